This design comes from an exercise in tuning for small area, a short achievable clock period and few clock cycles on the open sky130 flow, not from production work. The RTL was checked by simulation tests, not by an equivalence proof against the original design. Order is by start time. A run may have started before the one above it ended, and the first run may already hold edits. The series may have gaps, and a smaller design here may also do less where the tests do not look. Power figures rest on the tool's default switching activity, not on a simulated workload.

## flow/run.sh

```bash
#!/bin/bash
# synth_recipe.tcl (not shown) runs the flow's synth.tcl, then flattens the netlist and writes it again
# the make line also repeats each setting of config.mk as NAME=value (left out here)
make -C /OpenROAD-flow-scripts/flow DESIGN_CONFIG=/design/flow/config.mk WORK_HOME=/design/flow/orfs CLKGATE_MAP_FILE= SYNTH_SCRIPT=/design/flow/synth_recipe.tcl finish
```

## flow/config.mk

```make
export PLATFORM = sky130hd
export DESIGN_NAME = mem_hierarchy
export DESIGN_NICKNAME = mem_hierarchy
export VERILOG_FILES = /design/flow/design.v
export SDC_FILE = /design/flow/constraint.sdc
export NUM_CORES = 4
export LEC_CHECK = 0
export CAP_MARGIN = 20
export CORE_MARGIN = 2
export CORE_UTILIZATION = 40
export SLEW_MARGIN = 20
```

## flow/constraint.sdc

```tcl
create_clock -name core_clock -period 9.0 [get_ports {clk}]
set_input_delay 1.8000 -clock core_clock [delete_from_list [all_inputs] [get_ports {clk}]]
set_output_delay 1.8000 -clock core_clock [all_outputs]
set_load 0.01 [all_outputs]
```

## flow/design.v

```verilog
package lc3b_pkg;
	localparam int word_bits = 16;   
	localparam int line_bits = 128;   
	localparam int offset_bits = 4;   
	localparam int index_bits = 3;   
	localparam int l1_tag_bits = 9;   
	localparam int line_tag_bits = 12;   
	localparam int l1_sets = 8;   
	localparam int victim_entries = 4;   
	localparam int victim_slot_bits = $clog2(victim_entries);   
	typedef logic [word_bits-1:0] lc3b_word;
	typedef logic [line_bits-1:0] lc3b_cache_line;
	typedef logic [victim_slot_bits-1:0] victim_slot_t;
	typedef struct packed {
		logic read;   
		logic write;   
		logic [1:0] byte_enable;   
		lc3b_word address;   
		lc3b_word wdata;   
	} mem_req_t;
	typedef struct packed {
		logic read;   
		logic write;   
		logic dirty;   
		lc3b_word address;   
		lc3b_cache_line wdata;   
	} line_req_t;
	typedef enum logic [1:0] {
		l1_idle,   
		l1_evict,   
		l1_fill,   
		l1_respond   
	} l1_state_e;
	typedef enum logic [1:0] {
		vc_idle,   
		vc_writeback,   
		vc_fetch,   
		vc_done   
	} victim_state_e;
endpackage
`timescale 1ns/1ps
module l1_cache #(
	parameter bit writable = 1'b1   
) (
	input logic clk,
	input logic reset,
	input lc3b_pkg::mem_req_t cpu_req,
	output lc3b_pkg::lc3b_word cpu_rdata,
	output logic cpu_resp,
	output lc3b_pkg::line_req_t line_req,
	input lc3b_pkg::lc3b_cache_line line_rdata,
	input logic line_dirty,
	input logic line_resp
);
	logic [lc3b_pkg::l1_tag_bits-1:0] tag_array [lc3b_pkg::l1_sets];
	lc3b_pkg::lc3b_cache_line data_array [lc3b_pkg::l1_sets];
	logic [lc3b_pkg::l1_sets-1:0] valid;   
	lc3b_pkg::l1_state_e state, next_state;
	logic [lc3b_pkg::l1_tag_bits-1:0] tag;
	logic [lc3b_pkg::index_bits-1:0] index;
	logic [lc3b_pkg::offset_bits-2:0] word_sel;   
	logic access;   
	logic hit;
	logic do_write;   
	logic hit_now;   
	logic set_dirty;   
	lc3b_pkg::lc3b_cache_line cur_line, merged_line;
	assign tag = cpu_req.address[lc3b_pkg::word_bits-1 -: lc3b_pkg::l1_tag_bits];
	assign index = cpu_req.address[lc3b_pkg::offset_bits +: lc3b_pkg::index_bits];
	assign word_sel = cpu_req.address[lc3b_pkg::offset_bits-1:1];
	assign access = cpu_req.read | cpu_req.write;
	assign hit = valid[index] && (tag_array[index] == tag);
	assign do_write = writable && cpu_req.write;   
	assign hit_now = (state == lc3b_pkg::l1_idle) && access && hit;
	assign cur_line = data_array[index];
	always_comb begin
		merged_line = cur_line;
		if (cpu_req.byte_enable[0])
			merged_line[word_sel*lc3b_pkg::word_bits +: 8] = cpu_req.wdata[7:0];
		if (cpu_req.byte_enable[1])
			merged_line[word_sel*lc3b_pkg::word_bits + 8 +: 8] = cpu_req.wdata[15:8];
	end
	if (writable) begin : g_dirty
		logic [lc3b_pkg::l1_sets-1:0] dirty;
		always_ff @(posedge clk) begin
			if (reset) begin
				dirty <= '0;
			end else if (hit_now && do_write) begin
				dirty[index] <= 1'b1;   
			end else if (state == lc3b_pkg::l1_fill && line_resp) begin
				dirty[index] <= line_dirty;   
			end
		end
		assign set_dirty = dirty[index];
	end else begin : g_clean
		assign set_dirty = 1'b0;   
	end
	always_comb begin
		next_state = state;
		unique case (state)
			lc3b_pkg::l1_idle: begin
				if (access && hit)
					next_state = lc3b_pkg::l1_respond;
				else if (access)
					next_state = valid[index] ? lc3b_pkg::l1_evict : lc3b_pkg::l1_fill;
			end
			lc3b_pkg::l1_evict: begin
				if (line_resp)
					next_state = lc3b_pkg::l1_fill;
			end
			lc3b_pkg::l1_fill: begin
				if (line_resp)
					next_state = lc3b_pkg::l1_idle;   
			end
			lc3b_pkg::l1_respond: begin
				next_state = lc3b_pkg::l1_idle;
			end
		endcase
	end
	always_ff @(posedge clk) begin
		if (reset) begin
			state <= lc3b_pkg::l1_idle;
			valid <= '0;
		end else begin
			state <= next_state;
			if (state == lc3b_pkg::l1_fill && line_resp)
				valid[index] <= 1'b1;
		end
	end
	logic fill_now, array_we;
	lc3b_pkg::lc3b_cache_line array_wdata;
	assign fill_now = (state == lc3b_pkg::l1_fill) && line_resp;
	assign array_we = fill_now || (hit_now && do_write);
	assign array_wdata = fill_now ? line_rdata : merged_line;
	always_ff @(posedge clk) begin
		if (hit_now)
			cpu_rdata <= cur_line[word_sel*lc3b_pkg::word_bits +: lc3b_pkg::word_bits];
		if (array_we)
			data_array[index] <= array_wdata;   
		if (fill_now)
			tag_array[index] <= tag;
	end
	assign cpu_resp = (state == lc3b_pkg::l1_respond);
	always_comb begin
		line_req = '0;
		line_req.read = (state == lc3b_pkg::l1_fill);
		line_req.write = (state == lc3b_pkg::l1_evict);
		line_req.dirty = (state == lc3b_pkg::l1_evict) && set_dirty;
		if (state == lc3b_pkg::l1_evict)
			line_req.address = {tag_array[index], index, {lc3b_pkg::offset_bits{1'b0}}};
		else
			line_req.address = {tag, index, {lc3b_pkg::offset_bits{1'b0}}};
		line_req.wdata = cur_line;   
	end
endmodule
`timescale 1ns/1ps
module line_arbiter (
	input logic clk,
	input logic reset,
	input lc3b_pkg::line_req_t i_req,
	input lc3b_pkg::line_req_t d_req,
	output lc3b_pkg::lc3b_cache_line i_rdata,
	output lc3b_pkg::lc3b_cache_line d_rdata,
	output logic i_dirty,
	output logic d_dirty,
	output logic i_resp,
	output logic d_resp,
	output lc3b_pkg::line_req_t req,
	input lc3b_pkg::lc3b_cache_line rdata,
	input logic dirty,
	input logic resp
);
	logic busy;   
	logic owner_d;   
	logic i_pending, d_pending;
	logic i_owns, d_owns;
	assign i_pending = i_req.read | i_req.write;
	assign d_pending = d_req.read | d_req.write;
	always_ff @(posedge clk) begin
		if (reset) begin
			busy <= 1'b0;
			owner_d <= 1'b0;
		end else if (!busy) begin
			if (d_pending || i_pending) begin
				busy <= 1'b1;
				owner_d <= d_pending;   
			end
		end else if (resp) begin
			busy <= 1'b0;   
		end
	end
	assign i_owns = busy && !owner_d;
	assign d_owns = busy && owner_d;
	always_comb begin
		req = '0;
		if (d_owns)
			req = d_req;
		else if (i_owns)
			req = i_req;
	end
	assign i_resp = i_owns && resp;
	assign d_resp = d_owns && resp;
	assign i_dirty = i_owns && dirty;
	assign d_dirty = d_owns && dirty;
	assign i_rdata = i_owns ? rdata : '0;
	assign d_rdata = d_owns ? rdata : '0;
endmodule
`timescale 1ns/1ps
module victim_cache (
	input logic clk,
	input logic reset,
	input lc3b_pkg::line_req_t l1_req,
	output lc3b_pkg::lc3b_cache_line l1_rdata,
	output logic l1_dirty,
	output logic l1_resp,
	input lc3b_pkg::lc3b_cache_line pmem_rdata,
	input logic pmem_resp,
	output lc3b_pkg::lc3b_word pmem_address,
	output lc3b_pkg::lc3b_cache_line pmem_wdata,
	output logic pmem_read,
	output logic pmem_write
);
	logic [lc3b_pkg::line_tag_bits-1:0] tag_q [lc3b_pkg::victim_entries];
	lc3b_pkg::lc3b_cache_line line_q [lc3b_pkg::victim_entries];
	logic [lc3b_pkg::victim_entries-1:0] valid_q;
	logic [lc3b_pkg::victim_entries-1:0] dirty_q;
	lc3b_pkg::victim_slot_t rank_q [lc3b_pkg::victim_entries];   
	lc3b_pkg::victim_state_e state, next_state;
	lc3b_pkg::victim_slot_t slot_q;   
	logic [lc3b_pkg::line_tag_bits-1:0] req_tag;
	logic hit, has_free;
	lc3b_pkg::victim_slot_t hit_slot, free_slot, lru_slot, target;
	logic wb_needed;   
	logic install;   
	lc3b_pkg::victim_slot_t install_slot;
	logic read_hit;   
	assign req_tag = l1_req.address[lc3b_pkg::word_bits-1 -: lc3b_pkg::line_tag_bits];
	always_comb begin
		hit = 1'b0;
		hit_slot = '0;
		has_free = 1'b0;
		free_slot = '0;
		lru_slot = '0;
		for (int i = 0; i < lc3b_pkg::victim_entries; i++) begin
			if (valid_q[i] && tag_q[i] == req_tag) begin
				hit = 1'b1;
				hit_slot = lc3b_pkg::victim_slot_t'(i);
			end
			if (!valid_q[i] && !has_free) begin
				has_free = 1'b1;   
				free_slot = lc3b_pkg::victim_slot_t'(i);
			end
			if (rank_q[i] == lc3b_pkg::victim_slot_t'(lc3b_pkg::victim_entries - 1))
				lru_slot = lc3b_pkg::victim_slot_t'(i);
		end
	end
	assign target = hit ? hit_slot : (has_free ? free_slot : lru_slot);
	assign wb_needed = !hit && !has_free && dirty_q[lru_slot];
	assign read_hit = (state == lc3b_pkg::vc_idle) && !l1_req.write && l1_req.read && hit;
	assign install = ((state == lc3b_pkg::vc_idle) && l1_req.write && !wb_needed)
		|| ((state == lc3b_pkg::vc_writeback) && pmem_resp);
	assign install_slot = (state == lc3b_pkg::vc_writeback) ? slot_q : target;
	always_comb begin
		next_state = state;
		unique case (state)
			lc3b_pkg::vc_idle: begin
				if (l1_req.write)
					next_state = wb_needed ? lc3b_pkg::vc_writeback : lc3b_pkg::vc_done;
				else if (l1_req.read)
					next_state = hit ? lc3b_pkg::vc_done : lc3b_pkg::vc_fetch;
			end
			lc3b_pkg::vc_writeback: begin
				if (pmem_resp)
					next_state = lc3b_pkg::vc_done;   
			end
			lc3b_pkg::vc_fetch: begin
				if (pmem_resp)
					next_state = lc3b_pkg::vc_done;
			end
			lc3b_pkg::vc_done: begin
				next_state = lc3b_pkg::vc_idle;
			end
		endcase
	end
	always_ff @(posedge clk) begin
		if (reset) begin
			state <= lc3b_pkg::vc_idle;
			valid_q <= '0;
			dirty_q <= '0;
			slot_q <= '0;
			for (int i = 0; i < lc3b_pkg::victim_entries; i++)
				rank_q[i] <= lc3b_pkg::victim_slot_t'(i);   
		end else begin
			state <= next_state;
			if (state == lc3b_pkg::vc_idle && l1_req.write)
				slot_q <= target;
			if (read_hit)
				valid_q[hit_slot] <= 1'b0;   
			if (install) begin
				valid_q[install_slot] <= 1'b1;
				dirty_q[install_slot] <= l1_req.dirty;
				for (int i = 0; i < lc3b_pkg::victim_entries; i++)
					if (rank_q[i] < rank_q[install_slot])
						rank_q[i] <= rank_q[i] + 1'b1;   
				rank_q[install_slot] <= '0;   
			end
		end
	end
	always_ff @(posedge clk) begin
		if (install) begin
			tag_q[install_slot] <= req_tag;
			line_q[install_slot] <= l1_req.wdata;
		end
		if (read_hit) begin
			l1_rdata <= line_q[hit_slot];
			l1_dirty <= dirty_q[hit_slot];   
		end else if (state == lc3b_pkg::vc_fetch && pmem_resp) begin
			l1_rdata <= pmem_rdata;
			l1_dirty <= 1'b0;   
		end
	end
	assign l1_resp = (state == lc3b_pkg::vc_done);
	assign pmem_read = (state == lc3b_pkg::vc_fetch);
	assign pmem_write = (state == lc3b_pkg::vc_writeback);
	assign pmem_wdata = line_q[slot_q];
	assign pmem_address = (state == lc3b_pkg::vc_writeback)
		? {tag_q[slot_q], {lc3b_pkg::offset_bits{1'b0}}}
		: {req_tag, {lc3b_pkg::offset_bits{1'b0}}};
endmodule
`timescale 1ns/1ps
module mem_hierarchy (
	input logic clk,
	input logic reset,
	input lc3b_pkg::mem_req_t i_req,
	output lc3b_pkg::lc3b_word i_rdata,
	output logic i_resp,
	input lc3b_pkg::mem_req_t d_req,
	output lc3b_pkg::lc3b_word d_rdata,
	output logic d_resp,
	input logic pmem_resp,
	input lc3b_pkg::lc3b_cache_line pmem_rdata,
	output lc3b_pkg::lc3b_word pmem_address,
	output lc3b_pkg::lc3b_cache_line pmem_wdata,
	output logic pmem_read,
	output logic pmem_write
);
	lc3b_pkg::line_req_t i_line_req, d_line_req;
	lc3b_pkg::lc3b_cache_line i_line_rdata, d_line_rdata;
	logic i_line_dirty, d_line_dirty;
	logic i_line_resp, d_line_resp;
	lc3b_pkg::line_req_t v_req;
	lc3b_pkg::lc3b_cache_line v_rdata;
	logic v_dirty, v_resp;
	l1_cache #(.writable(1'b0)) icache (   
		.clk,
		.reset,
		.cpu_req(i_req),
		.cpu_rdata(i_rdata),
		.cpu_resp(i_resp),
		.line_req(i_line_req),
		.line_rdata(i_line_rdata),
		.line_dirty(i_line_dirty),
		.line_resp(i_line_resp)
	);
	l1_cache #(.writable(1'b1)) dcache (
		.clk,
		.reset,
		.cpu_req(d_req),
		.cpu_rdata(d_rdata),
		.cpu_resp(d_resp),
		.line_req(d_line_req),
		.line_rdata(d_line_rdata),
		.line_dirty(d_line_dirty),
		.line_resp(d_line_resp)
	);
	line_arbiter arbiter (
		.clk,
		.reset,
		.i_req(i_line_req),
		.d_req(d_line_req),
		.i_rdata(i_line_rdata),
		.d_rdata(d_line_rdata),
		.i_dirty(i_line_dirty),
		.d_dirty(d_line_dirty),
		.i_resp(i_line_resp),
		.d_resp(d_line_resp),
		.req(v_req),
		.rdata(v_rdata),
		.dirty(v_dirty),
		.resp(v_resp)
	);
	victim_cache victim (   
		.clk,
		.reset,
		.l1_req(v_req),
		.l1_rdata(v_rdata),
		.l1_dirty(v_dirty),
		.l1_resp(v_resp),
		.pmem_rdata,
		.pmem_resp,
		.pmem_address,
		.pmem_wdata,
		.pmem_read,
		.pmem_write
	);
endmodule
```

==> results of run 1 <==
flip-flops by register name, summed over array words and instances (netlist names), named ones only:
| register | flops |
|---|---|
| victim.line_q | 512 |
| icache.valid | 8 |
| victim.dirty_q | 4 |
| dcache.g_dirty.dirty | 8 |
| arbiter.busy | 1 |
| icache.state | 2 |
| dcache.tag_array | 72 |
| icache.cpu_rdata | 16 |
| dcache.valid | 8 |
| icache.tag_array | 72 |
| icache.data_array | 1024 |
| victim.valid_q | 4 |
| dcache.state | 2 |
| victim.slot_q | 2 |
| victim.state | 2 |
| victim.tag_q | 48 |
| victim.l1_dirty | 1 |
| dcache.data_array | 1024 |
| victim.rank_q | 8 |
| dcache.cpu_rdata | 16 |
| victim.l1_rdata | 128 |
| arbiter.owner_d | 1 |
final timing paths:
kind / cells after the start / slack (ns) / endpoint
min: 2 / 0.45 / dcache.valid[7]$_SDFFE_PP0P_
min reg2reg: 2 / 0.45 / dcache.valid[7]$_SDFFE_PP0P_
max: 16 / 1.32 / victim.line_q[0][68]$_DFFE_PP_
max reg2reg: 15 / 2.54 / victim.line_q[0][68]$_DFFE_PP_
final cells by class:
class,instances,share of cell area
well taps,3939,0.0357
clock buffers,368,0.0580
flip-flops and latches,2965,0.641
inverters,48,0.00142
diodes,20,0.000363
clock inverters,159,0.0105
repair buffers,551,0.0427
multi-input cells,3920,0.210
kinds of logic after synthesis:
family | Yosys count | synth area share
multiplexers | 415 | 0.0581
other | 1 | 0.0000314
flip-flops | 2965 | 0.741
XOR/XNOR | 68 | 0.00499
adder cells (fa/ha/maj) | 34 | 0.00356
AND/OR/NAND/NOR | 1414 | 0.0583
buffers and inverters | 579 | 0.0189
AO/OA/AOI/OAI | 1985 | 0.115
metal layers:
| layer | GRT usage | vias to the layer above | wire [um] | part of all wire |
|---|---|---|---|---|
| met5 | 0 | - | 298 | 0.00073 |
| met4 | 0.128 | 44 | 22300 | 0.054 |
| met3 | 0.0678 | 750 | 48900 | 0.12 |
| met2 | 0.388 | 4883 | 182000 | 0.44 |
| met1 | 0.359 | 38400 | 157000 | 0.38 |
| li1 | - | 30800 | - | - |
stage by stage:
stage	worst slack [ns]	cell area [um2]	hold WS, ns
4_1_cts	1.69	138000	0.457
3_5_place_dp	0.795	128000	0.444
6_report	1.32	138000	0.454
2_1_floorplan	-3.34	119000	0.422
3_3_place_gp	0.864	128000	0.440
5_1_grt	1.06	138000	0.494
cells in the final DEF, fill, tap and decap left out, types with 64 or more instances in the layout:
cell,n
clkinv_1,64
clkbuf_16,311
and2_1,139
buf_12,72
clkdlybuf4s50_1,350
o211a_1,64
nor2b_1,93
edfxtp_1,2913
mux2i_1,154
nor2_1,398
nand2_1,369
o21ai_0,243
mux4_2,218
buf_4,119
a22oi_1,1055
a21oi_1,387
a221oi_1,106
nand4_1,186
power breakdown:
part	switching (W)	internal, W
Combinational	0.00187	0.000731
Clock	0.00526	0.00700
Sequential	0.000241	0.0156
critical path, stage by stage:
cell             delay (ns)
clkdlybuf4s50_1        0.60
buf_4                  0.33
nand2b_1               0.34
nor2_1                 0.17
nor4_2                 0.95
o22ai_1                0.54
xor2_1                 0.29
or4b_4                 0.61
nor4b_4                0.46
nor3_2                 0.12
and2_1                 0.22
nand2_1                0.09
a22o_1                 0.40
nand2_1                0.26
inv_6                  0.53
buf_4                  0.38
==> flow_metrics.tcl, run 1 <==
set metrics [dict create \
    period_needed_ns 7.68 \
    ys_warn_count 4 \
    async_flop_share 0 \
    critPathLaunchType "primary input" \
    cp-startpoint "i_req[21]" \
    rows 200 \
    antenna_found_initial 53 \
    cp.arrival_ns 8.23 \
    setup_viol 0 \
    power_w 0.0307 \
    route.detailed.drc 0 \
    die_w_um 550 \
    num_io_pins 383 \
    maxSlewViolCount 0 \
    synth.distinct_cells 90 \
    track_usage 0.262 \
    root_buffer "clkbuf_16" \
    first_global_vias 70500 \
    slew_headroom 0.190 \
    drtAntennaViolNets 0 \
    htree_levels 5 \
    crit_type "in2reg" \
    synth_area_leaders "edfxtp_1 73%, a22oi_1 6.6%, mux4_2 4.1%, a21oi_1 1.6%, clkbuf_1 1.4%" \
    synth_area_per_cell_um2 16.0 \
    clock_skew_ns 0.0537 \
    cts.clk_slew.worst_paths_ns 0.06 \
    ys_seq_area_frac 0.741 \
    worstPathRequired_ns 9.55 \
    synth-edff-count 2913 \
    initial_utilization 0.402 \
    clockBufferDepth 4 \
    clock_latency_ns 0.89 \
    grt_pass1_wl_mm 559 \
    synthToLayoutAreaGrowth_pct 15.5 \
    fmax_mhz 130 \
    gp_congestion 0.986 \
    yosysTopAreaCell "edfxtp_1" \
    wl_per_cell_um 34.3 \
    r2r_start "icache.state[1]$_SDFFE_PP0P_" \
    hp-class "reg2reg" \
    worst_pin_slew_ns 1.21 \
    die_h_um 550 \
    synth_top_flop_cell "edfxtp_1" \
    dp_hpwl_mm 263 \
    rsz0062_at_grt "no" \
    cts.sinks 2965 \
    final-seq-area_um2 88500 \
    status "timing/DRC/antenna clean" \
    final_core_util 0.465 \
    ys_seq_elements 2965 \
    die_area_um2 303000 \
    min-delay-start "dcache.valid[7]$_SDFFE_PP0P_" \
    p_per_area_nw_per_um2 222 \
    drtIter0Drc 11600 \
    placed_cells 11400 \
    drtPass1Iterations 6 \
    drv_cap 0 \
    layout.cells.non_filler 12000 \
    nets 8025 \
    cts_tree "done" \
    syn_area_um2 119000 \
    overflow 0 \
    cts_made_buffers 302 \
    coreArea_um2 297000 \
    wl_mm 410 \
    drt-vias-per-instance 6.26 \
    post_cts_buffers 0 \
    netlist_top_cells_count "2,913 x edfxtp_1, 1,055 x a22oi_1, 446 x clkbuf_1" \
    multi_input_area_um2 29000 \
    cts_hold_buf 0 \
    synth.top_cell.area_share 0.732 \
    cts_resized 0 \
    grt_max_degree 151 \
    fill_cells 25100 \
    netlist_instances 7461 \
    drive_gt1_frac 0.118 \
    peakVddDrop_mv 0.133 \
    finalHoldViolCount 0 \
    fin_crit_sh 0.854 \
    cp_max_fo 46 \
    p_leak_nw 43.7 \
    vias 74900 \
    io_buffers 358 \
    end_kind "flip-flop" \
    fin_setup_tns_ns 0 \
    synth_most_common_cell "edfxtp_1" \
]
Testbench counts, summed over its fixed seeds: cycles 233,885.
==> inputs of run 2 (changes only) <==
==> flow/design.v (replaced) <==
package lc3b_pkg;
	localparam int word_bits = 16;   
	localparam int line_bits = 128;   
	localparam int offset_bits = 4;   
	localparam int index_bits = 3;   
	localparam int l1_tag_bits = 9;   
	localparam int line_tag_bits = 12;   
	localparam int l1_sets = 8;   
	localparam int victim_entries = 4;   
	localparam int victim_slot_bits = $clog2(victim_entries);   
	typedef logic [word_bits-1:0] lc3b_word;
	typedef logic [line_bits-1:0] lc3b_cache_line;
	typedef logic [line_tag_bits-1:0] line_addr_t;
	typedef logic [victim_slot_bits-1:0] victim_slot_t;
	typedef struct packed {
		logic read;   
		logic write;   
		logic [1:0] byte_enable;   
		lc3b_word address;   
		lc3b_word wdata;   
	} mem_req_t;
	typedef struct packed {
		logic want;   
		logic miss;   
		line_addr_t y_line;   
		logic x_valid;   
		line_addr_t x_line;   
		logic x_dirty;   
	} l1_miss_t;
endpackage
`timescale 1ns/1ps
module l1_cache #(
	parameter bit writable = 1'b1   
) (
	input logic clk,
	input logic reset,
	input lc3b_pkg::mem_req_t cpu_req,
	output lc3b_pkg::lc3b_word cpu_rdata,
	output logic cpu_resp,
	output lc3b_pkg::l1_miss_t miss_out,
	output lc3b_pkg::lc3b_cache_line x_data,   
	input logic grant,   
	input logic fill,   
	input lc3b_pkg::lc3b_cache_line fill_data,
	input logic fill_dirty
);
	logic [lc3b_pkg::l1_tag_bits-1:0] tag_array [lc3b_pkg::l1_sets];
	lc3b_pkg::lc3b_cache_line data_array [lc3b_pkg::l1_sets];
	logic [lc3b_pkg::l1_sets-1:0] valid;   
	logic st_wait, st_fill, st_resp;
	logic [lc3b_pkg::l1_tag_bits-1:0] tag;
	logic [lc3b_pkg::index_bits-1:0] index;
	logic [lc3b_pkg::offset_bits-2:0] word_sel;
	logic access, idle, hit, lookup_hit, do_write;
	logic set_dirty;   
	lc3b_pkg::lc3b_cache_line cur_line;
	assign tag = cpu_req.address[lc3b_pkg::word_bits-1 -: lc3b_pkg::l1_tag_bits];
	assign index = cpu_req.address[lc3b_pkg::offset_bits +: lc3b_pkg::index_bits];
	assign word_sel = cpu_req.address[lc3b_pkg::offset_bits-1:1];
	assign access = cpu_req.read | cpu_req.write;
	assign idle = !st_wait && !st_fill && !st_resp;
	assign hit = valid[index] && (tag_array[index] == tag);
	assign lookup_hit = idle && access && hit;
	assign do_write = writable && cpu_req.write;   
	assign cur_line = data_array[index];
	assign miss_out.want = st_wait || (idle && access);
	assign miss_out.miss = st_wait || !hit;
	assign miss_out.y_line = {tag, index};
	assign miss_out.x_valid = valid[index];
	assign miss_out.x_line = {tag_array[index], index};
	assign miss_out.x_dirty = set_dirty;
	assign x_data = cur_line;
	always_ff @(posedge clk) begin
		if (reset) begin
			st_wait <= 1'b0;
			st_fill <= 1'b0;
			st_resp <= 1'b0;
		end else begin
			st_resp <= lookup_hit || fill;
			st_fill <= (st_fill && !fill) || ((st_wait || (idle && access && !hit)) && grant);
			st_wait <= (st_wait || (idle && access && !hit)) && !grant;
		end
	end
	always_ff @(posedge clk) begin
		if (reset)
			valid <= '0;
		else if (fill)
			valid[index] <= 1'b1;
	end
	if (writable) begin : g_dirty
		logic [lc3b_pkg::l1_sets-1:0] dirty;
		always_ff @(posedge clk) begin
			if (reset)
				dirty <= '0;
			else if (fill)
				dirty[index] <= fill_dirty || cpu_req.write;   
			else if (lookup_hit && cpu_req.write)
				dirty[index] <= 1'b1;   
		end
		assign set_dirty = dirty[index];
	end else begin : g_clean
		assign set_dirty = 1'b0;   
	end
	lc3b_pkg::lc3b_cache_line array_wdata;
	logic [2*(lc3b_pkg::line_bits/lc3b_pkg::word_bits)-1:0] lane_write;   
	always_comb begin
		for (int b = 0; b < 2*(lc3b_pkg::line_bits/lc3b_pkg::word_bits); b++) begin
			lane_write[b] = do_write && (word_sel == b/2) && cpu_req.byte_enable[b%2];
			array_wdata[8*b +: 8] = lane_write[b] ? cpu_req.wdata[8*(b%2) +: 8] : fill_data[8*b +: 8];
		end
	end
	always_ff @(posedge clk) begin
		for (int s = 0; s < lc3b_pkg::l1_sets; s++) begin
			for (int b = 0; b < 2*(lc3b_pkg::line_bits/lc3b_pkg::word_bits); b++)
				if (index == s && (fill || (lookup_hit && lane_write[b])))
					data_array[s][8*b +: 8] <= array_wdata[8*b +: 8];
			if (index == s && fill)
				tag_array[s] <= tag;
		end
	end
	always_ff @(posedge clk) begin
		if (fill)
			cpu_rdata <= fill_data[word_sel*lc3b_pkg::word_bits +: lc3b_pkg::word_bits];
		else
			cpu_rdata <= cur_line[word_sel*lc3b_pkg::word_bits +: lc3b_pkg::word_bits];
	end
	assign cpu_resp = st_resp;
endmodule
`timescale 1ns/1ps
module line_arbiter (
	input lc3b_pkg::l1_miss_t i_miss,
	input lc3b_pkg::l1_miss_t d_miss,
	input logic ready,   
	output logic sel_d,   
	output logic go,   
	output logic i_grant,
	output logic d_grant
);
	assign sel_d = d_miss.want;
	assign go = ready && (sel_d ? d_miss.miss : (i_miss.want && i_miss.miss));
	assign i_grant = go && !sel_d;
	assign d_grant = go && sel_d;
endmodule
`timescale 1ns/1ps
module victim_cache (
	input logic clk,
	input logic reset,
	input lc3b_pkg::l1_miss_t i_miss,
	input lc3b_pkg::l1_miss_t d_miss,
	input lc3b_pkg::lc3b_cache_line i_xdata,
	input lc3b_pkg::lc3b_cache_line d_xdata,
	input logic sel_d,
	input logic go,
	output logic ready,
	output logic i_fill,
	output logic d_fill,
	output lc3b_pkg::lc3b_cache_line fill_data,
	output logic fill_dirty,
	input lc3b_pkg::lc3b_cache_line pmem_rdata,
	input logic pmem_resp,
	output lc3b_pkg::lc3b_word pmem_address,
	output lc3b_pkg::lc3b_cache_line pmem_wdata,
	output logic pmem_read,
	output logic pmem_write
);
	localparam int n = lc3b_pkg::victim_entries;
	lc3b_pkg::line_addr_t tag_q [n];
	lc3b_pkg::lc3b_cache_line line_q [n];
	logic [n-1:0] valid_q;
	logic [n-1:0] dirty_q;
	lc3b_pkg::victim_slot_t rank_q [n];   
	logic e_wb, e_rd, e_xfer;
	logic port_q;   
	logic inst_pend;   
	lc3b_pkg::victim_slot_t inst_slot_q, y_slot_q;
	logic yhit_q;   
	lc3b_pkg::line_addr_t addr_q;
	lc3b_pkg::lc3b_cache_line wdata_q;
	logic full;
	lc3b_pkg::victim_slot_t lru_slot, free_slot;
	logic [n-1:0] lru_oh;
	always_comb begin
		lru_slot = '0;
		free_slot = '0;
		for (int k = n - 1; k >= 0; k--)
			if (!valid_q[k])
				free_slot = lc3b_pkg::victim_slot_t'(k);   
		for (int k = 0; k < n; k++) begin
			lru_oh[k] = (rank_q[k] == lc3b_pkg::victim_slot_t'(n - 1));
			if (lru_oh[k])
				lru_slot = lc3b_pkg::victim_slot_t'(k);
		end
	end
	assign full = &valid_q;
	logic [n-1:0] i_xh, i_yh, d_xh, d_yh;
	always_comb begin
		for (int k = 0; k < n; k++) begin
			i_xh[k] = valid_q[k] && (tag_q[k] == i_miss.x_line);
			i_yh[k] = valid_q[k] && (tag_q[k] == i_miss.y_line);
			d_xh[k] = valid_q[k] && (tag_q[k] == d_miss.x_line);
			d_yh[k] = valid_q[k] && (tag_q[k] == d_miss.y_line);
		end
	end
	logic [n-1:0] xh, yh, yh_eff;
	logic x_valid, xhit, need_lru, wb, yhit_eff;
	lc3b_pkg::victim_slot_t x_slot, s_x, y_slot;
	lc3b_pkg::line_addr_t y_line;
	assign xh = sel_d ? d_xh : i_xh;
	assign yh = sel_d ? d_yh : i_yh;
	assign x_valid = sel_d ? d_miss.x_valid : i_miss.x_valid;
	assign y_line = sel_d ? d_miss.y_line : i_miss.y_line;
	assign xhit = |xh;
	assign need_lru = x_valid && !xhit && full;   
	assign wb = need_lru && dirty_q[lru_slot];
	assign yh_eff = yh & ~(need_lru ? lru_oh : '0);   
	assign yhit_eff = |yh_eff;
	always_comb begin
		x_slot = '0;
		y_slot = '0;
		for (int k = 0; k < n; k++) begin
			if (xh[k])
				x_slot = lc3b_pkg::victim_slot_t'(k);
			if (yh_eff[k])
				y_slot = lc3b_pkg::victim_slot_t'(k);
		end
	end
	assign s_x = xhit ? x_slot : (full ? lru_slot : free_slot);
	lc3b_pkg::line_addr_t p_x_line, p_y_line;
	logic p_x_dirty;
	lc3b_pkg::lc3b_cache_line p_x_data;
	assign p_x_line = port_q ? d_miss.x_line : i_miss.x_line;
	assign p_y_line = port_q ? d_miss.y_line : i_miss.y_line;
	assign p_x_dirty = port_q ? d_miss.x_dirty : i_miss.x_dirty;
	assign p_x_data = port_q ? d_xdata : i_xdata;
	logic rd_done, wb_done, install_now;
	assign rd_done = e_rd && pmem_resp;
	assign wb_done = e_wb && pmem_resp;
	assign install_now = inst_pend && (!e_wb || pmem_resp);   
	assign ready = !(e_wb || e_rd || e_xfer) || rd_done;
	always_ff @(posedge clk) begin
		if (reset) begin
			e_wb <= 1'b0;
			e_rd <= 1'b0;
			e_xfer <= 1'b0;
			inst_pend <= 1'b0;
		end else begin
			e_wb <= (e_wb && !pmem_resp) || (go && wb);
			e_rd <= (e_rd && !pmem_resp) || (go && !wb && !yhit_eff) || (wb_done && !yhit_q);
			e_xfer <= (go && !wb && yhit_eff) || (wb_done && yhit_q);
			if (go)
				inst_pend <= x_valid;
			else if (install_now)
				inst_pend <= 1'b0;
		end
	end
	always_ff @(posedge clk) begin
		if (go) begin
			port_q <= sel_d;
			inst_slot_q <= s_x;
			y_slot_q <= y_slot;
			yhit_q <= yhit_eff;
			addr_q <= wb ? tag_q[lru_slot] : y_line;
		end else if (wb_done) begin
			addr_q <= p_y_line;
		end
	end
	always_ff @(posedge clk) begin
		if (reset) begin
			valid_q <= '0;
			dirty_q <= '0;
			for (int k = 0; k < n; k++)
				rank_q[k] <= lc3b_pkg::victim_slot_t'(k);   
		end else begin
			if (install_now) begin
				valid_q[inst_slot_q] <= 1'b1;
				dirty_q[inst_slot_q] <= p_x_dirty;
				for (int k = 0; k < n; k++)
					if (rank_q[k] < rank_q[inst_slot_q])
						rank_q[k] <= rank_q[k] + 1'b1;   
				rank_q[inst_slot_q] <= '0;   
			end
			if (e_xfer)
				valid_q[y_slot_q] <= 1'b0;   
		end
	end
	always_ff @(posedge clk) begin
		if (install_now) begin
			tag_q[inst_slot_q] <= p_x_line;
			line_q[inst_slot_q] <= p_x_data;
		end
	end
	lc3b_pkg::lc3b_cache_line vb_out;
	assign vb_out = line_q[e_xfer ? y_slot_q : lru_slot];
	always_ff @(posedge clk)
		wdata_q <= vb_out;   
	assign fill_data = e_xfer ? vb_out : pmem_rdata;
	assign fill_dirty = e_xfer && dirty_q[y_slot_q];
	assign i_fill = (e_xfer || rd_done) && !port_q;
	assign d_fill = (e_xfer || rd_done) && port_q;
	assign pmem_read = e_rd;
	assign pmem_write = e_wb;
	assign pmem_address = {addr_q, {lc3b_pkg::offset_bits{1'b0}}};
	assign pmem_wdata = wdata_q;
endmodule
`timescale 1ns/1ps
module mem_hierarchy (
	input logic clk,
	input logic reset,
	input lc3b_pkg::mem_req_t i_req,
	output lc3b_pkg::lc3b_word i_rdata,
	output logic i_resp,
	input lc3b_pkg::mem_req_t d_req,
	output lc3b_pkg::lc3b_word d_rdata,
	output logic d_resp,
	input logic pmem_resp,
	input lc3b_pkg::lc3b_cache_line pmem_rdata,
	output lc3b_pkg::lc3b_word pmem_address,
	output lc3b_pkg::lc3b_cache_line pmem_wdata,
	output logic pmem_read,
	output logic pmem_write
);
	lc3b_pkg::l1_miss_t i_miss, d_miss;
	lc3b_pkg::lc3b_cache_line i_xdata, d_xdata;
	logic i_grant, d_grant, sel_d, go, ready;
	logic i_fill, d_fill, fill_dirty;
	lc3b_pkg::lc3b_cache_line fill_data;
	l1_cache #(.writable(1'b0)) icache (   
		.clk,
		.reset,
		.cpu_req(i_req),
		.cpu_rdata(i_rdata),
		.cpu_resp(i_resp),
		.miss_out(i_miss),
		.x_data(i_xdata),
		.grant(i_grant),
		.fill(i_fill),
		.fill_data,
		.fill_dirty
	);
	l1_cache #(.writable(1'b1)) dcache (
		.clk,
		.reset,
		.cpu_req(d_req),
		.cpu_rdata(d_rdata),
		.cpu_resp(d_resp),
		.miss_out(d_miss),
		.x_data(d_xdata),
		.grant(d_grant),
		.fill(d_fill),
		.fill_data,
		.fill_dirty
	);
	line_arbiter arbiter (
		.i_miss,
		.d_miss,
		.ready,
		.sel_d,
		.go,
		.i_grant,
		.d_grant
	);
	victim_cache victim (   
		.clk,
		.reset,
		.i_miss,
		.d_miss,
		.i_xdata,
		.d_xdata,
		.sel_d,
		.go,
		.ready,
		.i_fill,
		.d_fill,
		.fill_data,
		.fill_dirty,
		.pmem_rdata,
		.pmem_resp,
		.pmem_address,
		.pmem_wdata,
		.pmem_read,
		.pmem_write
	);
endmodule
==> flow_metrics.tcl, run 2 <==
set metrics [dict create \
    cts_tree "done" \
    rsz0062_at_grt "no" \
    synthToLayoutAreaGrowth_pct 15.8 \
    wl_per_cell_um 35.3 \
    maxSlewViolCount 0 \
    synth_top_flop_cell "edfxtp_1" \
    synth.distinct_cells 85 \
    syn_area_um2 119000 \
    synth_area_per_cell_um2 16.8 \
    cts_resized 0 \
    die_w_um 549 \
    layout_commonest_cell "edfxtp_1" \
    finalHoldViolCount 0 \
    overflow 0 \
    wl_mm 411 \
    layout_common_cells "2,770 x edfxtp_1, 503 x nor2_1, 392 x a21oi_1" \
    hp-class "reg2reg" \
    gp_congestion 0.915 \
    met2_wirelength_mm 193 \
    drtPass1Iterations 11 \
    worst_path_max_delay_cell "clkdlybuf4s50_1" \
    cp_cell_sequence "clkdlybuf4s50_1, inv_1, ha_4, a221oi_1, a21oi_1, o32ai_1, xor2_1, nand2_1, nor4_1, o21ai_0, nand2_2, inv_1, buf_4, a211oi_1, a311oi_1" \
    htree_levels 5 \
    nets 7664 \
    clockBufferDepth 4 \
    post_cts_buffers 0 \
    period_needed_ns 6.77 \
    rows 199 \
    cts_made_buffers 308 \
    vias 72700 \
    cts.clk_slew.worst_paths_ns 0.06 \
    p_leak_nw 43.5 \
    synth.top_cell.area_share 0.701 \
    ys_warn_count 7 \
    synth_area_leaders "edfxtp_1 70%, mux4_2 4.5%, dfxtp_1 3.6%, mux2_2 3.1%, a222oi_1 2.5%" \
    die_area_um2 301000 \
    root_buffer "clkbuf_16" \
    drt-vias-per-instance 6.25 \
    wl_met3_mm 39.9 \
    dp_hpwl_mm 270 \
    die_h_um 549 \
    layout.cells.non_filler 11600 \
    p_per_area_nw_per_um2 250 \
    fin_crit_sh 0.752 \
    crit_path_max_incr_delay_ns 0.98 \
    ys_seq_area_frac 0.737 \
    cts.sinks 2982 \
    cp_max_fo 23 \
    yosysTopAreaCell "edfxtp_1" \
    worstPathRequired_ns 9.60 \
    status "timing/DRC/antenna clean" \
    crit_type "in2reg" \
    drive_gt1_frac 0.175 \
    worst_pin_slew_ns 1.27 \
    coreArea_um2 295000 \
    grt_pass1_wl_mm 559 \
    cp.arrival_ns 7.36 \
    io_buffers 358 \
    crit_top_cell "inv_1" \
    initial_utilization 0.403 \
    end_kind "flip-flop" \
    async_flop_share 0 \
    fmax_mhz 148 \
    netlist_top_cells_count "2,770 x edfxtp_1, 509 x nor2_1, 392 x a21oi_1" \
    cts_hold_buf 0 \
    slew_headroom 0.137 \
    top_regs "dcache.data_array (1024), icache.data_array (1024), victim.line_q (512)" \
    ys_seq_elements 2982 \
    peakVddDrop_mv 0.286 \
    clock_skew_ns 0.0706 \
    clock_latency_ns 0.92 \
    num_io_pins 383 \
    first_global_vias 68500 \
    route.detailed.drc 0 \
    synth_most_common_cell "edfxtp_1" \
    cp.buffers_inverters 4 \
    fin_setup_tns_ns 0 \
    fin_hold_ws_ns 0.461 \
    cpLargestDelayFamily "buffers and inverters" \
    grt_max_degree 136 \
    met1_length_mm 152 \
    antenna_found_initial 42 \
    drv_cap 0 \
    drtIter0Drc 10700 \
    synth-edff-count 2770 \
    drtAntennaViolNets 0 \
    top_layer "met5" \
    critPathLaunchType "primary input" \
    setup_viol 0 \
    netlist_instances 7068 \
    placed_cells 11000 \
    track_usage 0.265 \
]
## run 2: cells by family after synthesis
group / synth area share
DFF: 0.737
AOI/OAI and AO/OA: 0.101
and+or+nand+nor: 0.0323
muxes: 0.0978
buffers and inverters: 0.0212
xor gates and xnor gates: 0.00746
adders and majority gates: 0.00264
other: 0.0000316
## run 2: path summary, 6_finish.rpt
path	endpoint	slack, ns	cells after the start	start
setup / recovery	victim.addr_q[5]$_DFFE_PP_	2.23	15	i_req[20]
hold / removal	icache.st_fill$_SDFF_PP0_	0.46	2	icache.st_fill$_SDFF_PP0_
setup reg to reg	icache.cpu_rdata[12]$_DFF_P_	2.80	11	victim.rank_q[2][0]$_SDFFE_PP0P_
hold reg to reg	icache.st_fill$_SDFF_PP0_	0.46	2	icache.st_fill$_SDFF_PP0_
## run 2: per-layer routing
metal | track usage | vias up
met5 | 0 | -
met1 | 0.341 | 37700
met3 | 0.0530 | 903
met2 | 0.422 | 4527
met4 | 0.147 | 18
li1 | - | 29600
## run 2: tightest hold or removal path, stage by stage, from the launching register on
cell,delay [ns]
dfxtp_1,0.31
nand2_1,0.05
a21oi_1,0.05
## run 2: final cells by class
cell class              count  area (um2)
inverters                 123         482
clock inverters           172        1540
fillers                 24700      157000
diodes                     27        67.6
clock buffers             379        8250
flip-flops and latches   2982       87400
repair buffers            568        5600
multi-input cells        3453       29000
well taps                3919        4900
## run 2: stage by stage
stage / area, um2 / utilization / worst slack (ns) / total power (W)
2_1_floorplan: 119000 / - / 1.90 / 0.0192
3_3_place_gp: 127000 / 0.433 / 1.56 / 0.0218
3_5_place_dp: 127000 / 0.433 / 1.52 / 0.0219
4_1_cts: 137000 / 0.466 / 2.41 / 0.0343
5_1_grt: 137000 / 0.466 / 2.13 / 0.0350
6_report: 137000 / 0.466 / 2.23 / 0.0343
## run 2: where the power goes
part	switching, W	total (W)	internal (W)
Combinational	0.00354	0.00529	0.00175
Clock	0.00540	0.0126	0.00717
Sequential	0.000305	0.0164	0.0161
Testbench counts for the RTL of run 2, summed over its fixed seeds: cycles 161,121.
==> inputs of run 3 (changes only) <==
--- a/flow/config.mk
+++ b/flow/config.mk
@@ -6,6 +6,8 @@
 export NUM_CORES = 4
 export LEC_CHECK = 0
+export ABC_CLOCK_PERIOD_IN_PS = 3000
 export CAP_MARGIN = 20
 export CORE_MARGIN = 2
 export CORE_UTILIZATION = 40
+export SETUP_SLACK_MARGIN = 5
 export SLEW_MARGIN = 20
==> flow_metrics.tcl, run 3 <==
set metrics [dict create \
    reg2regPathDepth 12 \
    gp_congestion 0.912 \
    combPwrFrac 0.199 \
    io_buffers 358 \
    cp.arrival_ns 5.21 \
    grt_use_met2 0.458 \
    drv_cap 0 \
    drtIter0Drc 14100 \
    cts.clk_slew.worst_paths_ns 0.06 \
    worstPathRequired_ns 9.61 \
    vias 80900 \
    min-delay-start "dcache.valid[4]$_SDFFE_PP0P_" \
    yosysTopAreaCell "edfxtp_1" \
    dp_hpwl_mm 278 \
    netlist_instances 7068 \
    p_int_w 0.0262 \
    fill_cells 23000 \
    cts_hold_buf 0 \
    placed_area_um2 128000 \
    synth-edff-count 2770 \
    r2r_start "victim.rank_q[1][1]$_SDFFE_PP0P_" \
    p_clk_frac 0.350 \
    async_flop_share 0 \
    slew_headroom 0.128 \
    cts_made_buffers 311 \
    layout.cells.non_filler 12500 \
    wl_per_cell_um 38.8 \
    antenna_found_initial 67 \
    clockBufferDepth 4 \
    top_regs "dcache.data_array (1024), icache.data_array (1024), victim.line_q (512)" \
    drtAntennaViolNets 0 \
    drtPass1Iterations 13 \
    ys_seq_elements 2982 \
    fmax_mhz 217 \
    finalHoldViolCount 0 \
    hp-class "reg2reg" \
    swShare 0.282 \
    nets 8527 \
    placed_cells 11100 \
    period_needed_ns 4.61 \
    route.detailed.drc 0 \
    die_area_um2 301000 \
    netlist_top_cells_count "2,770 x edfxtp_1, 509 x nor2_1, 392 x a21oi_1" \
    rows 199 \
    peakVddDrop_mv 0.161 \
    use_met1 0.387 \
    synth.top_cell.area_share 0.701 \
    end_kind "flip-flop" \
    rsz0062_at_grt "yes" \
    grt_util_met3 0.0778 \
    p_per_area_nw_per_um2 237 \
    p_leak_nw 50.2 \
    setup_slack_ns 4.39 \
    cts.sinks 2982 \
    wl_mm 484 \
    synth_top_flop_cell "edfxtp_1" \
    coreArea_um2 295000 \
    drive_gt1_frac 0.325 \
    ys_seq_area_frac 0.737 \
    status "timing/DRC/antenna clean" \
    layout_commonest_cell "edfxtp_1" \
    synth.distinct_cells 85 \
    grt_max_degree 91 \
    whs_endpoint "dcache.valid[4]$_SDFFE_PP0P_" \
    worst_pin_slew_ns 1.30 \
    synthToLayoutAreaGrowth_pct 29.5 \
    clock_skew_ns 0.0611 \
    cts_tree "done" \
    cp_max_fo 6 \
    whs_path_depth 2 \
    die_h_um 549 \
    maxSlewViolCount 0 \
    synth_most_common_cell "edfxtp_1" \
    power_frac_seq 0.450 \
    layout_common_cells "2,770 x edfxtp_1, 479 x buf_4, 390 x nor2_1" \
    ys_warn_count 7 \
    crit_type "in2reg" \
    synth_area_per_cell_um2 16.8 \
    critPathLaunchType "primary input" \
    power.net_switching_w 0.0103 \
    track_usage 0.306 \
    initial_utilization 0.403 \
    grt.busiest_layer "met2" \
    die_w_um 549 \
    overflow 0 \
    r2r-end "icache.cpu_rdata[6]$_DFF_P_" \
    rrSetupSlack_ns 4.75 \
    synth_area_leaders "edfxtp_1 70%, mux4_2 4.5%, dfxtp_1 3.6%, mux2_2 3.1%, a222oi_1 2.5%" \
    drt-vias-per-instance 6.47 \
    fin_setup_tns_ns 0 \
    htree_levels 5 \
    grt_pass1_wl_mm 635 \
    first_global_vias 75200 \
    fin_crit_sh 0.512 \
    clock_latency_ns 0.91 \
    root_buffer "clkbuf_16" \
    final_cell_area_um2 154000 \
    preCtsSetupSlack_ns 1.58 \
    num_io_pins 383 \
    syn_area_um2 119000 \
    setup_viol 0 \
]
run 3: cell counts after synthesis:
Identical to the previous run, type by type.
run 3: logic make-up after synthesis:
| family | after synthesis | synth area share |
|---|---|---|
| adders and majority gates | 25 | 0.00264 |
| muxes | 816 | 0.0978 |
| other | 1 | 0.0000316 |
| AOI/OAI and AO/OA | 1632 | 0.101 |
| and+or+nand+nor | 875 | 0.0323 |
| DFF | 2982 | 0.737 |
| xor gates and xnor gates | 101 | 0.00746 |
| buffers and inverters | 636 | 0.0212 |
run 3: power groups by stage:
stage	clock network, W	registers [W]	logic, W
final	0.0128	0.0164	0.00727
after global routing	0.0133	0.0165	0.00731
after CTS	0.0128	0.0164	0.00666
after detailed placement	0	0.0167	0.00528
after global placement	0	0.0167	0.00522
after floorplan	0	0.0166	0.00271
run 3: area by class of cell:
type	instances	area [um2]	area share
sequential	2982	87400	0.569
multi-input combinational	3468	33400	0.217
inverter	123	738	0.00481
timing repair buffer	1410	17200	0.112
antenna	28	70.1	0.000456
tap	3919	4900	0.0319
clock buffer	380	8270	0.0538
timing repair inverter	3	41.3	0.000269
clock inverter	174	1650	0.0108
run 3: repair_timing:
item	CTS	global route
endpoints found under the hold margin	0	0
setup buffers	572	170
setup endpoints to repair	3776	1724
cloned	75	23
gates resized for setup	945	340
pin swaps	215	223
run 3: how the worst max path moves through the flow:
stage / start / to / slack, ns / depth (start not counted)
floorplan: d_req[21] / dcache.data_array[0][56]$_DFFE_PP_ / 4.00 / 15
global placement: d_req[21] / dcache.cpu_rdata[2]$_DFF_P_ / 1.68 / 14
detailed placement: i_req[21] / victim.addr_q[8]$_DFFE_PP_ / 1.58 / 13
CTS: d_req[21] / dcache.data_array[0][126]$_DFFE_PP_ / 4.55 / 17
global route: d_req[21] / dcache.data_array[4][120]$_DFFE_PP_ / 4.36 / 19
finish: d_req[21] / dcache.data_array[2][107]$_DFFE_PP_ / 4.39 / 18
run 3: routing by layer:
layer	routed length (um)	part of all wire
met5	336	0.00069
met4	42600	0.088
met3	64100	0.13
met2	213000	0.44
met1	164000	0.34
run 3: through the flow:
| step | power [W] | hold slack [ns] | utilization |
|---|---|---|---|
| CTS | 0.0359 | 0.470 | 0.510 |
| global route | 0.0371 | 0.495 | 0.521 |
| global placement | 0.0219 | 0.445 | 0.436 |
| finish | 0.0365 | 0.474 | 0.522 |
| detailed placement | 0.0220 | 0.457 | 0.436 |
| floorplan | 0.0193 | 0.432 | - |
run 3: critical path: stages:
cell and delay, ns:
buf_16 0.12, inv_8 0.04, ha_4 0.17, ha_4 0.17, or4_4 0.54, buf_12 0.16, buf_16 0.13, o32a_4 0.23
xnor2_2 0.17, nand2_2 0.09, nor4_4 0.33, buf_6 0.17, buf_12 0.14, buf_16 0.19, a31oi_4 0.19, buf_12 0.21
nor2_4 0.14, buf_6 0.18
==> inputs of run 4 (changes only) <==
--- a/flow/design.v
+++ b/flow/design.v
@@ -40,4 +40,6 @@
 	output lc3b_pkg::l1_miss_t miss_out,
 	output lc3b_pkg::lc3b_cache_line x_data,   
+	input logic [lc3b_pkg::victim_entries*lc3b_pkg::line_tag_bits-1:0] vb_tag,   
+	output logic [lc3b_pkg::victim_entries-1:0] x_in_vb,   
 	input logic grant,   
 	input logic fill,   
@@ -60,5 +62,17 @@
 	assign access = cpu_req.read | cpu_req.write;
 	assign idle = !st_wait && !st_fill && !st_resp;
-	assign hit = valid[index] && (tag_array[index] == tag);
+	logic [lc3b_pkg::l1_sets-1:0] tag_match;
+	always_comb
+		for (int s = 0; s < lc3b_pkg::l1_sets; s++)
+			tag_match[s] = (tag_array[s] == tag);
+	assign hit = valid[index] && tag_match[index];
+	logic [lc3b_pkg::victim_entries-1:0] vb_shared;
+	always_comb
+		for (int k = 0; k < lc3b_pkg::victim_entries; k++)
+			vb_shared[k] = (tag_array[vb_tag[k*lc3b_pkg::line_tag_bits +: lc3b_pkg::index_bits]]
+				== vb_tag[k*lc3b_pkg::line_tag_bits + lc3b_pkg::index_bits +: lc3b_pkg::l1_tag_bits]);
+	always_comb
+		for (int k = 0; k < lc3b_pkg::victim_entries; k++)
+			x_in_vb[k] = vb_shared[k] && (vb_tag[k*lc3b_pkg::line_tag_bits +: lc3b_pkg::index_bits] == index);
 	assign lookup_hit = idle && access && hit;
 	assign do_write = writable && cpu_req.write;   
@@ -71,4 +85,5 @@
 	assign miss_out.x_dirty = set_dirty;
 	assign x_data = cur_line;
+	logic wr_hit;
 	always_ff @(posedge clk) begin
 		if (reset) begin
@@ -76,5 +91,7 @@
 			st_fill <= 1'b0;
 			st_resp <= 1'b0;
+			wr_hit <= 1'b0;
 		end else begin
+			wr_hit <= lookup_hit && do_write;
 			st_resp <= lookup_hit || fill;
 			st_fill <= (st_fill && !fill) || ((st_wait || (idle && access && !hit)) && grant);
@@ -95,5 +112,5 @@
 			else if (fill)
 				dirty[index] <= fill_dirty || cpu_req.write;   
-			else if (lookup_hit && cpu_req.write)
+			else if (wr_hit)
 				dirty[index] <= 1'b1;   
 		end
@@ -113,5 +130,5 @@
 		for (int s = 0; s < lc3b_pkg::l1_sets; s++) begin
 			for (int b = 0; b < 2*(lc3b_pkg::line_bits/lc3b_pkg::word_bits); b++)
-				if (index == s && (fill || (lookup_hit && lane_write[b])))
+				if (index == s && (fill || (wr_hit && lane_write[b])))
 					data_array[s][8*b +: 8] <= array_wdata[8*b +: 8];
 			if (index == s && fill)
@@ -150,4 +167,7 @@
 	input lc3b_pkg::lc3b_cache_line i_xdata,
 	input lc3b_pkg::lc3b_cache_line d_xdata,
+	input logic [lc3b_pkg::victim_entries-1:0] i_x_in_vb,   
+	input logic [lc3b_pkg::victim_entries-1:0] d_x_in_vb,
+	output logic [lc3b_pkg::victim_entries*lc3b_pkg::line_tag_bits-1:0] vb_tag,
 	input logic sel_d,
 	input logic go,
@@ -193,37 +213,46 @@
 	end
 	assign full = &valid_q;
-	logic [n-1:0] i_xh, i_yh, d_xh, d_yh;
-	always_comb begin
-		for (int k = 0; k < n; k++) begin
-			i_xh[k] = valid_q[k] && (tag_q[k] == i_miss.x_line);
-			i_yh[k] = valid_q[k] && (tag_q[k] == i_miss.y_line);
-			d_xh[k] = valid_q[k] && (tag_q[k] == d_miss.x_line);
-			d_yh[k] = valid_q[k] && (tag_q[k] == d_miss.y_line);
-		end
-	end
-	logic [n-1:0] xh, yh, yh_eff;
-	logic x_valid, xhit, need_lru, wb, yhit_eff;
-	lc3b_pkg::victim_slot_t x_slot, s_x, y_slot;
-	lc3b_pkg::line_addr_t y_line;
-	assign xh = sel_d ? d_xh : i_xh;
-	assign yh = sel_d ? d_yh : i_yh;
-	assign x_valid = sel_d ? d_miss.x_valid : i_miss.x_valid;
-	assign y_line = sel_d ? d_miss.y_line : i_miss.y_line;
-	assign xhit = |xh;
-	assign need_lru = x_valid && !xhit && full;   
-	assign wb = need_lru && dirty_q[lru_slot];
-	assign yh_eff = yh & ~(need_lru ? lru_oh : '0);   
-	assign yhit_eff = |yh_eff;
-	always_comb begin
-		x_slot = '0;
-		y_slot = '0;
-		for (int k = 0; k < n; k++) begin
-			if (xh[k])
-				x_slot = lc3b_pkg::victim_slot_t'(k);
-			if (yh_eff[k])
-				y_slot = lc3b_pkg::victim_slot_t'(k);
+	logic [1:0] c_xhit, c_wb, c_yhit;
+	lc3b_pkg::victim_slot_t c_s_x [2];
+	lc3b_pkg::victim_slot_t c_y_slot [2];
+	lc3b_pkg::line_addr_t c_addr [2];
+	logic [1:0] c_x_valid;
+	always_comb begin : decide
+		logic [n-1:0] xh, yh;
+		logic need_lru;
+		lc3b_pkg::l1_miss_t m;
+		logic [n-1:0] x_in;
+		for (int p = 0; p < 2; p++) begin
+			m = p ? d_miss : i_miss;
+			x_in = p ? d_x_in_vb : i_x_in_vb;
+			for (int k = 0; k < n; k++) begin
+				xh[k] = valid_q[k] && x_in[k];
+				yh[k] = valid_q[k] && (tag_q[k] == m.y_line);
+			end
+			c_x_valid[p] = m.x_valid;
+			c_xhit[p] = |xh;
+			need_lru = m.x_valid && !c_xhit[p] && full;   
+			c_wb[p] = need_lru && dirty_q[lru_slot];
+			if (need_lru)
+				yh = yh & ~lru_oh;   
+			c_yhit[p] = |yh;
+			c_y_slot[p] = '0;
+			c_s_x[p] = full ? lru_slot : free_slot;
+			for (int k = 0; k < n; k++) begin
+				if (yh[k])
+					c_y_slot[p] = lc3b_pkg::victim_slot_t'(k);
+				if (xh[k])
+					c_s_x[p] = lc3b_pkg::victim_slot_t'(k);
+			end
+			c_addr[p] = c_wb[p] ? tag_q[lru_slot] : m.y_line;
 		end
 	end
-	assign s_x = xhit ? x_slot : (full ? lru_slot : free_slot);
+	logic x_valid, wb, yhit_eff;
+	lc3b_pkg::victim_slot_t s_x, y_slot;
+	assign x_valid = c_x_valid[sel_d];
+	assign wb = c_wb[sel_d];
+	assign yhit_eff = c_yhit[sel_d];
+	assign s_x = c_s_x[sel_d];
+	assign y_slot = c_y_slot[sel_d];
 	lc3b_pkg::line_addr_t p_x_line, p_y_line;
 	logic p_x_dirty;
@@ -247,5 +276,5 @@
 			e_wb <= (e_wb && !pmem_resp) || (go && wb);
 			e_rd <= (e_rd && !pmem_resp) || (go && !wb && !yhit_eff) || (wb_done && !yhit_q);
-			e_xfer <= (go && !wb && yhit_eff) || (wb_done && yhit_q);
+			e_xfer <= xfer_next;
 			if (go)
 				inst_pend <= x_valid;
@@ -260,5 +289,5 @@
 			y_slot_q <= y_slot;
 			yhit_q <= yhit_eff;
-			addr_q <= wb ? tag_q[lru_slot] : y_line;
+			addr_q <= c_addr[sel_d];
 		end else if (wb_done) begin
 			addr_q <= p_y_line;
@@ -275,13 +304,27 @@
 				valid_q[inst_slot_q] <= 1'b1;
 				dirty_q[inst_slot_q] <= p_x_dirty;
-				for (int k = 0; k < n; k++)
-					if (rank_q[k] < rank_q[inst_slot_q])
-						rank_q[k] <= rank_q[k] + 1'b1;   
-				rank_q[inst_slot_q] <= '0;   
 			end
 			if (e_xfer)
 				valid_q[y_slot_q] <= 1'b0;   
+			for (int k = 0; k < n; k++)
+				rank_q[k] <= rank_next[k];
 		end
 	end
+	lc3b_pkg::victim_slot_t rank_next [n];
+	lc3b_pkg::victim_slot_t lru_next;
+	always_comb begin
+		for (int k = 0; k < n; k++)
+			rank_next[k] = rank_q[k];
+		if (install_now) begin
+			for (int k = 0; k < n; k++)
+				if (rank_q[k] < rank_q[inst_slot_q])
+					rank_next[k] = rank_q[k] + 1'b1;   
+			rank_next[inst_slot_q] = '0;   
+		end
+		lru_next = '0;
+		for (int k = 0; k < n; k++)
+			if (rank_next[k] == lc3b_pkg::victim_slot_t'(n - 1))
+				lru_next = lc3b_pkg::victim_slot_t'(k);
+	end
 	always_ff @(posedge clk) begin
 		if (install_now) begin
@@ -290,6 +333,20 @@
 		end
 	end
+	always_comb
+		for (int k = 0; k < n; k++)
+			vb_tag[k*lc3b_pkg::line_tag_bits +: lc3b_pkg::line_tag_bits] = tag_q[k];
 	lc3b_pkg::lc3b_cache_line vb_out;
-	assign vb_out = line_q[e_xfer ? y_slot_q : lru_slot];
+	lc3b_pkg::victim_slot_t vsel_q;   
+	logic xfer_next;
+	assign xfer_next = (go && !wb && yhit_eff) || (wb_done && yhit_q);
+	always_ff @(posedge clk) begin
+		if (reset)
+			vsel_q <= lc3b_pkg::victim_slot_t'(n - 1);   
+		else if (xfer_next)
+			vsel_q <= go ? y_slot : y_slot_q;
+		else
+			vsel_q <= lru_next;
+	end
+	assign vb_out = line_q[vsel_q];
 	always_ff @(posedge clk)
 		wdata_q <= vb_out;   
@@ -323,4 +380,6 @@
 	lc3b_pkg::lc3b_cache_line i_xdata, d_xdata;
 	logic i_grant, d_grant, sel_d, go, ready;
+	logic [lc3b_pkg::victim_entries*lc3b_pkg::line_tag_bits-1:0] vb_tag;
+	logic [lc3b_pkg::victim_entries-1:0] i_x_in_vb, d_x_in_vb;
 	logic i_fill, d_fill, fill_dirty;
 	lc3b_pkg::lc3b_cache_line fill_data;
@@ -333,4 +392,6 @@
 		.miss_out(i_miss),
 		.x_data(i_xdata),
+		.vb_tag,
+		.x_in_vb(i_x_in_vb),
 		.grant(i_grant),
 		.fill(i_fill),
@@ -346,4 +407,6 @@
 		.miss_out(d_miss),
 		.x_data(d_xdata),
+		.vb_tag,
+		.x_in_vb(d_x_in_vb),
 		.grant(d_grant),
 		.fill(d_fill),
@@ -367,4 +430,7 @@
 		.i_xdata,
 		.d_xdata,
+		.i_x_in_vb,
+		.d_x_in_vb,
+		.vb_tag,
 		.sel_d,
 		.go,
--- a/flow/config.mk
+++ b/flow/config.mk
@@ -6,5 +6,4 @@
 export NUM_CORES = 4
 export LEC_CHECK = 0
-export ABC_CLOCK_PERIOD_IN_PS = 3000
 export CAP_MARGIN = 20
 export CORE_MARGIN = 2
==> flow_metrics.tcl, run 4 <==
set metrics [dict create \
    status "timing/DRC/antenna clean" \
    synthToLayoutAreaGrowth_pct 21.3 \
    fmax_mhz 235 \
    synth_most_common_cell "edfxtp_1" \
    die_w_um 564 \
    netlist_instances 7665 \
    synth_area_leaders "edfxtp_1 66%, mux4_2 5.7%, mux2_2 3.9%, dfxtp_1 3.4%, a222oi_1 2.9%" \
    drtAntennaViolNets 0 \
    synth.top_cell.area_share 0.663 \
    cts_tree "done" \
    layout_common_cells "2,768 x edfxtp_1, 363 x a222oi_1, 330 x clkbuf_16" \
    fin_setup_tns_ns 0 \
    setup_viol 0 \
    preCtsSetupSlack_ns 2.30 \
    top_regs "dcache.data_array (1024), icache.data_array (1024), victim.line_q (512)" \
    drtPass1Iterations 10 \
    die_area_um2 318000 \
    slew_headroom 0.210 \
    p_leak_nw 49.3 \
    wl_per_cell_um 40.1 \
    cts.clk_slew.worst_paths_ns 0.06 \
    setup_slack_ns 4.74 \
    ys_seq_area_frac 0.697 \
    maxSlewViolCount 0 \
    finalHoldViolCount 0 \
    fin_crit_sh 0.474 \
    clock_latency_ns 0.91 \
    power_w 0.0392 \
    wl_met3_mm 64.4 \
    cts.sinks 2983 \
    ys_warn_count 12 \
    grt_max_degree 98 \
    met1_length_mm 188 \
    drv_cap 0 \
    coreArea_um2 312000 \
    cp.arrival_ns 5.03 \
    drive_gt1_frac 0.265 \
    route.detailed.drc 0 \
    fill_cells 25900 \
    clock_skew_ns 0.0700 \
    drtIter0Drc 14300 \
    top_layer "met5" \
    clockBufferDepth 4 \
    hp-class "reg2reg" \
    worst_pin_slew_ns 1.19 \
    crit_type "in2reg" \
    rows 205 \
    worstPathRequired_ns 9.77 \
    initial_utilization 0.402 \
    cp_max_fo 7 \
    met2_wirelength_mm 222 \
    antenna_found_initial 57 \
    ys_seq_elements 2983 \
    io_buffers 358 \
    synth-edff-count 2768 \
    period_needed_ns 4.26 \
    end_kind "flip-flop" \
    overflow 0 \
    cts_hold_buf 0 \
    vias 83900 \
    first_global_vias 78600 \
    wl_mm 506 \
    track_usage 0.307 \
    root_buffer "clkbuf_16" \
    nets 8448 \
    peakVddDrop_mv 0.179 \
    num_io_pins 383 \
    layout_commonest_cell "edfxtp_1" \
    cts_made_buffers 313 \
    syn_area_um2 125000 \
    yosysTopAreaCell "edfxtp_1" \
    netlist_top_cells_count "2,768 x edfxtp_1, 500 x clkbuf_1, 439 x nor2_1" \
    die_h_um 564 \
    critPathLaunchType "primary input" \
    rsz0062_at_grt "yes" \
    gp_congestion 0.972 \
    p_per_area_nw_per_um2 258 \
    synth_area_per_cell_um2 16.4 \
    drt-vias-per-instance 6.64 \
    htree_levels 5 \
    grt_pass1_wl_mm 672 \
    synth_top_flop_cell "edfxtp_1" \
    async_flop_share 0 \
    dp_hpwl_mm 312 \
    synth.distinct_cells 88 \
]
==> run 4: cell count changes after synthesis, sizes merged, moves of 42 or more <==
cell and delta:
a21oi -155, a221o +48, a221oi -42, a222oi +66, a22o +56, clkbuf +121
inv -48, mux2 +121, mux4 +83, nand2b +65, nor2 -70, xnor2 +80
xor2 +88
==> run 4: repair_timing <==
item / CTS / global route
pin swaps: 63 / 71
setup endpoints to repair: 2783 / 559
setup buffers: 169 / 78
gates resized for setup: 594 / 195
gates cloned: 51 / 11
==> run 4: per-stage QoR <==
step	instance area (um2)	cells	util	hold WS, ns
floorplan	128000	7668	-	0.422
global placement	135000	11700	0.433	0.441
detailed placement	135000	11700	0.433	0.453
CTS	150000	12500	0.482	0.467
global route	152000	12600	0.487	0.492
finish	152000	12600	0.488	0.463
==> run 4: power breakdown <==
group / switching (W) / internal, W / total [W] / leakage [nW]
combinational: 0.00563 / 0.00313 / 0.00875 / 17.6
sequential: 0.000623 / 0.0170 / 0.0176 / 26.8
clock: 0.00551 / 0.00732 / 0.0128 / 4.90
total: 0.0118 / 0.0275 / 0.0392 / 49.3
==> run 4: final timing paths <==
kind | slack (ns) | from | end | cells past startpoint
worst max-delay path | 4.74 | d_req[20] | dcache.cpu_rdata[6]$_DFF_P_ | 12
worst min-delay path | 0.46 | dcache.valid[1]$_SDFFE_PP0P_ | dcache.valid[1]$_SDFFE_PP0P_ | 2
worst max register to register | 4.86 | victim.tag_q[3][2]$_DFFE_PP_ | victim.addr_q[10]$_DFFE_PP_ | 14
worst min register to register | 0.46 | dcache.valid[1]$_SDFFE_PP0P_ | dcache.valid[1]$_SDFFE_PP0P_ | 2
==> run 4: cells by family (layout without fill, tap and decap cells) <==
logic type      after synthesis  in the layout  synth area share
xor+xnor                    269            269            0.0188
fa+ha+maj                    25             25           0.00249
simple gates                995           1009            0.0386
flops                      2983           2983             0.697
mux                        1004           1004             0.116
other cells                   1             29         0.0000299
buf+inv                     697           1480            0.0222
compound gates             1691           1691             0.105
==> run 4: cell type report <==
| type | instances | area, um2 | area share |
|---|---|---|---|
| sequential | 2983 | 87400 | 0.575 |
| multi-input combinational | 4002 | 38900 | 0.256 |
| timing repair buffer | 843 | 10100 | 0.0662 |
| clock buffer | 401 | 8470 | 0.0557 |
| tap | 4140 | 5180 | 0.0341 |
| clock inverter | 159 | 1530 | 0.0100 |
| inverter | 76 | 408 | 0.00268 |
| antenna | 25 | 62.6 | 0.000411 |
| timing repair inverter | 1 | 5.00 | 0.0000329 |
==> run 4: layer usage <==
metal / track usage / vias to the layer above
li1: - / 32700
met1: 0.412 / 43500
met2: 0.455 / 6452
met3: 0.0822 / 1165
met4: 0.164 / 24
met5: 0.00432 / -
==> run 4: critical path, cell delays in order <==
cell	delay, ns
buf_16	0.15
inv_16	0.07
ha_4	0.18
ha_4	0.23
or4_4	0.72
buf_12	0.23
buf_12	0.14
buf_16	0.14
nor2_4	0.12
a31oi_4	0.06
mux4_2	0.63
mux4_2	0.48
Testbench counts for the RTL of run 4, summed over its fixed seeds: cycles 161,121.
==> inputs of run 5 (changes only) <==
--- a/flow/design.v
+++ b/flow/design.v
@@ -68,7 +68,7 @@
 	assign hit = valid[index] && tag_match[index];
 	logic [lc3b_pkg::victim_entries-1:0] vb_shared;
-	always_comb
+	always_ff @(posedge clk)
 		for (int k = 0; k < lc3b_pkg::victim_entries; k++)
-			vb_shared[k] = (tag_array[vb_tag[k*lc3b_pkg::line_tag_bits +: lc3b_pkg::index_bits]]
+			vb_shared[k] <= (tag_array[vb_tag[k*lc3b_pkg::line_tag_bits +: lc3b_pkg::index_bits]]
 				== vb_tag[k*lc3b_pkg::line_tag_bits + lc3b_pkg::index_bits +: lc3b_pkg::l1_tag_bits]);
 	always_comb
@@ -266,5 +266,6 @@
 	assign wb_done = e_wb && pmem_resp;
 	assign install_now = inst_pend && (!e_wb || pmem_resp);   
-	assign ready = !(e_wb || e_rd || e_xfer) || rd_done;
+	logic installed;   
+	assign ready = (!(e_wb || e_rd || e_xfer) || rd_done) && !installed;
 	always_ff @(posedge clk) begin
 		if (reset) begin
@@ -273,5 +274,7 @@
 			e_xfer <= 1'b0;
 			inst_pend <= 1'b0;
+			installed <= 1'b0;
 		end else begin
+			installed <= install_now;
 			e_wb <= (e_wb && !pmem_resp) || (go && wb);
 			e_rd <= (e_rd && !pmem_resp) || (go && !wb && !yhit_eff) || (wb_done && !yhit_q);
--- a/flow/config.mk
+++ b/flow/config.mk
@@ -9,4 +9,6 @@
 export CORE_MARGIN = 2
 export CORE_UTILIZATION = 40
+export CTS_CLUSTER_DIAMETER = 70
+export CTS_CLUSTER_SIZE = 30
 export SETUP_SLACK_MARGIN = 5
 export SLEW_MARGIN = 20
==> flow_metrics.tcl, run 5 <==
set metrics [dict create \
    first_global_vias 75100 \
    drive_gt1_frac 0.227 \
    ys_seq_elements 2992 \
    synth.top_cell.area_share 0.663 \
    cp-startpoint "d_req[20]" \
    rsz0062_at_grt "yes" \
    critPathLaunchType "primary input" \
    cpLargestDelayFamily "compound AO/OA/AOI/OAI gates" \
    die_h_um 564 \
    die_w_um 564 \
    status "timing/DRC/antenna clean" \
    antenna_found_initial 33 \
    layout_common_cells "2,768 x edfxtp_1, 521 x mux2_2, 387 x nor2_1" \
    p_clk_frac 0.274 \
    synth_area_leaders "edfxtp_1 66%, mux4_2 5.7%, mux2_2 4.7%, dfxtp_1 3.6%, a222oi_1 1.9%" \
    cp_max_fo 12 \
    layout_commonest_cell "edfxtp_1" \
    end_kind "flip-flop" \
    synth-edff-count 2768 \
    synth_most_common_cell "edfxtp_1" \
    met2_wirelength_mm 211 \
    htree_levels 4 \
    wl_met3_mm 64.0 \
    wl_per_cell_um 39.1 \
    io_buffers 358 \
    async_flop_share 0 \
    num_io_pins 383 \
    top_regs "dcache.data_array (1024), icache.data_array (1024), victim.line_q (512)" \
    ys_seq_area_frac 0.698 \
    power_w 0.0333 \
    initial_utilization 0.402 \
    power_frac_seq 0.511 \
    period_needed_ns 4.16 \
    vias 81200 \
    power.net_switching_w 0.0104 \
    cts.sinks 2992 \
    cp.buffers_inverters 4 \
    p_leak_nw 45.3 \
    p_per_area_nw_per_um2 231 \
    synth_top_flop_cell "edfxtp_1" \
    cts.clk_slew.worst_paths_ns 0.10 \
    rrSetupSlack_ns 4.98 \
    r2r_start "victim.port_q$_DFFE_PN_" \
    wl_mm 480 \
    met1_length_mm 181 \
    drt-vias-per-instance 6.61 \
    swShare 0.311 \
    worstPathRequired_ns 9.85 \
    yosysTopAreaCell "edfxtp_1" \
    clock_latency_ns 0.95 \
    clock_skew_ns 0.0973 \
    worst_path_max_delay_cell "a31oi_1" \
    coreArea_um2 312000 \
    crit_path_max_incr_delay_ns 0.82 \
    netlist_top_cells_count "2,768 x edfxtp_1, 521 x mux2_2, 515 x nor2_1" \
    nets 8212 \
    drtIter0Drc 13300 \
    syn_area_um2 125000 \
    top_layer "met5" \
    endpoint "dcache.cpu_rdata[11]$_DFF_P_" \
    grt_pass1_wl_mm 641 \
    fin_setup_tns_ns 0 \
    grt_max_degree 99 \
    final_core_util 0.463 \
    worst_pin_slew_ns 1.30 \
    p_int_w 0.0230 \
    crit_type "in2reg" \
    fin_crit_sh 0.462 \
    track_usage 0.291 \
    synth.distinct_cells 80 \
    peakVddDrop_mv 0.166 \
    hp-class "reg2reg" \
    die_area_um2 318000 \
    r2r-end "dcache.data_array[1][122]$_DFFE_PP_" \
    rows 205 \
    slew_headroom 0.129 \
    route.detailed.drc 0 \
    worstSetupPathDepth 10 \
    ys_warn_count 12 \
    cts_made_buffers 164 \
    overflow 0 \
    cp.arrival_ns 5.01 \
    reg2regPathDepth 6 \
    netlist_instances 7725 \
    gp_congestion 0.929 \
    clockBufferDepth 4 \
    combPwrFrac 0.215 \
    maxSlewViolCount 0 \
    root_buffer "clkbuf_16" \
    setup_viol 0 \
    drtPass1Iterations 8 \
    drtAntennaViolNets 0 \
    synth_area_per_cell_um2 16.2 \
    finalHoldViolCount 0 \
    fmax_mhz 241 \
    cp_cell_sequence "buf_16, inv_8, ha_4, nor2b_4, buf_4, buf_4, a222oi_1, a31oi_1, mux4_2, mux4_2" \
    synthToLayoutAreaGrowth_pct 15.0 \
    drv_cap 0 \
    dp_hpwl_mm 293 \
    cts_tree "done" \
]
## run 5: what timing repair did
action | in CTS | in global routing
setup buffers | 84 | 32
setup endpoints to repair | 2471 | 895
hold endpoints to repair | 0 | 0
cloned | 46 | 8
hold buffers | 0 | 0
pin swaps | 30 | 44
resized for setup | 245 | 132
## run 5: layout make-up
cell class	count	area (um2)
clock inverter	121	1760
timing repair buffer	695	8310
sequential	2992	87600
multi-input combinational	4077	36900
tap	4140	5180
clock buffer	176	4220
fill	26600	168000
antenna	24	60.1
inverter	52	267
## run 5: worst min-delay path by stage
| stage | startpoint | end | slack [ns] | cells after the start |
|---|---|---|---|---|
| after floorplan | dcache.valid[2]$_SDFFE_PP0P_ | dcache.valid[2]$_SDFFE_PP0P_ | 0.42 | 2 |
| after global placement | dcache.valid[2]$_SDFFE_PP0P_ | dcache.valid[2]$_SDFFE_PP0P_ | 0.44 | 2 |
| after detailed placement | dcache.valid[2]$_SDFFE_PP0P_ | dcache.valid[2]$_SDFFE_PP0P_ | 0.44 | 2 |
| after CTS | dcache.valid[2]$_SDFFE_PP0P_ | dcache.valid[2]$_SDFFE_PP0P_ | 0.45 | 2 |
| after global routing | dcache.valid[2]$_SDFFE_PP0P_ | dcache.valid[2]$_SDFFE_PP0P_ | 0.49 | 2 |
| final | dcache.valid[2]$_SDFFE_PP0P_ | dcache.valid[2]$_SDFFE_PP0P_ | 0.46 | 2 |
## run 5: kinds of logic after synthesis
family / count (synthesis) / synth area share
buffers and inverters: 673 / 0.0224
AOI/OAI and AO/OA: 1753 / 0.104
DFF: 2992 / 0.698
muxes: 989 / 0.116
and+or+nand+nor: 975 / 0.0348
xor gates and xnor gates: 315 / 0.0220
adders and majority gates: 27 / 0.00269
other: 1 / 0.0000299
## run 5: metrics by stage
step / setup WS, ns / cells / area (um2) / hold slack (ns)
floorplan: 4.31 / 7728 / 127000 / 0.422
global placement: 2.20 / 11800 / 134000 / 0.439
detailed placement: 2.15 / 11800 / 134000 / 0.440
CTS: 4.82 / 12200 / 143000 / 0.455
global route: 4.94 / 12300 / 144000 / 0.493
finish: 4.84 / 12300 / 144000 / 0.456
## run 5: routing by layer
| metal | track usage | vias to the layer above |
|---|---|---|
| met5 | 0 | - |
| met4 | 0.113 | 8 |
| met3 | 0.0743 | 829 |
| met2 | 0.439 | 6093 |
| met1 | 0.405 | 42300 |
| li1 | - | 31900 |
## run 5: worst min-delay path, stage by stage, from the launching register on
cell and delay, ns:
dfxtp_1 0.32, inv_1 0.05, a21oi_1 0.05
## run 5: power by group through the flow
stage	clock network (W)	registers, W	logic, W
detailed placement	0	0.0173	0.00648
global route	0.00967	0.0171	0.00731
floorplan	0	0.0172	0.00337
finish	0.00914	0.0170	0.00716
CTS	0.00919	0.0170	0.00687
global placement	0	0.0173	0.00639
Testbench counts for the RTL of run 5, summed over its fixed seeds: cycles 161,228.
==> inputs of run 6 (changes only) <==
--- a/flow/config.mk
+++ b/flow/config.mk
@@ -8,5 +8,5 @@
 export CAP_MARGIN = 20
 export CORE_MARGIN = 2
-export CORE_UTILIZATION = 40
+export CORE_UTILIZATION = 60
 export CTS_CLUSTER_DIAMETER = 70
 export CTS_CLUSTER_SIZE = 30
==> flow_metrics.tcl, run 6 <==
set metrics [dict create \
    gp_congestion 0.967 \
    grt_pass1_wl_mm 639 \
    fmax_mhz 237 \
    setup_slack_ns 4.77 \
    finalHoldViolCount 0 \
    wl_mm 484 \
    wl_per_cell_um 43.8 \
    synth.distinct_cells 80 \
    maxSlewViolCount 0 \
    preCtsSetupSlack_ns 2.06 \
    clockBufferDepth 3 \
    hp-class "reg2reg" \
    r2r_start "victim.tag_q[0][1]$_DFFE_PP_" \
    die_h_um 461 \
    cp_max_fo 93 \
    syn_area_um2 125000 \
    top_regs "dcache.data_array (1024), icache.data_array (1024), victim.line_q (512)" \
    ys_seq_elements 2992 \
    antenna_found_initial 48 \
    clock_skew_ns 0.0742 \
    overflow 0 \
    fin_crit_sh 0.470 \
    layout_common_cells "2,768 x edfxtp_1, 521 x mux2_2, 411 x nor2_1" \
    netlist_instances 7725 \
    die_area_um2 213000 \
    end_kind "flip-flop" \
    initial_utilization 0.605 \
    endpoint "dcache.cpu_rdata[11]$_DFF_P_" \
    htree_levels 4 \
    drtAntennaViolNets 0 \
    nets 8319 \
    clock_latency_ns 0.88 \
    cts.sinks 2992 \
    synth_area_per_cell_um2 16.2 \
    synth_top_flop_cell "edfxtp_1" \
    fin_setup_tns_ns 0 \
    worstPathRequired_ns 9.72 \
    synth_area_leaders "edfxtp_1 66%, mux4_2 5.7%, mux2_2 4.7%, dfxtp_1 3.6%, a222oi_1 1.9%" \
    final-seq-area_um2 87600 \
    track_usage 0.443 \
    drt-vias-per-instance 7.57 \
    grt_max_degree 115 \
    root_buffer "clkbuf_16" \
    drtPass1Iterations 11 \
    vias 83600 \
    cp.arrival_ns 4.94 \
    reg2regPathDepth 7 \
    route.detailed.drc 0 \
    coreArea_um2 207000 \
    yosysTopAreaCell "edfxtp_1" \
    period_needed_ns 4.23 \
    cts_tree "done" \
    io_buffers 358 \
    critPathLaunchType "primary input" \
    drive_gt1_frac 0.240 \
    cts.clk_slew.worst_paths_ns 0.10 \
    first_global_vias 76600 \
    rows 167 \
    drv_cap 0 \
    power_w 0.0328 \
    cp-startpoint "d_req[21]" \
    synthToLayoutAreaGrowth_pct 14.9 \
    p_per_area_nw_per_um2 227 \
    rrSetupSlack_ns 4.84 \
    setup_viol 0 \
    netlist_top_cells_count "2,768 x edfxtp_1, 521 x mux2_2, 515 x nor2_1" \
    ys_warn_count 12 \
    fill_cells 13700 \
    crit_type "in2reg" \
    multi_input_area_um2 37300 \
    cts_made_buffers 149 \
    status "timing/DRC/antenna clean" \
    slew_headroom 0.123 \
    peakVddDrop_mv 0.243 \
    p_leak_nw 45.9 \
    rsz0062_at_grt "yes" \
    ys_seq_area_frac 0.698 \
    synth.top_cell.area_share 0.663 \
    num_io_pins 383 \
    async_flop_share 0 \
    dp_hpwl_mm 291 \
    worst_pin_slew_ns 1.31 \
    final_core_util 0.695 \
    layout_commonest_cell "edfxtp_1" \
    r2r-end "icache.vb_shared[0]$_DFF_P_" \
    drtIter0Drc 16100 \
    synth-edff-count 2768 \
    die_w_um 461 \
    synth_most_common_cell "edfxtp_1" \
]
[run 6: cell counts after synthesis]
Identical to the previous run, type by type.
[run 6: per-stage QoR]
| stage | hold WS, ns | cells | area (um2) |
|---|---|---|---|
| after floorplan | 0.422 | 7728 | 127000 |
| after global placement | 0.438 | 10500 | 133000 |
| after detailed placement | 0.439 | 10500 | 133000 |
| after CTS | 0.453 | 10900 | 142000 |
| after global routing | 0.490 | 11000 | 144000 |
| final | 0.461 | 11100 | 144000 |
[run 6: metal layers]
layer,global-route usage,vias up,part of all wire
met5,0.00138,-,0.00096
met4,0.267,36,0.076
met3,0.162,1437,0.16
met2,0.632,7627,0.43
met1,0.585,42300,0.34
li1,-,32200,-
[run 6: worst min path at each step]
stage / startpoint / endpoint / depth (start not counted) / slack, ns
3_5_place_dp: dcache.valid[2]$_SDFFE_PP0P_ / dcache.valid[2]$_SDFFE_PP0P_ / 2 / 0.44
6_report: dcache.valid[2]$_SDFFE_PP0P_ / dcache.valid[2]$_SDFFE_PP0P_ / 2 / 0.46
2_1_floorplan: dcache.valid[2]$_SDFFE_PP0P_ / dcache.valid[2]$_SDFFE_PP0P_ / 2 / 0.42
5_1_grt: dcache.st_fill$_SDFF_PP0_ / dcache.st_fill$_SDFF_PP0_ / 2 / 0.49
3_3_place_gp: dcache.valid[2]$_SDFFE_PP0P_ / dcache.valid[2]$_SDFFE_PP0P_ / 2 / 0.44
4_1_cts: dcache.valid[2]$_SDFFE_PP0P_ / dcache.valid[2]$_SDFFE_PP0P_ / 2 / 0.45
[run 6: logic make-up after synthesis]
group,share of synthesized area
DFF,0.698
AOI/OAI and AO/OA,0.104
muxes,0.116
and+or+nand+nor,0.0348
buffers and inverters,0.0224
xor gates and xnor gates,0.0220
adders and majority gates,0.00269
other,0.0000299
[run 6: final cells by class]
cell class	instances	area share
clock buffers	175	0.0277
repair buffers	820	0.0703
multi-input cells	4074	0.259
well taps	2788	0.0242
clock inverters	100	0.00831
flip-flops and latches	2992	0.608
diodes	53	0.000920
inverters	52	0.00181
[run 6: repair_timing]
item                                    in CTS  in global routing
setup buffers                              122                 57
pin swaps                                   42                 53
gates cloned                                49                 21
hold buffers                                 0                  0
resized for setup                          325                190
endpoints found under the setup margin    2780                417
[run 6: where the power goes]
group	leakage [nW]	switching [W]	internal, W	total, W
Clock	2.51	0.00472	0.00365	0.00837
Combinational	16.6	0.00488	0.00252	0.00740
Sequential	26.8	0.000379	0.0166	0.0170
[run 6: critical path, cell delays in order]
cell     delay [ns]
buf_8          0.11
buf_12         0.15
buf_12         0.13
ha_4           0.19
buf_4          0.15
buf_12         0.21
a221o_1        0.44
o21ai_1        0.11
a31oi_2        0.26
mux4_2         0.66
mux4_2         0.48
==> inputs of run 7 (changes only) <==
--- a/flow/config.mk
+++ b/flow/config.mk
@@ -9,6 +9,6 @@
 export CORE_MARGIN = 2
 export CORE_UTILIZATION = 60
-export CTS_CLUSTER_DIAMETER = 70
-export CTS_CLUSTER_SIZE = 30
+export CTS_CLUSTER_DIAMETER = 60
+export CTS_CLUSTER_SIZE = 20
 export SETUP_SLACK_MARGIN = 5
 export SLEW_MARGIN = 20
==> flow_metrics.tcl, run 7 <==
set metrics [dict create \
    whs_path_depth 2 \
    async_flop_share 0 \
    yosysTopAreaCell "edfxtp_1" \
    grt_pass1_wl_mm 642 \
    cts_tree "done" \
    track_usage 0.446 \
    dp_hpwl_mm 291 \
    netlist_instances 7725 \
    fill_cells 13800 \
    rsz0062_at_grt "yes" \
    gp_congestion 0.967 \
    cts.sinks 2992 \
    synth_top_flop_cell "edfxtp_1" \
    num_io_pins 383 \
    layout_common_cells "2,768 x edfxtp_1, 521 x mux2_2, 399 x nor2_1" \
    grt.busiest_layer "met2" \
    grt_util_met3 0.163 \
    die_area_um2 213000 \
    route.detailed.drc 0 \
    final_cell_area_um2 145000 \
    drtAntennaViolNets 0 \
    ys_warn_count 12 \
    status "timing/DRC/antenna clean" \
    wl_per_cell_um 43.5 \
    whs_endpoint "dcache.st_fill$_SDFF_PP0_" \
    initial_utilization 0.605 \
    cts_made_buffers 194 \
    synth_area_per_cell_um2 16.2 \
    synth.distinct_cells 80 \
    cp_cell_sequence "buf_12, inv_6, bufbuf_16, ha_1, buf_4, nor2b_2" \
    placed_area_um2 133000 \
    netlist_top_cells_count "2,768 x edfxtp_1, 521 x mux2_2, 515 x nor2_1" \
    clock_skew_ns 0.0386 \
    p_leak_nw 46.2 \
    fmax_mhz 240 \
    period_needed_ns 4.17 \
    drive_gt1_frac 0.241 \
    clockBufferDepth 3 \
    worst_pin_slew_ns 1.40 \
    htree_levels 4 \
    grt_max_degree 115 \
    hp-class "reg2reg" \
    r2r-end "icache.vb_shared[0]$_DFF_P_" \
    layout_commonest_cell "edfxtp_1" \
    reg2regPathDepth 7 \
    crit_path_max_incr_delay_ns 0.71 \
    p_per_area_nw_per_um2 232 \
    antenna_found_initial 50 \
    io_buffers 358 \
    r2r_start "victim.tag_q[0][1]$_DFFE_PP_" \
    slew_headroom 0.0621 \
    cts.clk_slew.worst_paths_ns 0.08 \
    drt-vias-per-instance 7.53 \
    crit_type "in2reg" \
    setup_viol 0 \
    syn_area_um2 125000 \
    use_met1 0.583 \
    ys_seq_area_frac 0.698 \
    cp.buffers_inverters 4 \
    grt_use_met2 0.635 \
    critPathLaunchType "primary input" \
    peakVddDrop_mv 0.250 \
    coreArea_um2 207000 \
    root_buffer "clkbuf_16" \
    first_global_vias 77400 \
    vias 83400 \
    maxSlewViolCount 0 \
    finalHoldViolCount 0 \
    synth_area_leaders "edfxtp_1 66%, mux4_2 5.7%, mux2_2 4.7%, dfxtp_1 3.6%, a222oi_1 1.9%" \
    worstSetupPathDepth 6 \
    worst_path_max_delay_cell "nor2b_2" \
    min-delay-start "dcache.st_fill$_SDFF_PP0_" \
    nets 8337 \
    rrSetupSlack_ns 4.89 \
    drtPass1Iterations 9 \
    die_h_um 461 \
    worstPathRequired_ns 9.51 \
    overflow 0 \
    cpLargestDelayFamily "buffers and inverters" \
    fin_crit_sh 0.463 \
    ys_seq_elements 2992 \
    fin_setup_tns_ns 0 \
    end_kind "flip-flop" \
    cp_max_fo 55 \
    drv_cap 0 \
    synth_most_common_cell "edfxtp_1" \
    wl_mm 482 \
    die_w_um 461 \
    drtIter0Drc 15300 \
    synth-edff-count 2768 \
    cp.arrival_ns 4.68 \
    synth.top_cell.area_share 0.663 \
    clock_latency_ns 0.90 \
    top_regs "dcache.data_array (1024), icache.data_array (1024), victim.line_q (512)" \
    synthToLayoutAreaGrowth_pct 15.4 \
    rows 167 \
]
[run 7: what timing repair did]
item                                    in CTS  in global routing
gates resized for setup                    329                205
endpoints found under the setup margin    2728                710
pin swaps                                   47                 44
setup buffers                              121                 39
hold buffers                                 0                  0
gates cloned                                50                 12
[run 7: metal layers]
metal	wire length [um]	vias to the layer above	share of wire
met5	238	-	0.00049
met4	37900	24	0.079
met3	76300	1446	0.16
met2	206000	7413	0.43
met1	162000	42300	0.34
li1	-	32300	-
[run 7: worst reg2reg max path: cells and delay by family, from the launching register on]
kind	cells	cell delay, ns
buffers and inverters	2	1.01
AO/OA/AOI/OAI	1	1.12
AND/OR/NAND/NOR	3	1.28
XOR/XNOR	1	0.20
flip-flops	1	0.37
[run 7: logic make-up after synthesis]
logic type               after synthesis  share of synthesized area
flip-flops                          2992                      0.698
multiplexers                         989                      0.116
adder cells (fa/ha/maj)               27                    0.00269
XOR/XNOR                             315                     0.0220
other                                  1                  0.0000299
AND/OR/NAND/NOR                      975                     0.0348
AO/OA/AOI/OAI                       1753                      0.104
buffers and inverters                673                     0.0224
[run 7: worst max path at each step]
stage	startpoint	to	slack, ns
after floorplan	pmem_resp	victim.line_q[0][0]$_DFFE_PP_	4.31
after global placement	d_req[20]	dcache.cpu_rdata[5]$_DFF_P_	2.07
after detailed placement	d_req[20]	dcache.cpu_rdata[0]$_DFF_P_	2.06
after CTS	d_req[34]	dcache.data_array[0][43]$_DFFE_PP_	4.85
after global routing	d_req[21]	dcache.cpu_rdata[9]$_DFF_P_	4.87
final	d_req[22]	dcache.data_array[0][38]$_DFFE_PP_	4.83
[run 7: where the power goes]
group          total (W)  switching (W)  internal, W  leakage [nW]
clock network    0.00927        0.00481      0.00447          3.02
logic            0.00735        0.00486      0.00249          16.4
registers         0.0170       0.000380       0.0166          26.8
[run 7: stage by stage]
stage / setup slack [ns] / instances / total power [W] / utilization / hold WS, ns
after floorplan: 4.31 / 7728 / 0.0206 / - / 0.422
after global placement: 2.07 / 10500 / 0.0237 / 0.641 / 0.438
after detailed placement: 2.06 / 10500 / 0.0238 / 0.641 / 0.439
after CTS: 4.85 / 11000 / 0.0332 / 0.690 / 0.450
after global routing: 4.87 / 11100 / 0.0342 / 0.697 / 0.487
final: 4.83 / 11100 / 0.0336 / 0.697 / 0.470
[run 7: layout make-up]
cell class              instances  area [um2]  area share
multi-input cells            4075       37400       0.259
clock buffers                 261        5370      0.0371
diodes                         35        87.6    0.000605
well taps                    2788        3490      0.0241
clock inverters                89         905     0.00625
flip-flops and latches       2992       87600       0.605
inverters                      52         256     0.00177
repair buffers                792        9560      0.0661
==> inputs of run 8 (changes only) <==
==> flow/flow/run.sh (new file) <==
#!/bin/bash
set -euo pipefail
bash standard.sh SETUP_SLACK_MARGIN=5 "BUFFER_PORTS_ARGS=-buffer_cell sky130_fd_sc_hd__buf_2" finish > standard.log 2>&1
==> flow/standard.sh (new file) <==
#!/bin/bash
# synth_recipe.tcl (not shown) runs the flow's synth.tcl, then flattens the netlist and writes it again
# the make line also repeats each setting of config.mk as NAME=value (left out here)
make -C /OpenROAD-flow-scripts/flow DESIGN_CONFIG=/design/flow/config.mk WORK_HOME=/design/flow/orfs CLKGATE_MAP_FILE= SYNTH_SCRIPT=/design/flow/synth_recipe.tcl "${@:-finish}"
--- a/flow/config.mk
+++ b/flow/config.mk
@@ -11,4 +11,3 @@
 export CTS_CLUSTER_DIAMETER = 60
 export CTS_CLUSTER_SIZE = 20
-export SETUP_SLACK_MARGIN = 5
 export SLEW_MARGIN = 20
removed: flow/run.sh
==> flow_metrics.tcl, run 8 <==
set metrics [dict create \
    track_usage 0.424 \
    die_w_um 461 \
    overflow 0 \
    synth_most_common_cell "edfxtp_1" \
    cpLargestDelayFamily "multiplexers" \
    netlist_instances 7725 \
    p_leak_nw 44.8 \
    drtAntennaViolNets 0 \
    ys_warn_count 12 \
    async_flop_share 0 \
    num_io_pins 383 \
    yosysTopAreaCell "edfxtp_1" \
    cp-startpoint "i_req[20]" \
    cts.sinks 2992 \
    worst_pin_slew_ns 1.19 \
    dp_hpwl_mm 286 \
    die_area_um2 213000 \
    end_kind "flip-flop" \
    layout_common_cells "2,768 x edfxtp_1, 521 x mux2_2, 426 x nor2_1" \
    synthToLayoutAreaGrowth_pct 11.6 \
    clockBufferDepth 3 \
    slew_headroom 0.202 \
    syn_area_um2 125000 \
    crit_path_max_incr_delay_ns 0.66 \
    ys_seq_area_frac 0.698 \
    synth-edff-count 2768 \
    initial_utilization 0.605 \
    rows 167 \
    netlist_top_cells_count "2,768 x edfxtp_1, 521 x mux2_2, 515 x nor2_1" \
    synth_area_leaders "edfxtp_1 66%, mux4_2 5.7%, mux2_2 4.7%, dfxtp_1 3.6%, a222oi_1 1.9%" \
    cp.buffers_inverters 3 \
    worst_path_max_delay_cell "mux4_2" \
    worstSetupPathDepth 9 \
    reg2regPathDepth 5 \
    clock_skew_ns 0.0387 \
    synth_top_flop_cell "edfxtp_1" \
    peakVddDrop_mv 0.246 \
    critPathLaunchType "primary input" \
    drt-vias-per-instance 7.44 \
    grt_pass1_wl_mm 615 \
    layout_commonest_cell "edfxtp_1" \
    antenna_found_initial 53 \
    final-seq-area_um2 87600 \
    multi_input_area_um2 36700 \
    period_needed_ns 4.21 \
    first_global_vias 75000 \
    wl_mm 459 \
    crit_type "in2reg" \
    cp.arrival_ns 4.93 \
    fill_cells 14100 \
    drtIter0Drc 15000 \
    root_buffer "clkbuf_16" \
    drtPass1Iterations 10 \
    synth_area_per_cell_um2 16.2 \
    power_w 0.0331 \
    worstPathRequired_ns 9.72 \
    hp-class "reg2reg" \
    setup_viol 0 \
    cts_tree "done" \
    cp_cell_sequence "buf_16, inv_8, ha_4, buf_12, a222oi_1, nand2b_4, a41oi_4, mux4_2, mux4_2" \
    fin_setup_tns_ns 0 \
    maxSlewViolCount 0 \
    vias 81100 \
    status "timing/DRC/antenna clean" \
    cts.clk_slew.worst_paths_ns 0.08 \
    die_h_um 461 \
    wl_per_cell_um 42.1 \
    cts_made_buffers 194 \
    clock_latency_ns 0.91 \
    cp_max_fo 75 \
    htree_levels 4 \
    finalHoldViolCount 0 \
    rsz0062_at_grt "yes" \
    top_regs "dcache.data_array (1024), icache.data_array (1024), victim.line_q (512)" \
    fmax_mhz 237 \
    p_per_area_nw_per_um2 237 \
    drv_cap 0 \
    coreArea_um2 207000 \
    gp_congestion 0.976 \
    grt_max_degree 134 \
    synth.distinct_cells 80 \
    whs_path_depth 2 \
    nets 8154 \
    fin_crit_sh 0.468 \
    ys_seq_elements 2992 \
    route.detailed.drc 0 \
    min-delay-start "dcache.valid[2]$_SDFFE_PP0P_" \
    crit_top_cell "mux4_2" \
    io_buffers 358 \
    fin_hold_ws_ns 0.462 \
    synth.top_cell.area_share 0.663 \
    drive_gt1_frac 0.256 \
]
==> run 8: changes by cell type in the layout (fill, tap and decap cells not counted), sizes merged, moves of 8 or more <==
cell	previous run	this run
clkdlybuf4s50	341	0
clkinv	42	34
bufbuf	21	9
clkbuf	273	296
buf	412	584
==> run 8: through the flow <==
step / setup slack, ns / std cells / area (um2) / utilization
after floorplan: 4.31 / 7728 / 127000 / -
after global placement: 3.06 / 10400 / 131000 / 0.630
after detailed placement: 3.02 / 10400 / 131000 / 0.630
after CTS: 5.01 / 10800 / 139000 / 0.669
after global routing: 4.89 / 10900 / 140000 / 0.674
final: 4.79 / 10900 / 140000 / 0.674
==> run 8: layout make-up <==
type,instances,share of cell area
clock buffers,275,0.0392
clock inverters,82,0.00653
well taps,2788,0.0249
diodes,33,0.000590
repair buffers,614,0.0383
inverters,52,0.00178
multi-input cells,4070,0.263
flip-flops and latches,2992,0.626
==> run 8: per-layer routing <==
layer | track usage | wire [um] | up-vias
met5 | 0 | 157 | -
met4 | 0.250 | 33400 | 24
met3 | 0.127 | 65700 | 1254
met2 | 0.608 | 198000 | 6637
met1 | 0.577 | 162000 | 41400
li1 | - | - | 31900
==> run 8: cell families (layout without fill, tap and decap cells) <==
| group | Yosys count | in the layout | share of synthesized area |
|---|---|---|---|
| AOI/OAI and AO/OA | 1753 | 1753 | 0.104 |
| xor gates and xnor gates | 315 | 315 | 0.0220 |
| adders and majority gates | 27 | 27 | 0.00269 |
| buffers and inverters | 673 | 1023 | 0.0224 |
| DFF | 2992 | 2992 | 0.698 |
| muxes | 989 | 989 | 0.116 |
| other | 1 | 37 | 0.0000299 |
| and+or+nand+nor | 975 | 982 | 0.0348 |
==> run 8: worst paths after layout <==
path / end / slack (ns)
worst max register to register: icache.cpu_rdata[1]$_DFF_P_ / 5.06
worst max-delay path: icache.cpu_rdata[1]$_DFF_P_ / 4.79
worst min-delay path: dcache.valid[2]$_SDFFE_PP0P_ / 0.46
worst min register to register: dcache.valid[2]$_SDFFE_PP0P_ / 0.46
==> run 8: power breakdown <==
| group | switching (W) | internal, W |
|---|---|---|
| Clock | 0.00482 | 0.00462 |
| Combinational | 0.00470 | 0.00203 |
| Sequential | 0.000365 | 0.0166 |
==> run 8: worst register-to-register path: stages (launching register included) <==
cell and delay (ns):
dfxtp_4 0.77, buf_12 0.47, mux4_2 0.83, mux2_2 0.44, mux4_2 0.62, mux4_2 0.66
==> run 8: what timing repair did <==
item,in CTS,in global routing
setup buffers,48,30
gates cloned,21,14
endpoints found under the setup margin,1730,367
pin swaps,18,27
gates resized for setup,162,88
hold buffers,0,0

[re-timing with driven ports]
Ports are ideal in the flow. The routed layouts listed here were re-timed in OpenROAD. Step 1, drivers: a clkbuf_16 drives clk and a buf_2 each remaining input, both assumed. Step 2 times the ports against the registers' clock, not the clock port: input delays grow and output delays shrink by t, the midpoint of the rising clock arrivals with the driver on. Slacks: ideal / step 1 / step 2; pairs: ideal / step 1.
run	t (ns)	slack for setup (ns)	cell pins on the clock port's net
run 1	0.960	1.316 / 1.392 / 0.432	1
run 2	0.987	2.233 / 2.291 / 1.304	1
run 3	0.996	4.395 / 4.423 / 3.426	1
run 4	0.995	4.737 / 4.746 / 3.751	1
run 5	1.014	4.842 / 4.834 / 3.820	1
run 6	0.951	4.772 / 4.837 / 3.888	1
run 7	0.981	4.833 / 4.873 / 3.892	1
run 8	0.984	4.789 / 4.764 / 3.779	1
After both steps every run listed still meets setup and hold. The setup slack of run 5, which loses most, moves by -0.008 ns with the drivers and by -1.022 ns with both steps.
